Background: an optimization exercise with open tools, aiming at small area. Do not read the settings as production practice.
RTL that was checked went through simulation tests only; none was proved equivalent to the original.
Order is by start time. A run may have started before the one above it ended, and the first run may already hold edits.
The series may have gaps, and a smaller design here may also do less where the tests do not look.
Only the layout flow was run in run 14; the RTL was not checked for function there.
No driver is modelled on the clock port, so clocking that relies on it looks cheaper here than on a real chip.
Power figures rest on the tool's default switching activity, not on a simulated workload.

<file path="flow/run.sh">
#!/bin/bash
# synth_recipe.tcl (not shown) runs the flow's synth.tcl, then flattens the netlist and writes it again
# the make line also repeats each setting of config.mk as NAME=value (left out here)
make -C /OpenROAD-flow-scripts/flow DESIGN_CONFIG=/design/flow/config.mk WORK_HOME=/design/flow/orfs CLKGATE_MAP_FILE= SYNTH_SCRIPT=/design/flow/synth_recipe.tcl finish
</file>
<file path="flow/config.mk">
export PLATFORM = sky130hd
export DESIGN_NAME = lx_bus_bridge
export DESIGN_NICKNAME = lx_bus_bridge
export VERILOG_FILES = /design/flow/design.v
export SDC_FILE = /design/flow/constraint.sdc
export NUM_CORES = 4
export LEC_CHECK = 0
export CAP_MARGIN = 20
export CORE_MARGIN = 2
export CORE_UTILIZATION = 40
export SLEW_MARGIN = 20
</file>
<file path="flow/constraint.sdc">
create_clock -name core_clock -period 5.0 [get_ports {clock}]
set_input_delay 1.0000 -clock core_clock [delete_from_list [all_inputs] [get_ports {clock}]]
set_output_delay 1.0000 -clock core_clock [all_outputs]
set_load 0.01 [all_outputs]
</file>
<file path="flow/design.v">
package lx_bus_pkg;
  localparam int word_width    = 32;
  localparam int address_width = 32;
  localparam int line_words       = 4;   
  localparam int line_offset_bits = 2;   
  localparam int bus_words       = 2;    
  localparam int line_beats      = line_words / bus_words;
  localparam int beat_index_bits = 1;    
  typedef enum logic [3:0] {
    NO_REQ     = 4'd0,
    R_REQ      = 4'd1,    
    WB_REQ     = 4'd2,    
    MEM_RESP   = 4'd3,
    MEM_RESP_S = 4'd4     
  } msg_t;
  typedef logic [address_width-1:0] addr_t;
  typedef logic [bus_words*word_width-1:0]  beat_t;
  typedef logic [line_words*word_width-1:0] line_t;
endpackage
module bridge_ctrl (
  input  logic                                  clock,
  input  logic                                  reset,
  input  lx_bus_pkg::msg_t                      bus_msg_in,
  input  logic                                  req_ready,
  input  lx_bus_pkg::msg_t                      cache_msg_in,
  output logic                                  accept,
  output logic                                  beat_write,
  output logic                                  line_load,
  output logic [lx_bus_pkg::beat_index_bits-1:0] beat_index,
  output logic                                  bus_load,
  output logic                                  bus_clear,
  output logic                                  cache_load,
  output logic                                  cache_clear,
  output lx_bus_pkg::msg_t                      bus_msg_next,
  output lx_bus_pkg::msg_t                      cache_msg_next
);
  typedef enum logic [2:0] {
    idle,
    fetch,            
    read_wait,
    transfer,         
    receive,          
    write_wait,
    bus_clear_wait
  } state_t;
  state_t                     state;
  logic [lx_bus_pkg::beat_index_bits-1:0] beat_count;
  logic                       is_read;
  lx_bus_pkg::msg_t                       resp_code;     
  logic read_req;
  logic bus_req;
  logic cache_resp;
  logic last_beat;
  assign read_req   = bus_msg_in == lx_bus_pkg::R_REQ;
  assign bus_req    = read_req | (bus_msg_in == lx_bus_pkg::WB_REQ);
  assign cache_resp = (cache_msg_in == lx_bus_pkg::MEM_RESP) | (cache_msg_in == lx_bus_pkg::MEM_RESP_S);
  assign last_beat  = beat_count == lx_bus_pkg::beat_index_bits'(lx_bus_pkg::line_beats - 1);
  assign beat_index = beat_count;
  assign cache_msg_next = (state == receive) ? lx_bus_pkg::WB_REQ : lx_bus_pkg::R_REQ;
  assign bus_msg_next   = (state == transfer) ? resp_code : cache_msg_in;
  always_comb begin
    accept      = 1'b0;
    beat_write  = 1'b0;
    line_load   = 1'b0;
    bus_load    = 1'b0;
    bus_clear   = 1'b0;
    cache_load  = 1'b0;
    cache_clear = 1'b0;
    case (state)
      idle: begin
        accept     = req_ready & bus_req;
        cache_load = req_ready & read_req;   
      end
      fetch, read_wait: begin
        line_load   = cache_resp;
        bus_load    = cache_resp;
        cache_clear = cache_resp;
      end
      transfer: bus_load = 1'b1;
      receive: begin
        beat_write = 1'b1;
        cache_load = last_beat;   
      end
      write_wait: begin
        cache_clear = cache_msg_in == lx_bus_pkg::MEM_RESP;
        bus_load    = cache_msg_in == lx_bus_pkg::MEM_RESP;   
      end
      bus_clear_wait: bus_clear = is_read | (bus_msg_in == lx_bus_pkg::NO_REQ);   
      default: ;
    endcase
  end
  always_ff @(posedge clock) begin
    if (reset) begin
      state      <= idle;
      beat_count <= '0;
      is_read    <= 1'b0;
      resp_code  <= lx_bus_pkg::NO_REQ;
    end else begin
      case (state)
        idle: begin
          if (accept) begin
            is_read <= read_req;
            state   <= read_req ? fetch : receive;
          end
        end
        fetch, read_wait: begin
          if (cache_resp) begin
            resp_code  <= cache_msg_in;
            beat_count <= beat_count + 1'b1;   
            state      <= transfer;
          end else begin
            state <= read_wait;
          end
        end
        transfer, receive: begin
          beat_count <= last_beat ? '0 : beat_count + 1'b1;
          if (last_beat) begin
            state <= (state == transfer) ? bus_clear_wait : write_wait;
          end
        end
        write_wait: begin
          if (cache_msg_in == lx_bus_pkg::MEM_RESP) state <= bus_clear_wait;
        end
        bus_clear_wait: begin
          if (bus_msg_in == lx_bus_pkg::NO_REQ) state <= idle;   
        end
        default: state <= idle;
      endcase
    end
  end
endmodule
module line_buffer (
  input  logic                                   clock,
  input  logic                                   reset,
  input  logic                                   beat_write,
  input  logic                                   line_load,
  input  logic [lx_bus_pkg::beat_index_bits-1:0] beat_index,
  input  lx_bus_pkg::beat_t                      bus_data_in,
  input  lx_bus_pkg::line_t                      cache_data_in,
  output lx_bus_pkg::line_t                      line,
  output lx_bus_pkg::beat_t                      beat
);
  localparam int beat_bits = lx_bus_pkg::bus_words * lx_bus_pkg::word_width;
  lx_bus_pkg::line_t line_q;
  lx_bus_pkg::line_t line_next;
  always_comb begin
    line_next = line_q;
    if (line_load) begin
      line_next = cache_data_in;
    end else if (beat_write) begin
      line_next[beat_index*beat_bits +: beat_bits] = bus_data_in;
    end
  end
  always_ff @(posedge clock) begin
    if (reset) begin
      line_q <= '0;
    end else begin
      line_q <= line_next;
    end
  end
  assign line = line_next;
  assign beat = line_next[beat_index*beat_bits +: beat_bits];
endmodule
module bus_port (
  input  logic                clock,
  input  logic                reset,
  input  logic                accept,
  input  lx_bus_pkg::addr_t   bus_address_in,
  input  logic                bus_load,
  input  logic                bus_clear,
  input  lx_bus_pkg::msg_t    bus_msg_next,
  input  lx_bus_pkg::beat_t   beat,
  output lx_bus_pkg::msg_t    bus_msg_out,
  output lx_bus_pkg::addr_t   bus_address_out,
  output lx_bus_pkg::beat_t   bus_data_out
);
  lx_bus_pkg::addr_t req_address;   
  always_ff @(posedge clock) begin
    if (accept) req_address <= bus_address_in;
  end
  always_ff @(posedge clock) begin
    if (reset || bus_clear) begin
      bus_msg_out     <= lx_bus_pkg::NO_REQ;
      bus_address_out <= '0;
      bus_data_out    <= '0;
    end else if (bus_load) begin
      bus_msg_out     <= bus_msg_next;
      bus_address_out <= req_address;
      bus_data_out    <= beat;
    end
  end
endmodule
module cache_port (
  input  logic                clock,
  input  logic                reset,
  input  logic                accept,
  input  lx_bus_pkg::addr_t   bus_address_in,
  input  logic                cache_load,
  input  logic                cache_clear,
  input  lx_bus_pkg::msg_t    cache_msg_next,
  input  lx_bus_pkg::line_t   line,
  output lx_bus_pkg::msg_t    cache_msg_out,
  output lx_bus_pkg::addr_t   cache_address_out,
  output lx_bus_pkg::line_t   cache_data_out
);
  lx_bus_pkg::addr_t line_address;   
  always_ff @(posedge clock) begin
    if (accept) line_address <= {bus_address_in[lx_bus_pkg::address_width-1:lx_bus_pkg::line_offset_bits],
                                 {lx_bus_pkg::line_offset_bits{1'b0}}};
  end
  lx_bus_pkg::addr_t load_address;
  assign load_address = accept ? {bus_address_in[lx_bus_pkg::address_width-1:lx_bus_pkg::line_offset_bits],
                                  {lx_bus_pkg::line_offset_bits{1'b0}}}
                               : line_address;
  always_ff @(posedge clock) begin
    if (reset || cache_clear) begin
      cache_msg_out     <= lx_bus_pkg::NO_REQ;
      cache_address_out <= '0;
      cache_data_out    <= '0;
    end else if (cache_load) begin
      cache_msg_out     <= cache_msg_next;
      cache_address_out <= load_address;
      cache_data_out    <= line;
    end
  end
endmodule
module lx_bus_bridge (
  input  logic                clock,
  input  logic                reset,
  input  lx_bus_pkg::msg_t    bus_msg_in,
  input  lx_bus_pkg::addr_t   bus_address_in,
  input  lx_bus_pkg::beat_t   bus_data_in,
  input  logic                req_ready,
  output lx_bus_pkg::msg_t    bus_msg_out,
  output lx_bus_pkg::addr_t   bus_address_out,
  output lx_bus_pkg::beat_t   bus_data_out,
  input  lx_bus_pkg::msg_t    cache_msg_in,
  input  lx_bus_pkg::line_t   cache_data_in,
  output lx_bus_pkg::msg_t    cache_msg_out,
  output lx_bus_pkg::addr_t   cache_address_out,
  output lx_bus_pkg::line_t   cache_data_out
);
  logic                       accept;
  logic                       beat_write;
  logic                       line_load;
  logic [lx_bus_pkg::beat_index_bits-1:0] beat_index;
  logic                       bus_load;
  logic                       bus_clear;
  logic                       cache_load;
  logic                       cache_clear;
  lx_bus_pkg::msg_t                       bus_msg_next;
  lx_bus_pkg::msg_t                       cache_msg_next;
  lx_bus_pkg::line_t                      line;
  lx_bus_pkg::beat_t                      beat;
  bridge_ctrl ctrl0 (
    .clock          (clock),
    .reset          (reset),
    .bus_msg_in     (bus_msg_in),
    .req_ready      (req_ready),
    .cache_msg_in   (cache_msg_in),
    .accept         (accept),
    .beat_write     (beat_write),
    .line_load      (line_load),
    .beat_index     (beat_index),
    .bus_load       (bus_load),
    .bus_clear      (bus_clear),
    .cache_load     (cache_load),
    .cache_clear    (cache_clear),
    .bus_msg_next   (bus_msg_next),
    .cache_msg_next (cache_msg_next)
  );
  line_buffer buffer0 (
    .clock         (clock),
    .reset         (reset),
    .beat_write    (beat_write),
    .line_load     (line_load),
    .beat_index    (beat_index),
    .bus_data_in   (bus_data_in),
    .cache_data_in (cache_data_in),
    .line          (line),
    .beat          (beat)
  );
  bus_port bus0 (
    .clock           (clock),
    .reset           (reset),
    .accept          (accept),
    .bus_address_in  (bus_address_in),
    .bus_load        (bus_load),
    .bus_clear       (bus_clear),
    .bus_msg_next    (bus_msg_next),
    .beat            (beat),
    .bus_msg_out     (bus_msg_out),
    .bus_address_out (bus_address_out),
    .bus_data_out    (bus_data_out)
  );
  cache_port cache0 (
    .clock             (clock),
    .reset             (reset),
    .accept            (accept),
    .bus_address_in    (bus_address_in),
    .cache_load        (cache_load),
    .cache_clear       (cache_clear),
    .cache_msg_next    (cache_msg_next),
    .line              (line),
    .cache_msg_out     (cache_msg_out),
    .cache_address_out (cache_address_out),
    .cache_data_out    (cache_data_out)
  );
endmodule
</file>
==> results of run 1 <==
[through the flow]
| stage | cell area, um^2 | hold slack (ps) | util (%) |
|---|---|---|---|
| after floorplan | 18900 | 428 | - |
| after global placement | 24200 | 437 | 52.0 |
| final | 25900 | 448 | 55.6 |
| after CTS | 25900 | 451 | 55.5 |
| after global routing | 25900 | 465 | 55.6 |
| after detailed placement | 24200 | 443 | 52.0 |
[logic make-up after synthesis]
group	count (synthesis)	share of synthesized area (%)
and+or+nand+nor	696	16.0
xor gates and xnor gates	3	0.139
DFF	463	50.8
buffers and inverters	179	4.38
muxes	225	13.0
AOI/OAI and AO/OA	468	15.7
other	1	0.0199
[path summary, 6_finish.rpt]
check	cells after the start	endpoint
worst min register to register	2	cache0.cache_data_out[76]
worst max-delay path	6	bus0.bus_data_out[62]
worst min-delay path	2	cache0.cache_data_out[76]
worst max register to register	6	bus0.bus_data_out[62]
[cell type report]
class                   instances  area (um^2)  area share [%]
repair buffers                527         5290            20.4
inverters                       6         22.5          0.0869
diodes                         15         37.5           0.145
flip-flops and latches        463         9590            37.0
well taps                     607          759            2.93
clock buffers                  72         1460            5.63
multi-input cells            1394         8540            33.0
clock inverters                24          198           0.763
[sequential cells by signal (all words and copies together) (netlist names)]
signal / flops
ctrl0.state: 3
bus0.bus_data_out: 64
bus0.req_address: 32
ctrl0.is_read: 1
ctrl0.resp_code: 4
ctrl0.beat_count: 1
cache0.cache_address_out: 32
cache0.cache_msg_out: 2
cache0.cache_data_out: 128
bus0.bus_address_out: 32
buffer0.line_q: 128
cache0.line_address: 32
bus0.bus_msg_out: 4
[tightest hold or removal path, stage by stage, from the launching register on]
cell,delay (ps)
dfxtp_1,310
nand2_1,50
a21oi_1,50
[cells in the final DEF, fill, tap and decap left out, types with 3 or more instances in the layout]
master           netlist  final
edfxtp_1              32     32
clkinv_1               1      6
mux2i_1               67     67
mux2_2               153    153
nand2_1              331    330
a311oi_1              48     48
clkinv_2               0     12
clkdlybuf4s50_1        0    495
nor2_1               200    200
mux2_1                 5      5
o211ai_1             127    127
buf_4                  5     24
bufinv_16              0      3
diode_2                0     15
o21ai_0               69     69
a211oi_1              20     20
and2_1                66     66
nand2_2               48     48
a221oi_1               3      3
inv_1                  5      4
nor3_1                32     32
buf_12                 0      7
dfxtp_1              431    430
clkbuf_16              0     54
clkbuf_1             101     14
a21oi_1              185    185
o21a_1                 3      3
clkbuf_8               0      4
[layer usage]
layer	vias up	part of all wire, %	GRT usage, %
met5	-	0.061	0
met4	6	3.4	10.4
met3	119	8.1	8.15
met2	511	46	41.2
met1	7846	43	31.9
li1	7922	-	-
[power breakdown]
part	internal [W]	switching, W
Clock	0.00219	0.00154
Sequential	0.00414	0.000255
Combinational	0.00120	0.00147
Total	0.00754	0.00326
==> out/qor.csv, run 1 <==
metric,value,unit
CTS tree,built,
Synth Cell Area,0.0189,mm^2
most frequent cell after synthesis,dfxtp_1,
Avg Inst Size Synth,9.27,um^2
ys async rst share,0,%
drt first pass iters,5,
worst-path maximum fanout,68,
slowest CP cell,dfxtp_4,
via count,16400,
Tmin final,3340,ps
DRC viols,0,
r2r setup slk,1660,ps
Yosys warnings,4,
Root Driver,clkbuf_16,
total chip power,0.0108,W
initial core utilization,40.5,%
first-pass GRT wire length,98.1,mm
CTS Buf Count,52,
share of cells above drive strength 1,13.1,%
IO Count,499,
Post-Route Skew,12.0,ps
wire length per cell,21.0,um
post-route ant nets,0,
critical path startpoint,ctrl0.beat_count,
Buffers & Inverters on Critical Path,1,
Worst setup SP type,flip-flop,
core footprint,0.0466,mm^2
fin cells,3108,
worst vdd rail ir drop,318,uV
Clock Latency Late Sink,590,ps
Post-Syn Instances,2035,
setup slack at placement,975,ps
sequence of cells on the critical path,"nor4bb_4, buf_4, mux2_2, mux2_2, a221oi_1, nor3_1",
setup TNS,0,ps
Detail Placement HPWL,41.7,mm
Clock Pin Slew Worst Setup and Hold Paths,60,ps
dominant cell type by area after synthesis,dfxtp_1,
Slew Limit Fails,0,
clk sink count,463,
Synth Register Bits,463,
CTS H-Tree Depth,2,
grt ovf,0,
# setup viols final,0,
number of synthesized flops with an enable pin,32,
Rel. slew slack,25.8,%
f_max,299,MHz
synth cell count leaders,"dfxtp_1 (431), nand2_1 (331), nor2_1 (200)",
Fillers,4243,
Inst Count DP,2996,
Setup Buffers After CTS,0,
vias in the first global route,15900,
Synth area leaders,"dfxtp_1 (46%), mux2_2 (9.1%), nand2_1 (6.6%), edfxtp_1 (5.1%), o211ai_1 (5.1%)",
Slew @ Worst Pin,1110,ps
GPL Wtd Cong,0.821,
routed vias/inst,5.28,
Die Span Y,221,um
Leakage,9.16,nW
post-synth cell types,54,
fin nets,2679,
Final Cycle Share,66.9,%
outcome,finished clean,
PostCTS Resize Cnt,0,
worst hold path class,reg -> reg,
largest net degree at the start of global routing,113,
initial DRC count,822,
Layout area overhead,37.3,%
die width,221,um
clock buffer depth,3,
Critical Path Max Stage Delay,1080,ps
final worst setup slack,1660,ps
reg2reg start,ctrl0.beat_count,
initial antenna violation count,15,
WP data arrival,3770,ps
Critical Path RT,5430,ps
Setup crit end kind,flip-flop,
Setup Crit Path Kind,reg -> reg,
min-delay src,cache0.cache_data_out[76],
most frequent CP cell,mux2_2,
row cnt,79,
Worst path top cell family by delay,flip-flops,
RSZ-0062 raised after global routing,no,
GRT Total Usage,25.6,%
"Top FF cell, synth",dfxtp_1,
drt total wl,65.1,mm
Synth top area share,45.7,%
Pwr Density,417,mW/mm^2
maxcap violations,0,
full die area,0.0489,mm^2
register area share after synthesis,50.8,%
Post-CTS Hold Buffers,0,
count of input and output buffers,496,
final hold viol count,0,
==> run 2, diff against run 1 <==
==> flow/design.v (replaced) <==
package lx_bus_pkg;
  localparam int word_width    = 32;
  localparam int address_width = 32;
  localparam int line_words       = 4;   
  localparam int line_offset_bits = 2;   
  localparam int bus_words       = 2;    
  localparam int line_beats      = line_words / bus_words;
  localparam int beat_index_bits = 1;    
  typedef enum logic [3:0] {
    NO_REQ     = 4'd0,
    R_REQ      = 4'd1,    
    WB_REQ     = 4'd2,    
    MEM_RESP   = 4'd3,
    MEM_RESP_S = 4'd4     
  } msg_t;
  typedef logic [address_width-1:0] addr_t;
  typedef logic [bus_words*word_width-1:0]  beat_t;
  typedef logic [line_words*word_width-1:0] line_t;
endpackage
module lx_bus_bridge (
  input  logic                clock,
  input  logic                reset,
  input  lx_bus_pkg::msg_t    bus_msg_in,
  input  lx_bus_pkg::addr_t   bus_address_in,
  input  lx_bus_pkg::beat_t   bus_data_in,
  input  logic                req_ready,
  output lx_bus_pkg::msg_t    bus_msg_out,
  output lx_bus_pkg::addr_t   bus_address_out,
  output lx_bus_pkg::beat_t   bus_data_out,
  input  lx_bus_pkg::msg_t    cache_msg_in,
  input  lx_bus_pkg::line_t   cache_data_in,
  output lx_bus_pkg::msg_t    cache_msg_out,
  output lx_bus_pkg::addr_t   cache_address_out,
  output lx_bus_pkg::line_t   cache_data_out
);
  logic rd_wait;     
  logic wb_wait;     
  logic wb_beat0;    
  logic wb_beat1;    
  logic resp_a;      
  logic resp_s;      
  logic rd_beat0;    
  logic rd_beat1;    
  logic rd_hold;     
  logic [63:0] hi, lo;
  lx_bus_pkg::addr_t addr;
  logic bus_req, rd_resp, wb_resp, busy, accept;
  assign bus_req = bus_msg_in[0] | bus_msg_in[1];
  assign rd_resp = cache_msg_in[0] | cache_msg_in[2];
  assign wb_resp = cache_msg_in[0];
  assign busy    = rd_wait | wb_wait | wb_beat0 | wb_beat1 | resp_a | resp_s | rd_hold;
  assign accept  = ~busy & req_ready & bus_req;
  always_ff @(posedge clock) begin
    if (reset) begin
      rd_wait  <= 1'b0;
      wb_wait  <= 1'b0;
      wb_beat0 <= 1'b0;
      wb_beat1 <= 1'b0;
      resp_a   <= 1'b0;
      resp_s   <= 1'b0;
      rd_beat0 <= 1'b0;
      rd_beat1 <= 1'b0;
      rd_hold  <= 1'b0;
    end else begin
      rd_wait  <= (accept & bus_msg_in[0]) | (rd_wait & ~rd_resp);
      wb_beat0 <= accept & ~bus_msg_in[0];
      wb_beat1 <= wb_beat0;
      wb_wait  <= wb_beat1 | (wb_wait & ~wb_resp);
      rd_beat0 <= rd_wait & rd_resp;
      rd_beat1 <= rd_beat0;
      resp_a   <= (rd_wait & rd_resp & ~cache_msg_in[2]) | (wb_wait & wb_resp)
                | (resp_a & (rd_beat0 | (~rd_beat1 & bus_req)));
      resp_s   <= (rd_wait & rd_resp & cache_msg_in[2]) | (resp_s & rd_beat0);
      rd_hold  <= (rd_beat1 | rd_hold) & bus_req;
    end
  end
  always_ff @(posedge clock) begin
    if (~busy) addr <= bus_address_in;
  end
  logic take;
  assign take = ~rd_wait & ~wb_wait;
  always_ff @(posedge clock) begin
    hi <= ({64{rd_wait}} & cache_data_in[127:64]) | ({64{take}} & bus_data_in) | ({64{wb_wait}} & hi);
    lo <= ({64{rd_wait}} & cache_data_in[63:0])   | ({64{take}} & hi)          | ({64{wb_wait}} & lo);
  end
  logic bus_on, cache_on;
  assign bus_on   = resp_a | resp_s;
  assign cache_on = rd_wait | wb_wait;
  assign bus_msg_out       = lx_bus_pkg::msg_t'({1'b0, resp_s, resp_a, resp_a});
  assign bus_address_out   = addr & {32{bus_on}};
  assign bus_data_out      = lo;
  assign cache_msg_out     = lx_bus_pkg::msg_t'({2'b00, wb_wait, rd_wait});
  assign cache_address_out = {addr[31:2] & {30{cache_on}}, 2'b00};
  assign cache_data_out    = {hi, lo};
endmodule
==> run 2 against run 1 <==
Against the previous run:
- the run now fails in I/O pin placement
- synthesized cell count is 62% lower
- area after synthesis down 63%
==> out/qor.csv, run 2 <==
metric,value,unit
outcome,did not finish,
Stop stage,I/O pin placement,
stop err,[ERROR PPL-0024] Number of IO pins (499) exceeds maximum number of available positions (488). Increase the die perimeter from 547.44um to 678.64um.,
Avg Inst Size Synth,9.22,um^2
dominant cell type by area after synthesis,dfxtp_1,
Die Span Y,137,um
Synth Register Bits,169,
most frequent cell after synthesis,nand2_1,
synth cell count leaders,"nand2_1 (257), dfxtp_1 (137), a22oi_1 (129)",
initial core utilization,40.8,%
row cnt,48,
Yosys warnings,1,
Post-Syn Instances,766,
number of synthesized flops with an enable pin,32,
ys async rst share,0,%
"Top FF cell, synth",dfxtp_1,
Synth top area share,38.8,%
register area share after synthesis,52.5,%
post-synth cell types,26,
Synth Cell Area,0.00706,mm^2
Synth area leaders,"dfxtp_1 (39%), a22oi_1 (14%), nand2_1 (14%), edfxtp_1 (14%), buf_4 (8.8%)",
die width,137,um
[run 2: cell types whose count changed after synthesis, sizes merged, moves of 47 or more]
cell	delta
clkbuf	-96
buf	+47
mux2	-158
and2	-66
nor2	-194
nand2	-122
a311oi	-48
o211ai	-127
a22oi	+128
nor2b	+56
dfxtp	-294
o21ai	-67
mux2i	-67
a21oi	-183
[run 2: cell families after synthesis]
kind of cell           count (synthesis)  share of synthesized area, %
buffers and inverters                125                          12.2
AO/OA/AOI/OAI                        137                          14.5
other                                  1                        0.0531
AND/OR/NAND/NOR                      334                          20.8
flip-flops                           169                          52.5
==> run 3, diff against run 2 <==
--- a/flow/config.mk
+++ b/flow/config.mk
@@ -7,5 +7,5 @@
 export LEC_CHECK = 0
 export CAP_MARGIN = 20
-export CORE_MARGIN = 2
-export CORE_UTILIZATION = 40
+export CORE_AREA = 5 5 175 175
+export DIE_AREA = 0 0 180 180
 export SLEW_MARGIN = 20
==> run 3 against run 2 <==
Against the previous run:
- the run now finishes clean
- synthesized cell count did not move
- area after synthesis did not move
==> out/qor.csv, run 3 <==
metric,value,unit
full die area,0.0324,mm^2
Antenna diodes,0,
via count,6725,
min-delay src,hi[49],
post-route ant nets,0,
IO Count,499,
P_int,0.00289,W
Detail Placement HPWL,21.1,mm
Layout area overhead,73.6,%
Root Driver,clkbuf_16,
Logic pwr share,23.0,%
Pwr Density,328,mW/mm^2
setup TNS,0,ps
reg2reg start,rd_wait,
Synth Register Bits,169,
Setup Crit Path Kind,reg -> out,
Slew Limit Fails,0,
Setup crit end kind,primary output,
vias in the first global route,6968,
routed vias/inst,4.32,
synth cell count leaders,"nand2_1 (257), dfxtp_1 (137), a22oi_1 (129)",
Sw Pwr,0.00113,W
critical path startpoint,rd_wait,
wire length per cell,18.0,um
post-synth cell types,26,
worst hold path class,reg -> reg,
number of synthesized flops with an enable pin,32,
final core occ,42.8,%
maxcap violations,0,
Clock Pin Slew Worst Setup and Hold Paths,80,ps
fin nets,1394,
area of the multi-input gates,0.00251,mm^2
register area share after synthesis,52.5,%
Synth area leaders,"dfxtp_1 (39%), a22oi_1 (14%), nand2_1 (14%), edfxtp_1 (14%), buf_4 (8.8%)",
# setup viols final,0,
f_max,303,MHz
drt total wl,28.0,mm
DRC viols,0,
Synth Cell Area,0.00706,mm^2
WP data arrival,2300,ps
count of input and output buffers,489,
GR peak layer,met2,
worst hold path depth,2,
dominant cell type by area after synthesis,dfxtp_1,
Die Span Y,180,um
Post-Route Skew,15.2,ps
Post-Syn Instances,766,
Top Registers,"hi (64), lo (64), addr (32)",
outcome,finished clean,
initial DRC count,271,
worst-path maximum fanout,59,
CTS tree,built,
Worst setup SP type,flip-flop,
grt ovf,0,
CTS Buf Count,17,
drt first pass iters,5,
most frequent cell after synthesis,nand2_1,
GRT Total Usage,16.3,%
row cnt,62,
final hold viol count,0,
Sequential Power Share,42.1,%
Final Cycle Share,66.1,%
Rel. slew slack,40.0,%
Tmin final,3300,ps
clk sink count,169,
first-pass GRT wire length,41.7,mm
GR Util met1,19.7,%
initial antenna violation count,0,
largest net degree at the start of global routing,80,
setup slack at placement,2100,ps
Setup Buffers After CTS,0,
die width,180,um
met3 GRT Util,5.19,%
Synth top area share,38.8,%
cells on worst reg2reg path,4,
GPL Wtd Cong,0.783,
RSZ-0062 raised after global routing,no,
most frequent cells in the layout,"clkdlybuf4s50_1 (489), nand2_1 (257), dfxtp_1 (135)",
initial core utilization,24.7,%
Sw Share,28.1,%
share of cells above drive strength 1,3.75,%
Yosys warnings,1,
Critical Path RT,4000,ps
"most common cell after layout, fill and taps aside",clkdlybuf4s50_1,
core footprint,0.0286,mm^2
Slew @ Worst Pin,900,ps
clock buffer depth,2,
Clk network pwr share,34.9,%
Leakage,5.01,nW
Avg Inst Size Synth,9.22,um^2
GRT met2 Usage,27.7,%
Fillers,2795,
ys async rst share,0,%
Sequential Area,0.00371,mm^2
total chip power,0.00402,W
Post-CTS Hold Buffers,0,
"Top FF cell, synth",dfxtp_1,
final worst setup slack,1700,ps
worst vdd rail ir drop,159,uV
Clock Latency Late Sink,430,ps
PostCTS Resize Cnt,0,
CTS H-Tree Depth,4,
## run 3: cell counts after synthesis
No cell type changed its count.
## run 3: through the flow
stage / area (um^2) / cells / hold slack [ps]
2_1_floorplan: 7080 / 770 / 419
3_3_place_gp: 11600 / 1524 / 440
3_5_place_dp: 11600 / 1524 / 437
4_1_cts: 12300 / 1556 / 440
5_1_grt: 12300 / 1556 / 449
6_report: 12300 / 1556 / 440
## run 3: path summary, 6_finish.rpt
kind / to / slack, ps
worst min register to register: lo[49] / 440
worst min-delay path: lo[49] / 440
worst max register to register: hi[38] / 2640
worst max-delay path: cache_address_out[4] / 1700
## run 3: logic make-up (layout without fill, tap and decap cells)
logic type	count (synthesis)	after routing	share of synthesized area [%]
AOI/OAI and AO/OA	137	137	14.5
buffers and inverters	125	527	12.2
DFF	169	169	52.5
other	1	5	0.0531
and+or+nand+nor	334	334	20.8
## run 3: power by group through the flow
| stage | logic [W] | clock network, W | registers, W |
|---|---|---|---|
| after CTS | 0.000936 | 0.00146 | 0.00169 |
| after detailed placement | 0.000934 | 0 | 0.00172 |
| after global placement | 0.000928 | 0 | 0.00172 |
| final | 0.000923 | 0.00140 | 0.00169 |
| after floorplan | 0.000340 | 0 | 0.00173 |
| after global routing | 0.000986 | 0.00150 | 0.00171 |
## run 3: routing by layer
metal  up-vias  share of wire (%)
met4         0                1.8
li1       3283                  -
met3        28                7.1
met2       294                 48
met5         -                  0
met1      3120                 43
## run 3: worst max-delay path, cell delays in order (launching register included)
cell             delay, ps
dfxtp_4                840
nor2_8                 260
nor2b_1                180
clkdlybuf4s50_1        580
## run 3: final cells by class
| type | instances | share of cell area (%) |
|---|---|---|
| Sequential cell | 169 | 30.3 |
| Inverter | 1 | 0.0306 |
| Tap cell | 384 | 3.92 |
| Multi-Input combinational cell | 476 | 20.5 |
| Clock inverter | 15 | 1.59 |
| Timing Repair Buffer | 494 | 40.2 |
| Clock buffer | 17 | 3.47 |
==> run 4, diff against run 3 <==
==> flow/flow/run.sh (new file) <==
#!/bin/bash
# Standard ORFS layout, with the port buffers made from the smallest buffer cell
# and a clock tree of small buffers without dummy loads.
set -o pipefail
export BUFFER_PORTS_ARGS="-buffer_cell sky130_fd_sc_hd__buf_1"
export CTS_ARGS="-sink_clustering_enable -repair_clock_nets -dont_use_dummy_load -buf_list sky130_fd_sc_hd__clkbuf_8 -sink_clustering_size 30"
bash standard.sh > standard.log 2>&1
==> flow/standard.sh (new file) <==
#!/bin/bash
# synth_recipe.tcl (not shown) runs the flow's synth.tcl, then flattens the netlist and writes it again
# the make line also repeats each setting of config.mk as NAME=value (left out here)
make -C /OpenROAD-flow-scripts/flow DESIGN_CONFIG=/design/flow/config.mk WORK_HOME=/design/flow/orfs CLKGATE_MAP_FILE= SYNTH_SCRIPT=/design/flow/synth_recipe.tcl "${@:-finish}"
removed: flow/run.sh
==> run 4 against run 3 <==
Against the previous run:
- combinational power down 41%
- largest power group unchanged
- setup slack got worse by 27 ps
- clock skew rose by 32 ps
- area after synthesis did not move
- maximum frequency down 0.81%
- sequential power barely moved
- synthesized cell count unchanged
- largest cell class is now registers
- first-iteration DRC count up 36%
- critical endpoint is now cache_address_out[12]
- routed wire length decreased by 14%
- global-route usage shrank 2.4 points
- power is 26% lower
==> out/qor.csv, run 4 <==
metric,value,unit
Leakage,3.53,nW
vias in the first global route,6463,
grt ovf,0,
CTS Buf Count,17,
Layout area overhead,24.8,%
Antenna diodes,0,
Slew Limit Fails,0,
Post-Route Skew,47.5,ps
Critical Path RT,4000,ps
Yosys warnings,1,
Synth Cell Area,0.00706,mm^2
largest net degree at the start of global routing,75,
WL met2,11.4,mm
initial DRC count,369,
worst hold path class,reg -> reg,
synth cell count leaders,"nand2_1 (257), dfxtp_1 (137), a22oi_1 (129)",
post-route ant nets,0,
Clock Latency Late Sink,450,ps
drt total wl,24.1,mm
register area share after synthesis,52.5,%
Setup Buffers After CTS,0,
Worst setup SP type,flip-flop,
Post-Syn Instances,766,
count of input and output buffers,489,
Root Driver,clkbuf_8,
Met3 Routed Length,2.16,mm
Rel. slew slack,43.6,%
"Top FF cell, synth",dfxtp_1,
Slew @ Worst Pin,846,ps
r2r setup slk,2330,ps
RSZ-0062 raised after global routing,no,
"most common cell after layout, fill and taps aside",buf_1,
Post-CTS Hold Buffers,0,
most frequent cells in the layout,"buf_1 (489), nand2_1 (257), dfxtp_1 (135)",
full die area,0.0324,mm^2
core footprint,0.0286,mm^2
WP data arrival,2330,ps
Die Span Y,180,um
# setup viols final,0,
IO Count,499,
routed vias/inst,4.30,
row cnt,62,
share of cells above drive strength 1,2.51,%
Synth area leaders,"dfxtp_1 (39%), a22oi_1 (14%), nand2_1 (14%), edfxtp_1 (14%), buf_4 (8.8%)",
cells on worst reg2reg path,4,
PostCTS Resize Cnt,0,
Fillers,3127,
initial antenna violation count,1,
Synth top area share,38.8,%
Setup crit end kind,primary output,
outcome,finished clean,
first-pass GRT wire length,36.5,mm
Detail Placement HPWL,18.3,mm
dominant cell type by area after synthesis,dfxtp_1,
Synth Register Bits,169,
wire length per cell,15.6,um
f_max,300,MHz
worst vdd rail ir drop,124,uV
Post-Route M1 WL,10.0,mm
number of synthesized flops with an enable pin,32,
total chip power,0.00299,W
setup TNS,0,ps
drt first pass iters,4,
Top Registers,"hi (64), lo (64), addr (32)",
fin nets,1394,
die width,180,um
clk sink count,169,
Final Cycle Share,66.6,%
final hold viol count,0,
Avg Inst Size Synth,9.22,um^2
Tmin final,3330,ps
via count,6619,
WHS,429,ps
worst-path maximum fanout,68,
Setup Crit Path Kind,reg -> out,
CTS H-Tree Depth,4,
clock buffer depth,2,
uppermost layer routed,met5,
Pwr Density,339,mW/mm^2
initial core utilization,24.7,%
GRT Total Usage,13.9,%
DRC viols,0,
Clock Pin Slew Worst Setup and Hold Paths,120,ps
ys async rst share,0,%
most frequent cell after synthesis,nand2_1,
post-synth cell types,26,
maxcap violations,0,
GPL Wtd Cong,0.913,
CTS tree,built,
worst hold path depth,2,
-- run 4: critical path, stage by stage (launching register included) --
cell and delay (ps):
dfxtp_4 560, nor2_8 410, buf_4 600, nor2b_1 110, buf_1 160
-- run 4: per-layer routing --
metal | global-route usage [%] | vias up
li1 | - | 3266
met1 | 17.5 | 3009
met2 | 22.8 | 311
met3 | 4.18 | 31
met4 | 4.69 | 2
met5 | 0 | -
-- run 4: final timing paths --
check / end / startpoint
hold / removal: lo[26] / hi[26]
setup reg to reg: addr[15] / rd_wait
hold reg to reg: lo[26] / hi[26]
setup / recovery: cache_address_out[12] / rd_wait
-- run 4: layout make-up --
type	count	area [um^2]	area share (%)
flip-flops and latches	169	3710	42.1
multi-input cells	476	2510	28.5
repair buffers	494	1870	21.3
well taps	384	480	5.45
clock buffers	17	234	2.66
inverters	1	3.75	0.0426
-- run 4: kinds of logic after synthesis --
group                  synth area share, %
AO/OA/AOI/OAI                         14.5
buffers and inverters                 12.2
flip-flops                            52.5
other                               0.0531
AND/OR/NAND/NOR                       20.8
-- run 4: where the power goes --
part	switching (W)	internal [W]
Combinational	0.000345	0.000202
Sequential	0.000136	0.00155
Clock	0.000448	0.000303
Total	0.000930	0.00206
-- run 4: through the flow --
stage	util, %	instance area (um^2)	cells	worst slack (ps)
final	30.8	8810	1541	1670
after global placement	30.0	8580	1524	2110
after floorplan	-	7080	770	3070
after CTS	30.8	8810	1541	1560
after detailed placement	30.0	8580	1524	2100
after global routing	30.8	8810	1541	1430
==> run 5, diff against run 4 <==
==> flow/flow/run.sh (replaced) <==
#!/bin/bash
# Standard ORFS layout with smallest-buffer port buffers and a custom clock tree.
set -o pipefail
export BUFFER_PORTS_ARGS="-buffer_cell sky130_fd_sc_hd__buf_1"
export CTS_ARGS="-sink_clustering_enable -repair_clock_nets -dont_use_dummy_load -buf_list {sky130_fd_sc_hd__clkbuf_4 sky130_fd_sc_hd__clkbuf_8}"

bash standard.sh > standard.log 2>&1
==> run 5 against run 4 <==
Against the previous run:
- design area stayed put
- clock skew stayed put
- flip-flop and latch count unchanged
- via count did not move
- die area did not move
- routed wire length did not move
- utilization unchanged
- power did not move
- synthesized cell count unchanged
- cell count did not move
- combinational power about the same
==> out/qor.csv, run 5 <==
metric,value,unit
Die Span Y,180,um
Clock Pin Slew Worst Setup and Hold Paths,120,ps
mux contribution to synthesized area,0,%
first-pass GRT wire length,36.5,mm
Slew Limit Fails,0,
drt first pass iters,4,
Setup Crit Path Kind,reg -> out,
Worst setup SP type,flip-flop,
initial DRC count,369,
GRT Total Usage,13.9,%
final hold viol count,0,
Post-CTS Hold Buffers,0,
Tmin final,3330,ps
Slew @ Worst Pin,846,ps
simple-gate share of the synthesized area,20.8,%
CTS tree,built,
register area share after synthesis,52.5,%
count of input and output buffers,489,
# setup viols final,0,
WP data arrival,2330,ps
full die area,0.0324,mm^2
Synth Cell Area,0.00706,mm^2
Synth area leaders,"dfxtp_1 (39%), a22oi_1 (14%), nand2_1 (14%), edfxtp_1 (14%), buf_4 (8.8%)",
outcome,finished clean,
f_max,300,MHz
core footprint,0.0286,mm^2
row cnt,62,
clock buffer depth,2,
dominant cell type by area after synthesis,dfxtp_1,
design area,0.00881,mm^2
"Top FF cell, synth",dfxtp_1,
worst hold path class,reg -> reg,
sequence of cells on the critical path,"nor2_8, buf_4, nor2b_1, buf_1",
Yosys warnings,1,
ys async rst share,0,%
Critical Path Max Stage Delay,600,ps
GPL Wtd Cong,0.913,
slowest CP cell,buf_4,
die width,180,um
Top Registers,"hi (64), lo (64), addr (32)",
Avg Inst Size Synth,9.22,um^2
setup TNS,0,ps
PostCTS Resize Cnt,0,
dpl cell area,0.00858,mm^2
DRC viols,0,
share of cells above drive strength 1,2.51,%
Setup crit end kind,primary output,
"most common cell after layout, fill and taps aside",buf_1,
Synth Register Bits,169,
Pwr Density,339,mW/mm^2
post-synthesis compound-gate area fraction,14.5,%
wire length per cell,15.6,um
Setup Buffers After CTS,0,
clk sink count,169,
RSZ-0062 raised after global routing,no,
most frequent cells in the layout,"buf_1 (489), nand2_1 (257), dfxtp_1 (135)",
Final Cycle Share,66.6,%
fin nets,1394,
grt ovf,0,
post-route ant nets,0,
largest net degree at the start of global routing,75,
Clock Latency Late Sink,450,ps
via count,6619,
Leakage,3.53,nW
largest family of logic cells by synthesized area,simple AND/OR/NAND/NOR gates,
initial core utilization,24.7,%
Root Driver,clkbuf_8,
post-synthesis xor/xnor area fraction,0,%
post-synth cell types,26,
final core occ,30.8,%
number of synthesized flops with an enable pin,32,
Detail Placement HPWL,18.3,mm
synth cell count leaders,"nand2_1 (257), dfxtp_1 (137), a22oi_1 (129)",
Post-Route Skew,47.5,ps
Post-Syn Instances,766,
Synth top area share,38.8,%
Antenna diodes,0,
Layout area overhead,24.8,%
adder-cell share of the synthesized area,0,%
routed vias/inst,4.30,
drt total wl,24.1,mm
WHS,429,ps
vias in the first global route,6463,
Rel. slew slack,43.6,%
IO Count,499,
worst-path maximum fanout,68,
CTS H-Tree Depth,4,
CTS Buf Count,17,
worst vdd rail ir drop,124,uV
maxcap violations,0,
most frequent cell after synthesis,nand2_1,
initial antenna violation count,1,
Critical Path RT,4000,ps
run 5: logic make-up after synthesis:
| kind of cell | Yosys count |
|---|---|
| other | 1 |
| buffers and inverters | 125 |
| AND/OR/NAND/NOR | 334 |
| AO/OA/AOI/OAI | 137 |
| flip-flops | 169 |
run 5: worst paths after layout:
kind / startpoint / end / slack, ps / depth (start not counted)
max: rd_wait / cache_address_out[12] / 1670 / 4
min: hi[26] / lo[26] / 430 / 2
max reg2reg: rd_wait / addr[15] / 2330 / 4
min reg2reg: hi[26] / lo[26] / 430 / 2
run 5: power breakdown:
part	switching (W)	internal [W]	total (W)
clock network	0.000448	0.000303	0.000751
logic	0.000345	0.000202	0.000547
registers	0.000136	0.00155	0.00169
run 5: final cells by class:
type                       instances  area (um^2)
inverter                           1         3.75
multi-input combinational        476         2510
fill                            3127        19800
timing repair buffer             494         1870
tap                              384          480
sequential                       169         3710
clock buffer                      17          234
run 5: metrics by stage:
stage | total power, W | instances | setup slack [ps]
2_1_floorplan | 0.00207 | 770 | 3070
3_3_place_gp | 0.00226 | 1524 | 2110
3_5_place_dp | 0.00227 | 1524 | 2100
4_1_cts | 0.00304 | 1541 | 1560
5_1_grt | 0.00316 | 1541 | 1430
6_report | 0.00299 | 1541 | 1670
run 5: routing by layer:
layer	share of wire, %	vias to the layer above	wire (um)	track usage, %
met4	2.2	2	520	4.69
met5	0.054	-	13	0
met2	47	311	11400	22.8
met1	42	3009	10000	17.5
met3	9.0	31	2160	4.18
li1	-	3266	-	-
run 5: critical path: cells and delay by family (launching register included):
| family | cells | cell delay [ps] |
|---|---|---|
| simple gates | 2 | 520 |
| buf+inv | 2 | 760 |
| flops | 1 | 560 |
==> run 6, diff against run 5 <==
==> flow/flow/run.sh (replaced) <==
#!/bin/bash
# Standard ORFS layout with three changes:
#  - port buffers made from the smallest buffer cell,
#  - a clock tree of clkbuf_4/8 without dummy loads,
#  - a222.tcl remaps the line register's select gates before floorplanning.
set -o pipefail
export BUFFER_PORTS_ARGS="-buffer_cell sky130_fd_sc_hd__buf_1"
export CTS_ARGS="-sink_clustering_enable -repair_clock_nets -dont_use_dummy_load -buf_list {sky130_fd_sc_hd__clkbuf_4 sky130_fd_sc_hd__clkbuf_8}"
export PRE_FLOORPLAN_TCL="$(pwd)/flow/a222.tcl"
bash standard.sh > standard.log 2>&1
==> flow/flow/a222.tcl (new file) <==
# Remap each three-input select feeding a flip-flop, built by synthesis as
#   D = nand2(a22oi(A1,A2,B1,B2), nand2(C1,C2))
# into the smaller equivalent
#   D = inv(a222oi(A1,A2,B1,B2,C1,C2)).
set block [ord::get_db_block]
set db [ord::get_db]
set m_a222 [$db findMaster sky130_fd_sc_hd__a222oi_1]
set m_inv [$db findMaster sky130_fd_sc_hd__inv_1]

proc net_driver { net } {
  foreach it [$net getITerms] {
    if { [$it isOutputSignal] } { return $it }
  }
  return ""
}
proc net_loads { net } {
  set n 0
  foreach it [$net getITerms] {
    if { [$it isInputSignal] } { incr n }
  }
  return [expr { $n + [llength [$net getBTerms]] }]
}

set count 0
foreach inst [$block getInsts] {
  if { [[$inst getMaster] getName] ne "sky130_fd_sc_hd__nand2_1" } { continue }
  set out [[$inst findITerm Y] getNet]
  set na [[$inst findITerm A] getNet]
  set nb [[$inst findITerm B] getNet]
  if { $out eq "NULL" || $na eq "NULL" || $nb eq "NULL" } { continue }
  set ok 0
  foreach pair [list [list $na $nb] [list $nb $na]] {
    lassign $pair n22 nh
    set d22 [net_driver $n22]
    set dh [net_driver $nh]
    if { $d22 eq "" || $dh eq "" } { continue }
    set i22 [$d22 getInst]
    set ih [$dh getInst]
    if { [[$i22 getMaster] getName] ne "sky130_fd_sc_hd__a22oi_1" } { continue }
    if { [[$ih getMaster] getName] ne "sky130_fd_sc_hd__nand2_1" } { continue }
    if { $ih eq $inst } { continue }
    if { [net_loads $n22] != 1 || [net_loads $nh] != 1 } { continue }
    set ok 1
    break
  }
  if { !$ok } { continue }
  set name [$inst getName]
  set conn [dict create]
  foreach p {A1 A2 B1 B2} { dict set conn $p [[$i22 findITerm $p] getNet] }
  dict set conn C1 [[$ih findITerm A] getNet]
  dict set conn C2 [[$ih findITerm B] getNet]
  foreach i [list $inst $i22 $ih] {
    foreach it [$i getITerms] { if { [$it getNet] ne "NULL" } { $it disconnect } }
  }
  odb::dbInst_destroy $i22
  odb::dbInst_destroy $ih
  odb::dbInst_destroy $inst
  odb::dbNet_destroy $n22
  odb::dbNet_destroy $nh
  set g [odb::dbInst_create $block $m_a222 "${name}_sel"]
  set v [odb::dbInst_create $block $m_inv "${name}_inv"]
  set ny [odb::dbNet_create $block "${name}_seln"]
  dict for {p n} $conn { [$g findITerm $p] connect $n }
  [$g findITerm Y] connect $ny
  [$v findITerm A] connect $ny
  [$v findITerm Y] connect $out
  incr count
}
puts "a222.tcl: remapped $count selects"
==> run 6 against run 5 <==
Against the previous run:
- die area is the same
- via count shrank 1.4%
- combinational power grew 2%
- non-clock buffer count is the same
- worst hold slack gained 43 ps
- global-route usage shrank 0.47 points
- setup slack lost 80 ps
- clock skew shrank 21 ps
- critical endpoint is now cache_address_out[17]
- largest cell class unchanged
==> out/qor.csv, run 6 <==
metric,value,unit
outcome,finished clean,
r2r setup slk,2850,ps
Setup crit end kind,primary output,
routed vias/inst,4.62,
most frequent cells in the layout,"buf_1 (489), dfxtp_1 (135), inv_1 (129)",
cells on worst reg2reg path,4,
Sw Pwr,0.000920,W
initial core utilization,24.1,%
Clk network pwr share,24.8,%
full die area,0.0324,mm^2
via count,6528,
WP data arrival,2410,ps
P_int,0.00207,W
worst hold path depth,1,
count of input and output buffers,489,
Synth Cell Area,0.00690,mm^2
RSZ-0062 raised after global routing,no,
Post-CTS Hold Buffers,0,
Avg Inst Size Synth,10.8,um^2
Rel. slew slack,43.4,%
Top Registers,"hi (64), lo (64), addr (32)",
# setup viols final,0,
Critical Path RT,4000,ps
Hold Path End,rd_hold,
setup TNS,0,ps
drt first pass iters,11,
reg2reg start,rd_wait,
Final Cycle Share,68.2,%
Pwr Density,346,mW/mm^2
CTS Buf Count,17,
Worst setup SP type,flip-flop,
Clock Latency Late Sink,440,ps
share of cells above drive strength 1,2.82,%
RR Endpoint,lo[38],
"most common cell after layout, fill and taps aside",buf_1,
vias in the first global route,6175,
post-route ant nets,0,
final hold viol count,0,
Post-Syn Instances,638,
Die Span Y,180,um
Sequential Power Share,56.6,%
largest net degree at the start of global routing,75,
worst hold path class,reg -> reg,
CTS H-Tree Depth,4,
PostCTS Resize Cnt,0,
die width,180,um
worst vdd rail ir drop,147,uV
GRT Total Usage,13.4,%
maxcap violations,0,
fin nets,1266,
clk sink count,169,
Layout area overhead,25.4,%
Clock Pin Slew Worst Setup and Hold Paths,90,ps
Slew @ Worst Pin,849,ps
CTS tree,built,
Sw Share,30.7,%
Setup Crit Path Kind,reg -> out,
min-delay src,rd_beat1,
IO Count,499,
row cnt,62,
worst-path maximum fanout,68,
initial DRC count,969,
Tmin final,3410,ps
Post-Route Skew,26.4,ps
Leakage,3.69,nW
Antenna diodes,0,
slowest CP cell,buf_4,
Detail Placement HPWL,17.6,mm
initial antenna violation count,0,
clock buffer depth,2,
wire length per cell,16.5,um
f_max,293,MHz
critical path startpoint,rd_wait,
sequence of cells on the critical path,"nor2_8, buf_4, nor2b_1, buf_1",
Setup Buffers After CTS,0,
GPL Wtd Cong,0.906,
grt ovf,0,
Logic pwr share,18.6,%
drt total wl,23.4,mm
core footprint,0.0286,mm^2
Yosys warnings,1,
Root Driver,clkbuf_8,
Slew Limit Fails,0,
Critical Path Max Stage Delay,580,ps
design area,0.00865,mm^2
DRC viols,0,
first-pass GRT wire length,35.1,mm
dpl cell area,0.00842,mm^2
run 6: cell type report:
cell class / instances / area, um^2
clock buffers: 17 / 234
inverters: 129 / 484
fillers: 3065 / 20000
repair buffers: 494 / 1870
multi-input cells: 220 / 1870
well taps: 384 / 480
flip-flops and latches: 169 / 3710
run 6: power by group through the flow:
stage	sequential, W	combinational, W	clock (W)
after floorplan	0.00173	0.000354	0
after global placement	0.00172	0.000559	0
after detailed placement	0.00172	0.000565	0
after CTS	0.00169	0.000565	0.000794
after global routing	0.00172	0.000614	0.000843
final	0.00169	0.000558	0.000741
run 6: worst max-delay path: cells and delay by family, from the launching register on:
| kind | cells | cell delay [ps] |
|---|---|---|
| and+or+nand+nor | 2 | 640 |
| buffers and inverters | 2 | 750 |
| DFF | 1 | 560 |
run 6: worst max-delay path by stage:
stage                                  to  slack [ps]  depth (start not counted)
floorplan             bus_address_out[22]        3070                          3
CTS                 cache_address_out[15]        1500                          4
detailed placement  cache_address_out[15]        2010                          4
finish              cache_address_out[17]        1590                          4
global placement    cache_address_out[15]        2030                          4
global route        cache_address_out[17]        1360                          4
run 6: stage by stage:
step / utilization (%) / cells / setup slack [ps] / total power [W] / hold slack [ps]
CTS: 30.2 / 1413 / 1500 / 0.00305 / 469
detailed placement: 29.4 / 1396 / 2010 / 0.00229 / 437
floorplan: - / 642 / 3070 / 0.00208 / 419
global placement: 29.4 / 1396 / 2030 / 0.00228 / 433
finish: 30.2 / 1413 / 1590 / 0.00299 / 471
global route: 30.2 / 1413 / 1360 / 0.00317 / 482
run 6: metal layers:
metal	vias up	routed length, um	GRT usage (%)
met4	0	544	5.00
met2	423	11000	21.0
met5	-	0	0
met1	3066	9200	17.0
met3	24	2660	4.97
li1	3015	-	-
==> run 7, diff against run 6 <==
--- a/flow/design.v
+++ b/flow/design.v
@@ -36,41 +36,35 @@
   logic rd_wait;     
   logic wb_wait;     
-  logic wb_beat0;    
-  logic wb_beat1;    
+  logic beat0;       
+  logic beat1;       
   logic resp_a;      
   logic resp_s;      
-  logic rd_beat0;    
-  logic rd_beat1;    
-  logic rd_hold;     
   logic [63:0] hi, lo;
   lx_bus_pkg::addr_t addr;
-  logic bus_req, rd_resp, wb_resp, busy, accept;
+  logic bus_req, rd_resp, wb_resp, bus_on, busy, accept, rd_hold, hold_next;
   assign bus_req = bus_msg_in[0] | bus_msg_in[1];
   assign rd_resp = cache_msg_in[0] | cache_msg_in[2];
   assign wb_resp = cache_msg_in[0];
-  assign busy    = rd_wait | wb_wait | wb_beat0 | wb_beat1 | resp_a | resp_s | rd_hold;
+  assign bus_on  = resp_a | resp_s;   
+  assign rd_hold   = beat0 & beat1;
+  assign hold_next = ((beat1 & bus_on) | rd_hold) & bus_req;
+  assign busy    = rd_wait | wb_wait | beat0 | beat1 | bus_on;
   assign accept  = ~busy & req_ready & bus_req;
   always_ff @(posedge clock) begin
     if (reset) begin
-      rd_wait  <= 1'b0;
-      wb_wait  <= 1'b0;
-      wb_beat0 <= 1'b0;
-      wb_beat1 <= 1'b0;
-      resp_a   <= 1'b0;
-      resp_s   <= 1'b0;
-      rd_beat0 <= 1'b0;
-      rd_beat1 <= 1'b0;
-      rd_hold  <= 1'b0;
+      rd_wait <= 1'b0;
+      wb_wait <= 1'b0;
+      beat0   <= 1'b0;
+      beat1   <= 1'b0;
+      resp_a  <= 1'b0;
+      resp_s  <= 1'b0;
     end else begin
-      rd_wait  <= (accept & bus_msg_in[0]) | (rd_wait & ~rd_resp);
-      wb_beat0 <= accept & ~bus_msg_in[0];
-      wb_beat1 <= wb_beat0;
-      wb_wait  <= wb_beat1 | (wb_wait & ~wb_resp);
-      rd_beat0 <= rd_wait & rd_resp;
-      rd_beat1 <= rd_beat0;
-      resp_a   <= (rd_wait & rd_resp & ~cache_msg_in[2]) | (wb_wait & wb_resp)
-                | (resp_a & (rd_beat0 | (~rd_beat1 & bus_req)));
-      resp_s   <= (rd_wait & rd_resp & cache_msg_in[2]) | (resp_s & rd_beat0);
-      rd_hold  <= (rd_beat1 | rd_hold) & bus_req;
+      rd_wait <= (accept & bus_msg_in[0]) | (rd_wait & ~rd_resp);
+      beat0   <= (accept & ~bus_msg_in[0]) | (rd_wait & rd_resp) | hold_next;
+      beat1   <= (beat0 & ~beat1) | hold_next;
+      wb_wait <= (beat1 & ~beat0 & ~bus_on) | (wb_wait & ~wb_resp);
+      resp_a  <= (rd_wait & rd_resp & ~cache_msg_in[2]) | (wb_wait & wb_resp)
+               | (resp_a & (beat0 | (~beat1 & bus_req)));
+      resp_s  <= (rd_wait & rd_resp & cache_msg_in[2]) | (resp_s & beat0);
     end
   end
@@ -84,6 +78,5 @@
     lo <= ({64{rd_wait}} & cache_data_in[63:0])   | ({64{take}} & hi)          | ({64{wb_wait}} & lo);
   end
-  logic bus_on, cache_on;
-  assign bus_on   = resp_a | resp_s;
+  logic cache_on;
   assign cache_on = rd_wait | wb_wait;
   assign bus_msg_out       = lx_bus_pkg::msg_t'({1'b0, resp_s, resp_a, resp_a});
==> flow/flow/run.sh (replaced) <==
#!/bin/bash
# Standard ORFS layout with three changes:
#  - port buffers made from the smallest buffer cell,
#  - a clock tree of clkbuf_4/8 without dummy loads,
#  - a222.tcl remaps the line register's select gates before floorplanning,
#  - one tie cell drives every constant output.
set -o pipefail
export BUFFER_PORTS_ARGS="-buffer_cell sky130_fd_sc_hd__buf_1"
export CTS_ARGS="-sink_clustering_enable -repair_clock_nets -dont_use_dummy_load -buf_list {sky130_fd_sc_hd__clkbuf_4 sky130_fd_sc_hd__clkbuf_8}"
export SKIP_REPAIR_TIE_FANOUT=1
export PRE_FLOORPLAN_TCL="$(pwd)/flow/a222.tcl"
bash standard.sh > standard.log 2>&1
==> run 7 against run 6 <==
Against the previous run:
- still clean
- global-route usage barely moved
- flip-flop and latch count fell by 3
- via count fell by 1.2%
- die area did not move
- clock-buffer cell count did not move
==> out/qor.csv, run 7 <==
metric,value,unit
outcome,finished clean,
drt first pass iters,9,
fin nets,1257,
# setup viols final,0,
Post-Route Skew,26.1,ps
grt ovf,0,
Slew @ Worst Pin,1050,ps
via count,6448,
critical path startpoint,rd_wait,
reg2reg start,rd_wait,
CTS Buf Count,17,
GRT met2 Usage,23.9,%
GR Util met1,14.9,%
r2r setup slk,2280,ps
Post-CTS Hold Buffers,0,
Root Driver,clkbuf_8,
wire length per cell,16.7,um
setup slack at placement,2180,ps
RR Endpoint,addr[31],
core footprint,0.0286,mm^2
largest net degree at the start of global routing,99,
CTS tree,built,
die width,180,um
Layout area overhead,26.1,%
final core occ,30.0,%
Setup Crit Path Kind,reg -> out,
Synth Cell Area,0.00680,mm^2
GRT Total Usage,13.4,%
Clock Pin Slew Worst Setup and Hold Paths,80,ps
WP data arrival,2120,ps
cells on worst reg2reg path,3,
Avg Inst Size Synth,10.7,um^2
maxcap violations,0,
CTS H-Tree Depth,4,
Clock Latency Late Sink,450,ps
Detail Placement HPWL,17.8,mm
drt total wl,23.5,mm
clock buffer depth,2,
Leakage,3.59,nW
initial core utilization,23.8,%
final hold viol count,0,
IO Count,499,
full die area,0.0324,mm^2
vias in the first global route,6093,
Worst setup SP type,flip-flop,
Slew Limit Fails,0,
Fillers,3041,
RSZ-0062 raised after global routing,no,
met3 GRT Util,4.12,%
worst vdd rail ir drop,132,uV
final worst setup slack,1880,ps
f_max,321,MHz
DRC viols,0,
Top Registers,"hi (64), lo (64), addr (32)",
GPL Wtd Cong,0.864,
GR peak layer,met2,
initial antenna violation count,1,
setup TNS,0,ps
PostCTS Resize Cnt,0,
Antenna diodes,0,
Tmin final,3120,ps
Die Span Y,180,um
Rel. slew slack,30.0,%
row cnt,62,
CP Capture Point,cache_address_out[23],
Final Cycle Share,62.4,%
worst-path maximum fanout,74,
first-pass GRT wire length,34.7,mm
Setup crit end kind,primary output,
clk sink count,166,
Yosys warnings,1,
share of cells above drive strength 1,2.94,%
Setup Buffers After CTS,0,
most frequent cells in the layout,"buf_1 (489), dfxtp_1 (132), inv_1 (129)",
Pwr Density,357,mW/mm^2
worst hold path class,reg -> reg,
initial DRC count,868,
count of input and output buffers,489,
post-route ant nets,0,
Critical Path RT,4000,ps
"most common cell after layout, fill and taps aside",buf_1,
routed vias/inst,4.59,
Post-Syn Instances,633,
==> run 7: layer usage <==
layer	routed length [um]	vias to the layer above
met2	11800	420
met5	13	-
li1	-	2996
met4	616	2
met1	8480	3001
met3	2560	29
==> run 7: worst min-delay path by stage <==
stage            from      to  slack, ps  depth (start not counted)
2_1_floorplan   beat0   beat1        480                          2
3_3_place_gp   hi[31]  lo[31]        470                          2
3_5_place_dp   hi[41]  lo[41]        480                          2
4_1_cts        hi[41]  lo[41]        490                          2
5_1_grt        hi[56]  lo[56]        530                          2
6_report       hi[41]  lo[41]        500                          2
==> run 7: stage by stage <==
step	total power, W	cells	area (um^2)	hold WS [ps]
finish	0.00306	1404	8580	495
CTS	0.00312	1404	8580	493
floorplan	0.00215	633	6800	477
detailed placement	0.00238	1387	8340	475
global route	0.00326	1404	8580	531
global placement	0.00237	1387	8340	472
==> run 7: cell type report <==
class | count | area (um^2) | area share [%]
Inverter | 129 | 484 | 5.64
Sequential cell | 166 | 3650 | 42.6
Multi-Input combinational cell | 214 | 1860 | 21.6
Timing Repair Buffer | 494 | 1870 | 21.8
Clock buffer | 17 | 234 | 2.73
Tap cell | 384 | 480 | 5.60
==> run 7: worst max-delay path, stage by stage, from the launching register on <==
cell	delay, ps
dfxtp_4	540
nor2_8	850
nor2b_1	110
buf_1	170
==> run 7: power by group <==
group	internal [W]	switching (W)	total [W]
combinational	0.000247	0.000389	0.000636
clock	0.000301	0.000418	0.000718
sequential	0.00155	0.000155	0.00170
total	0.00210	0.000962	0.00306
==> run 8, diff against run 7 <==
--- a/flow/design.v
+++ b/flow/design.v
@@ -75,6 +75,11 @@
   assign take = ~rd_wait & ~wb_wait;
   always_ff @(posedge clock) begin
-    hi <= ({64{rd_wait}} & cache_data_in[127:64]) | ({64{take}} & bus_data_in) | ({64{wb_wait}} & hi);
-    lo <= ({64{rd_wait}} & cache_data_in[63:0])   | ({64{take}} & hi)          | ({64{wb_wait}} & lo);
+    if (reset) begin
+      hi <= '0;
+      lo <= '0;
+    end else begin
+      hi <= ({64{rd_wait}} & cache_data_in[127:64]) | ({64{take}} & bus_data_in) | ({64{wb_wait}} & hi);
+      lo <= ({64{rd_wait}} & cache_data_in[63:0])   | ({64{take}} & hi)          | ({64{wb_wait}} & lo);
+    end
   end
   logic cache_on;
--- a/flow/flow/a222.tcl
+++ b/flow/flow/a222.tcl
@@ -1,10 +1,13 @@
 # Remap each three-input select feeding a flip-flop, built by synthesis as
-#   D = nand2(a22oi(A1,A2,B1,B2), nand2(C1,C2))
-# into the smaller equivalent
-#   D = inv(a222oi(A1,A2,B1,B2,C1,C2)).
+#   D = nand2(a22oi(A1,A2,B1,B2), nand2(C1,C2))        or
+#   D = a21oi(a22oi(A1,A2,B1,B2), nand2(C1,C2), R)     (with a reset R)
+# into the smaller equivalents
+#   D = inv(a222oi(A1,A2,B1,B2,C1,C2))                 or
+#   D = nor2(a222oi(A1,A2,B1,B2,C1,C2), R).
 set block [ord::get_db_block]
 set db [ord::get_db]
 set m_a222 [$db findMaster sky130_fd_sc_hd__a222oi_1]
 set m_inv [$db findMaster sky130_fd_sc_hd__inv_1]
+set m_nor [$db findMaster sky130_fd_sc_hd__nor2_1]
 
 proc net_driver { net } {
@@ -24,8 +27,18 @@
 set count 0
 foreach inst [$block getInsts] {
-  if { [[$inst getMaster] getName] ne "sky130_fd_sc_hd__nand2_1" } { continue }
+  set mname [[$inst getMaster] getName]
+  if { $mname eq "sky130_fd_sc_hd__nand2_1" } {
+    set na [[$inst findITerm A] getNet]
+    set nb [[$inst findITerm B] getNet]
+    set nr ""
+  } elseif { $mname eq "sky130_fd_sc_hd__a21oi_1" } {
+    set na [[$inst findITerm A1] getNet]
+    set nb [[$inst findITerm A2] getNet]
+    set nr [[$inst findITerm B1] getNet]
+    if { $nr eq "NULL" } { continue }
+  } else {
+    continue
+  }
   set out [[$inst findITerm Y] getNet]
-  set na [[$inst findITerm A] getNet]
-  set nb [[$inst findITerm B] getNet]
   if { $out eq "NULL" || $na eq "NULL" || $nb eq "NULL" } { continue }
   set ok 0
@@ -59,9 +72,15 @@
   odb::dbNet_destroy $nh
   set g [odb::dbInst_create $block $m_a222 "${name}_sel"]
-  set v [odb::dbInst_create $block $m_inv "${name}_inv"]
   set ny [odb::dbNet_create $block "${name}_seln"]
   dict for {p n} $conn { [$g findITerm $p] connect $n }
   [$g findITerm Y] connect $ny
-  [$v findITerm A] connect $ny
+  if { $nr eq "" } {
+    set v [odb::dbInst_create $block $m_inv "${name}_inv"]
+    [$v findITerm A] connect $ny
+  } else {
+    set v [odb::dbInst_create $block $m_nor "${name}_nor"]
+    [$v findITerm A] connect $ny
+    [$v findITerm B] connect $nr
+  }
   [$v findITerm Y] connect $out
   incr count
--- a/flow/config.mk
+++ b/flow/config.mk
@@ -6,6 +6,6 @@
 export NUM_CORES = 4
 export LEC_CHECK = 0
-export CAP_MARGIN = 20
+export CAP_MARGIN = 0
 export CORE_AREA = 5 5 175 175
 export DIE_AREA = 0 0 180 180
-export SLEW_MARGIN = 20
+export SLEW_MARGIN = 0
==> run 8 against run 7 <==
Against the previous run:
- worst hold slack worse by 2.9 ps
- still clean
- largest cell class unchanged
- area after synthesis grew 0.59%
- sequential power fell by 6%
==> out/qor.csv, run 8 <==
metric,value,unit
reg2reg start,wb_wait,
final hold viol count,0,
Layout area overhead,25.6,%
row cnt,62,
outcome,finished clean,
wire length per cell,18.2,um
Critical Path RT,4000,ps
initial DRC count,926,
drt total wl,25.7,mm
dpl cell area,0.00836,mm^2
core footprint,0.0286,mm^2
Root Driver,clkbuf_8,
drt first pass iters,9,
design area,0.00859,mm^2
GRT Total Usage,14.5,%
most frequent cells in the layout,"buf_1 (488), dfxtp_1 (132), nor2_1 (131)",
Tmin final,2880,ps
cells on worst reg2reg path,2,
worst hold path class,reg -> reg,
maxcap violations,0,
Clock Latency Late Sink,440,ps
Die Span Y,180,um
Setup Buffers After CTS,0,
largest net degree at the start of global routing,91,
Setup Crit Path Kind,reg -> out,
WHS,492,ps
clock buffer depth,2,
Avg Inst Size Synth,10.6,um^2
vias in the first global route,6360,
Slew Limit Fails,0,
CTS H-Tree Depth,4,
Pwr Density,329,mW/mm^2
die width,180,um
min-delay src,beat0,
Hold Path End,beat1,
Post-Route Skew,43.1,ps
count of input and output buffers,489,
Rel. slew slack,42.8,%
Worst setup SP type,flip-flop,
Post-CTS Hold Buffers,0,
clk sink count,166,
PostCTS Resize Cnt,0,
routed vias/inst,4.80,
Antenna diodes,0,
CTS tree,built,
Top Registers,"hi (64), lo (64), addr (32)",
worst vdd rail ir drop,115,uV
final worst setup slack,2120,ps
full die area,0.0324,mm^2
Leakage,2.99,nW
fin nets,1259,
initial core utilization,23.9,%
Final Cycle Share,57.5,%
Synth Cell Area,0.00684,mm^2
Yosys warnings,1,
"most common cell after layout, fill and taps aside",buf_1,
f_max,348,MHz
Slew @ Worst Pin,859,ps
first-pass GRT wire length,37.7,mm
Setup crit end kind,primary output,
grt ovf,0,
WP data arrival,1880,ps
# setup viols final,0,
DRC viols,0,
IO Count,499,
CTS Buf Count,17,
worst-path maximum fanout,55,
Clock Pin Slew Worst Setup and Hold Paths,80,ps
RSZ-0062 raised after global routing,no,
critical path startpoint,wb_wait,
initial antenna violation count,1,
GPL Wtd Cong,0.908,
share of cells above drive strength 1,3.23,%
post-route ant nets,0,
RR Endpoint,addr[30],
Post-Syn Instances,648,
setup TNS,0,ps
via count,6752,
Fillers,3086,
worst hold path depth,2,
total chip power,0.00282,W
r2r setup slk,2600,ps
setup slack at placement,2510,ps
Detail Placement HPWL,18.8,mm
-- run 8: how the worst max path moves through the flow --
stage,to,depth (start not counted)
global placement,cache_address_out[15],3
global route,cache_address_out[5],3
floorplan,addr[0],4
CTS,cache_address_out[5],3
finish,cache_address_out[5],3
detailed placement,cache_address_out[5],3
-- run 8: power breakdown --
group | internal (W) | switching [W]
combinational | 0.000198 | 0.000301
clock | 0.000302 | 0.000434
sequential | 0.00149 | 0.000100
-- run 8: cell type report --
cell class	instances	area (um^2)	share of cell area, %
Tap cell	384	480	5.59
Timing Repair Buffer	496	1900	22.2
Inverter	1	3.75	0.0437
Multi-Input combinational cell	342	2320	27.0
Clock buffer	17	234	2.72
Sequential cell	166	3650	42.5
-- run 8: critical path, cell delays in order, from the launching register on --
cell and delay [ps]:
dfxtp_4 550, nor2_8 600, nor2b_1 130, buf_1 160
-- run 8: stage by stage --
stage,instances,utilization (%)
final,1406,30.0
after global routing,1406,30.0
after CTS,1406,30.0
after detailed placement,1389,29.2
after global placement,1389,29.2
after floorplan,648,-
-- run 8: routing by layer --
layer | GRT usage, % | part of all wire [%] | vias up
met1 | 18.8 | 41 | 3205
met3 | 3.60 | 8.3 | 19
met4 | 3.75 | 1.5 | 2
met2 | 24.4 | 49 | 393
met5 | 0 | 0.051 | -
li1 | - | - | 3133
==> run 9, diff against run 8 <==
--- a/flow/config.mk
+++ b/flow/config.mk
@@ -6,6 +6,6 @@
 export NUM_CORES = 4
 export LEC_CHECK = 0
-export CAP_MARGIN = 0
+export CAP_MARGIN = 20
 export CORE_AREA = 5 5 175 175
 export DIE_AREA = 0 0 180 180
-export SLEW_MARGIN = 0
+export SLEW_MARGIN = 20
==> run 9 against run 8 <==
Against the previous run:
- utilization unchanged
- maximum frequency unchanged
- design area unchanged
- synthesized cell count unchanged
- non-clock buffer count unchanged
- sequential power about the same
- critical endpoint unchanged
- cell count unchanged
- flip-flop and latch count unchanged
- clock power about the same
- largest power group unchanged
==> out/qor.csv, run 9 <==
metric,value,unit
clock buffer depth,2,
Antenna diodes,0,
initial DRC count,926,
worst vdd rail ir drop,115,uV
Post-Route Skew,43.1,ps
Slew @ Worst Pin,859,ps
Critical Path RT,4000,ps
CTS tree,built,
f_max,348,MHz
IO Count,499,
cells on worst reg2reg path,2,
GRT Total Usage,14.5,%
grt ovf,0,
Layout area overhead,25.6,%
Detail Placement HPWL,18.8,mm
Top Registers,"hi (64), lo (64), addr (32)",
clk sink count,166,
r2r setup slk,2600,ps
wire length per cell,18.2,um
Final Cycle Share,57.5,%
Leakage,2.99,nW
RSZ-0062 raised after global routing,no,
first-pass GRT wire length,37.7,mm
Slew Limit Fails,0,
drt first pass iters,9,
share of cells above drive strength 1,3.23,%
"most common cell after layout, fill and taps aside",buf_1,
Rel. slew slack,42.8,%
Setup Buffers After CTS,0,
Tmin final,2880,ps
WHS,492,ps
Pwr Density,329,mW/mm^2
routed vias/inst,4.80,
Hold Path End,beat1,
Setup crit end kind,primary output,
largest net degree at the start of global routing,91,
Clock Latency Late Sink,440,ps
CTS H-Tree Depth,4,
reg2reg start,wb_wait,
full die area,0.0324,mm^2
drt total wl,25.7,mm
row cnt,62,
Post-CTS Hold Buffers,0,
vias in the first global route,6360,
RR Endpoint,addr[30],
Avg Inst Size Synth,10.6,um^2
setup TNS,0,ps
fin nets,1259,
PostCTS Resize Cnt,0,
min-delay src,beat0,
Root Driver,clkbuf_8,
most frequent cells in the layout,"buf_1 (488), dfxtp_1 (132), nor2_1 (131)",
initial antenna violation count,1,
Setup Crit Path Kind,reg -> out,
Die Span Y,180,um
Post-Syn Instances,648,
die width,180,um
worst hold path depth,2,
outcome,finished clean,
GPL Wtd Cong,0.908,
Clock Pin Slew Worst Setup and Hold Paths,80,ps
CTS Buf Count,17,
# setup viols final,0,
Yosys warnings,1,
maxcap violations,0,
WP data arrival,1880,ps
worst-path maximum fanout,55,
initial core utilization,23.9,%
final hold viol count,0,
Fillers,3086,
post-route ant nets,0,
final core occ,30.0,%
Synth Cell Area,0.00684,mm^2
worst hold path class,reg -> reg,
count of input and output buffers,489,
DRC viols,0,
core footprint,0.0286,mm^2
Worst setup SP type,flip-flop,
via count,6752,
## run 9: routing by layer
| metal | routed length (um) | vias up | global-route usage [%] | part of all wire [%] |
|---|---|---|---|---|
| met3 | 2130 | 19 | 3.60 | 8.3 |
| met2 | 12600 | 393 | 24.4 | 49 |
| met5 | 13 | - | 0 | 0.051 |
| met1 | 10600 | 3205 | 18.8 | 41 |
| li1 | - | 3133 | - | - |
| met4 | 373 | 2 | 3.75 | 1.5 |
## run 9: final cells by class
| type | count | area, um^2 | share of cell area (%) |
|---|---|---|---|
| Tap cell | 384 | 480 | 5.59 |
| Clock buffer | 17 | 234 | 2.72 |
| Inverter | 1 | 3.75 | 0.0437 |
| Sequential cell | 166 | 3650 | 42.5 |
| Multi-Input combinational cell | 342 | 2320 | 27.0 |
| Timing Repair Buffer | 496 | 1900 | 22.2 |
## run 9: report_power, final
| group | switching (W) | total [W] | internal (W) |
|---|---|---|---|
| registers | 0.000100 | 0.00159 | 0.00149 |
| clock network | 0.000434 | 0.000736 | 0.000302 |
| logic | 0.000301 | 0.000498 | 0.000198 |
## run 9: per-stage QoR
step / cell area [um^2] / total power, W / setup WS (ps) / instances
finish: 8590 / 0.00282 / 2120 / 1406
global route: 8590 / 0.00299 / 1910 / 1406
CTS: 8590 / 0.00288 / 2010 / 1406
detailed placement: 8360 / 0.00212 / 2510 / 1389
global placement: 8360 / 0.00212 / 2550 / 1389
floorplan: 6840 / 0.00193 / 3010 / 648
## run 9: worst max path at each step
stage | start | end | slack, ps | cells after the start
finish | wb_wait | cache_address_out[5] | 2120 | 3
floorplan | rd_wait | addr[0] | 3010 | 4
detailed placement | wb_wait | cache_address_out[5] | 2510 | 3
global placement | wb_wait | cache_address_out[15] | 2550 | 3
CTS | wb_wait | cache_address_out[5] | 2010 | 3
global route | wb_wait | cache_address_out[5] | 1910 | 3
## run 9: critical path, cell delays in order (launching register included)
cell,delay (ps)
dfxtp_4,550
nor2_8,600
nor2b_1,130
buf_1,160
==> run 10, diff against run 9 <==
--- a/flow/flow/run.sh
+++ b/flow/flow/run.sh
@@ -10,3 +10,4 @@
 export SKIP_REPAIR_TIE_FANOUT=1
 export PRE_FLOORPLAN_TCL="$(pwd)/flow/a222.tcl"
+export POST_CTS_TCL="$(pwd)/flow/clkdown.tcl"
 bash standard.sh > standard.log 2>&1
==> flow/flow/clkdown.tcl (new file) <==
estimate_parasitics -placement
set limit 0.085
set sizes {sky130_fd_sc_hd__clkbuf_2 sky130_fd_sc_hd__clkbuf_4}
proc sink_slew { inst } {
  set onet [get_nets -of_objects [get_pins -of_objects $inst -filter "direction==output"]]
  set mx 0
  foreach p [get_pins -of_objects $onet -filter "direction==input"] {
    set s [get_property $p slew_max]
    if { $s > $mx } { set mx $s }
  }
  return $mx
}
foreach inst [get_cells clkbuf_*] {
  set orig [get_property $inst ref_name]
  foreach m $sizes {
    replace_cell $inst $m
    set s [sink_slew $inst]
    if { $s < $limit } {
      puts "clkdown: [get_full_name $inst] $orig -> $m slew $s"
      break
    }
    replace_cell $inst $orig
  }
}
detailed_placement
check_placement -verbose
==> run 10 against run 9 <==
Against the previous run:
- die area unchanged
- setup slack is the same
- global-route usage did not move
- sequential power about the same
- largest cell class unchanged
- combinational power about the same
- flip-flop and latch count unchanged
- synthesized cell count unchanged
- routed wire length stayed put
- critical endpoint unchanged
- sequential share of layout area unchanged
- design area stayed put
- power unchanged
==> out/qor.csv, run 10 <==
metric,value,unit
Sw Share,29.6,%
fin nets,1259,
Critical Path RT,4000,ps
post-route ant nets,0,
IO Count,499,
Sw Pwr,0.000835,W
Clk network pwr share,26.1,%
# setup viols final,0,
drt first pass iters,9,
"most common cell after layout, fill and taps aside",buf_1,
count of input and output buffers,489,
worst-path maximum fanout,55,
Setup crit end kind,primary output,
worst hold path class,reg -> reg,
Logic pwr share,17.7,%
grt ovf,0,
CTS tree,built,
Sequential Power Share,56.3,%
dpl cell area,0.00836,mm^2
total chip power,0.00282,W
initial antenna violation count,1,
f_max,348,MHz
Rel. slew slack,42.8,%
final hold viol count,0,
vias in the first global route,6360,
via count,6752,
Synth Cell Area,0.00684,mm^2
RSZ-0062 raised after global routing,no,
routed vias/inst,4.80,
outcome,finished clean,
WP data arrival,1880,ps
Worst setup SP type,flip-flop,
Top Registers,"hi (64), lo (64), addr (32)",
largest net degree at the start of global routing,91,
die width,180,um
design area,0.00859,mm^2
Post-Route Skew,43.1,ps
drt total wl,25.7,mm
WHS,492,ps
Final Cycle Share,57.5,%
Avg Inst Size Synth,10.6,um^2
wire length per cell,18.2,um
Setup Crit Path Kind,reg -> out,
maxcap violations,0,
most frequent cells in the layout,"buf_1 (488), dfxtp_1 (132), nor2_1 (131)",
Post-Syn Instances,648,
Slew Limit Fails,0,
clk sink count,166,
Clock Pin Slew Worst Setup and Hold Paths,80,ps
row cnt,62,
full die area,0.0324,mm^2
initial DRC count,926,
setup TNS,0,ps
DRC viols,0,
fin cells,1406,
Clock Latency Late Sink,440,ps
GPL Wtd Cong,0.908,
core footprint,0.0286,mm^2
GRT Total Usage,14.5,%
Slew @ Worst Pin,859,ps
Antenna diodes,0,
Layout area overhead,25.6,%
Inst Count DP,1389,
worst vdd rail ir drop,115,uV
Die Span Y,180,um
Tmin final,2880,ps
P_int,0.00199,W
share of cells above drive strength 1,3.23,%
Leakage,2.99,nW
Detail Placement HPWL,18.8,mm
Pwr Density,329,mW/mm^2
Yosys warnings,1,
first-pass GRT wire length,37.7,mm
initial core utilization,23.9,%
-- run 10: final timing paths --
check	startpoint	end	cells after the start	slack [ps]
setup / recovery	wb_wait	cache_address_out[5]	3	2120
hold / removal	beat0	beat1	2	490
setup reg to reg	wb_wait	addr[30]	2	2600
hold reg to reg	beat0	beat1	2	490
-- run 10: critical path, stage by stage, from the launching register on --
cell	delay, ps
dfxtp_4	550
nor2_8	600
nor2b_1	130
buf_1	160
-- run 10: through the flow --
stage                     setup slack [ps]  util [%]
after floorplan                       3010         -
after global placement                2550      29.2
after detailed placement              2510      29.2
after global routing                  1910      30.0
final                                 2120      30.0
-- run 10: routing by layer --
layer  up-vias  routed length (um)  track usage [%]  part of all wire, %
met5         -                  13                0                0.051
met1      3205               10600             18.8                   41
met3        19                2130             3.60                  8.3
li1       3133                   -                -                    -
met2       393               12600             24.4                   49
met4         2                 373             3.75                  1.5
-- run 10: area by class of cell, without the clock buffers --
type	count	area, um^2
Sequential cell	166	3650
Tap cell	384	480
Fill cell	3086	20000
Multi-Input combinational cell	342	2320
Timing Repair Buffer	496	1900
Inverter	1	3.75
-- run 10: power groups by stage --
stage | combinational (W) | clock, W | sequential, W
floorplan | 0.000314 | 0 | 0.00161
global placement | 0.000500 | 0 | 0.00162
detailed placement | 0.000505 | 0 | 0.00162
global route | 0.000546 | 0.000834 | 0.00161
finish | 0.000498 | 0.000736 | 0.00159
==> run 11, diff against run 10 <==
--- a/flow/flow/run.sh
+++ b/flow/flow/run.sh
@@ -10,4 +10,3 @@
 export SKIP_REPAIR_TIE_FANOUT=1
 export PRE_FLOORPLAN_TCL="$(pwd)/flow/a222.tcl"
-export POST_CTS_TCL="$(pwd)/flow/clkdown.tcl"
 bash standard.sh > standard.log 2>&1
--- a/flow/config.mk
+++ b/flow/config.mk
@@ -9,3 +9,4 @@
 export CORE_AREA = 5 5 175 175
 export DIE_AREA = 0 0 180 180
+export PLACE_DENSITY = 0.35
 export SLEW_MARGIN = 20
removed: flow/flow/clkdown.tcl
==> run 11 against run 10 <==
Against the previous run:
- still clean
- setup slack worse by 360 ps
- global-route usage is 1.9 points higher
- design area hardly changed
- first-iteration DRC count is 13% lower
- area after synthesis stayed put
- critical path type unchanged
- highest routed layer is now met4
- flip-flop and latch count stayed put
- utilization hardly changed
- via count is 0.86% lower
==> out/qor.csv, run 11 <==
metric,value,unit
outcome,finished clean,
share of cells above drive strength 1,3.32,%
most frequent cells in the layout,"buf_1 (488), dfxtp_1 (132), nor2_1 (131)",
vias in the first global route,6754,
final worst setup slack,1770,ps
drt first pass iters,9,
PostCTS Resize Cnt,0,
clock buffer depth,2,
Detail Placement HPWL,20.4,mm
# setup viols final,0,
Post-CTS Hold Buffers,0,
Final Cycle Share,64.6,%
Tmin final,3230,ps
GR peak layer,met2,
maxcap violations,0,
Worst path top cell family by delay,simple AND/OR/NAND/NOR gates,
RSZ-0062 raised after global routing,no,
Slew Limit Fails,0,
min-delay src,beat0,
CTS tree,built,
count of input and output buffers,489,
reg2reg start,rd_wait,
routed vias/inst,4.75,
GPL Wtd Cong,0.806,
first-pass GRT wire length,42.1,mm
Critical Path RT,4000,ps
CTS Buf Count,17,
Clock Pin Slew Worst Setup and Hold Paths,70,ps
Die Span Y,180,um
r2r setup slk,2090,ps
Post-Route Skew,34.7,ps
cells on worst reg2reg path,4,
design area,0.00860,mm^2
"most common cell after layout, fill and taps aside",buf_1,
via count,6694,
initial antenna violation count,1,
slowest CP cell,nor2_8,
Clock Latency Late Sink,440,ps
Leakage,2.99,nW
Setup Crit Path Kind,reg -> out,
fin nets,1261,
full die area,0.0324,mm^2
Critical Path Max Stage Delay,580,ps
setup slack at placement,1970,ps
largest net degree at the start of global routing,75,
Worst setup SP type,flip-flop,
grt ovf,0,
Hold Path End,beat1,
initial DRC count,808,
initial core utilization,23.9,%
worst hold path depth,2,
CTS H-Tree Depth,4,
drt total wl,28.2,mm
WP data arrival,2230,ps
met3 GRT Util,5.68,%
Root Driver,clkbuf_8,
Rel. slew slack,39.0,%
Setup crit end kind,primary output,
Slew @ Worst Pin,915,ps
dpl cell area,0.00836,mm^2
GRT Total Usage,16.4,%
Synth Cell Area,0.00684,mm^2
core footprint,0.0286,mm^2
Setup Buffers After CTS,0,
RR Endpoint,addr[9],
DRC viols,0,
worst-path maximum fanout,66,
final core occ,30.0,%
Yosys warnings,1,
post-route ant nets,0,
Layout area overhead,25.6,%
sequence of cells on the critical path,"nor2_8, buf_4, nor2b_1, buf_1",
IO Count,499,
worst hold path class,reg -> reg,
GRT met2 Usage,29.2,%
final hold viol count,0,
f_max,309,MHz
Pwr Density,329,mW/mm^2
row cnt,62,
die width,180,um
Top Registers,"hi (64), lo (64), addr (32)",
setup TNS,0,ps
Avg Inst Size Synth,10.6,um^2
Post-Syn Instances,648,
GR Util met1,18.9,%
worst vdd rail ir drop,169,uV
clk sink count,166,
Fillers,3194,
wire length per cell,20.0,um
Buffers & Inverters on Critical Path,2,
==> run 11: cell type report <==
cell class	instances	area [um^2]	share of cell area, %
Tap cell	384	480	5.59
Timing Repair Buffer	498	1910	22.2
Inverter	1	3.75	0.0437
Antenna cell	1	2.50	0.0291
Sequential cell	166	3650	42.5
Clock buffer	17	234	2.72
Multi-Input combinational cell	342	2320	27.0
==> run 11: where the power goes <==
group          internal, W  total, W  switching [W]  leakage, nW
sequential         0.00149   0.00159       0.000105         1.43
combinational     0.000199  0.000497       0.000298         1.43
clock             0.000302  0.000743       0.000441        0.122
total              0.00199   0.00283       0.000843         2.99
==> run 11: layer usage <==
layer | vias up | wire [um]
met2 | 369 | 14400
li1 | 3135 | -
met4 | 0 | 643
met1 | 3162 | 10600
met3 | 28 | 2530
met5 | - | 0
==> run 11: worst max path at each step <==
stage / endpoint / start / cells after the start / slack [ps]
detailed placement: addr[10] / rd_wait / 4 / 1970
floorplan: addr[0] / rd_wait / 4 / 3010
CTS: cache_address_out[24] / rd_wait / 4 / 1630
global route: cache_address_out[24] / rd_wait / 4 / 1510
finish: cache_address_out[26] / rd_wait / 4 / 1770
global placement: addr[29] / rd_wait / 4 / 1940
==> run 11: tightest hold or removal path, delay by kind of cell (launching register included) <==
| family | cells | cell delay, ps |
|---|---|---|
| AO/OA/AOI/OAI | 1 | 50 |
| flip-flops | 1 | 340 |
| AND/OR/NAND/NOR | 1 | 70 |
==> run 11: per-stage QoR <==
step	power (W)	std cells	hold WS [ps]
after detailed placement	0.00213	1391	503
after global placement	0.00214	1391	503
after global routing	0.00301	1409	558
final	0.00283	1409	508
after floorplan	0.00193	648	472
after CTS	0.00290	1408	514
==> run 12, diff against run 11 <==
--- a/flow/config.mk
+++ b/flow/config.mk
@@ -9,4 +9,4 @@
 export CORE_AREA = 5 5 175 175
 export DIE_AREA = 0 0 180 180
-export PLACE_DENSITY = 0.35
+export PLACE_DENSITY = 0.85
 export SLEW_MARGIN = 20
==> run 12 against run 11 <==
Against the previous run:
- still clean on timing, DRC and antenna
- design area is 0.25% lower
- first-iteration DRC count up 24%
- maximum frequency increased by 6.6%
- clock skew shrank 16 ps
- global-route usage fell by 1.5 points
- clock power fell by 1%
- via count grew 5.0%
- register-to-register slack better by 330 ps
- critical endpoint is now cache_address_out[10]
- largest power group unchanged
- highest routed layer unchanged
==> out/qor.csv, run 12 <==
metric,value,unit
share of cells above drive strength 1,3.13,%
final core occ,30.0,%
Sw Share,29.9,%
wire length per cell,18.7,um
r2r setup slk,2420,ps
Clock Latency Late Sink,430,ps
Tmin final,3030,ps
"most common cell after layout, fill and taps aside",buf_1,
RSZ-0062 raised after global routing,no,
worst vdd rail ir drop,131,uV
drt first pass iters,9,
most frequent cells in the layout,"buf_1 (488), dfxtp_1 (132), nor2_1 (131)",
Final Cycle Share,60.6,%
Critical Path RT,4000,ps
full die area,0.0324,mm^2
IO Count,499,
Avg Inst Size Synth,10.6,um^2
GPL Wtd Cong,0.961,
die width,180,um
Die Span Y,180,um
Synth Cell Area,0.00684,mm^2
Sw Pwr,0.000846,W
Root Driver,clkbuf_8,
f_max,330,MHz
row cnt,62,
routed vias/inst,5.00,
Post-Syn Instances,648,
maxcap violations,0,
P_int,0.00199,W
core footprint,0.0286,mm^2
Clk network pwr share,25.9,%
first-pass GRT wire length,39.0,mm
Clock Pin Slew Worst Setup and Hold Paths,80,ps
DRC viols,0,
Top Registers,"hi (64), lo (64), addr (32)",
GRT Total Usage,15.0,%
Sequential Power Share,56.5,%
Slew @ Worst Pin,886,ps
outcome,finished clean,
Leakage,2.98,nW
PostCTS Resize Cnt,0,
initial antenna violation count,1,
initial DRC count,998,
CTS tree,built,
Pwr Density,330,mW/mm^2
drt total wl,26.2,mm
worst hold path class,reg -> reg,
Layout area overhead,25.3,%
grt ovf,0,
clock buffer depth,2,
total chip power,0.00283,W
post-route ant nets,0,
setup TNS,0,ps
Slew Limit Fails,0,
fin nets,1258,
Worst setup SP type,flip-flop,
Rel. slew slack,41.0,%
Logic pwr share,17.6,%
Detail Placement HPWL,19.8,mm
WP data arrival,2030,ps
worst-path maximum fanout,65,
# setup viols final,0,
via count,7030,
Yosys warnings,1,
Post-Route Skew,18.3,ps
vias in the first global route,6709,
CTS H-Tree Depth,4,
Post-CTS Hold Buffers,0,
final hold viol count,0,
initial core utilization,23.9,%
Setup Crit Path Kind,reg -> out,
clk sink count,166,
Setup crit end kind,primary output,
Setup Buffers After CTS,0,
largest net degree at the start of global routing,77,
CTS Buf Count,17,
count of input and output buffers,489,
==> run 12: changes by cell type in the layout (fill, tap and decap cells not counted) <==
| cell | before | now |
|---|---|---|
| and3b_1 | 1 | 0 |
| and3b_2 | 0 | 1 |
| buf_4 | 9 | 6 |
==> run 12: power groups by stage <==
stage / logic [W] / registers [W] / clock network (W)
6_report: 0.000498 / 0.00160 / 0.000734
5_1_grt: 0.000544 / 0.00162 / 0.000825
3_3_place_gp: 0.000487 / 0.00162 / 0
2_1_floorplan: 0.000314 / 0.00161 / 0
4_1_cts: 0.000499 / 0.00160 / 0.000780
3_5_place_dp: 0.000499 / 0.00163 / 0
==> run 12: area by class of cell <==
| class | count | area, um^2 |
|---|---|---|
| fillers | 3017 | 20100 |
| flip-flops and latches | 166 | 3650 |
| multi-input cells | 342 | 2320 |
| repair buffers | 495 | 1880 |
| well taps | 384 | 480 |
| clock buffers | 17 | 234 |
| inverters | 1 | 3.75 |
| diodes | 1 | 2.50 |
==> run 12: path summary, 6_finish.rpt <==
path,depth (start not counted),to,from
worst min register to register,2,beat1,beat0
worst min-delay path,2,beat1,beat0
worst max-delay path,3,cache_address_out[10],rd_wait
worst max register to register,2,addr[23],rd_wait
==> run 12: metal layers <==
layer	global-route usage (%)	up-vias	part of all wire, %
li1	-	3125	-
met1	18.7	3389	39
met2	24.7	490	48
met3	4.08	26	10
met4	5.88	0	2.6
met5	0	-	0
==> run 12: critical path, stage by stage, from the launching register on <==
cell     delay (ps)
dfxtp_4         550
nor2_8          690
nor2b_1         140
buf_1           170
==> run 12: through the flow <==
stage	hold slack, ps	setup WS (ps)	std cells	area, um^2
finish	511	1970	1406	8570
global route	530	1780	1405	8570
CTS	516	1890	1405	8570
detailed placement	509	2350	1388	8340
global placement	492	2390	1388	8340
floorplan	472	3010	648	6840
==> run 13, diff against run 12 <==
--- a/flow/config.mk
+++ b/flow/config.mk
@@ -9,4 +9,6 @@
 export CORE_AREA = 5 5 175 175
 export DIE_AREA = 0 0 180 180
+export GPL_ROUTABILITY_DRIVEN = 0
+export GPL_TIMING_DRIVEN = 0
 export PLACE_DENSITY = 0.85
 export SLEW_MARGIN = 20
==> run 13 against run 12 <==
Against the previous run:
- area after synthesis is the same
- clock skew grew 23 ps
- via count grew 9.3%
- clock-buffer cell count is the same
- largest power group unchanged
- highest routed layer is now met5
==> out/qor.csv, run 13 <==
metric,value,unit
outcome,finished clean,
Clock Pin Slew Worst Setup and Hold Paths,100,ps
Layout area overhead,37.6,%
Inst Count DP,1521,
Fillers,2926,
wire length per cell,21.2,um
Leakage,3.57,nW
worst-path maximum fanout,10,
Clock Latency Late Sink,440,ps
Sw Pwr,0.000910,W
setup slack at placement,2130,ps
slowest CP cell,nor2_1,
Worst path top cell family by delay,simple AND/OR/NAND/NOR gates,
count of input and output buffers,488,
Clk network pwr share,25.4,%
final hold viol count,0,
Setup crit end kind,primary output,
PostCTS Resize Cnt,0,
Sw Share,30.7,%
grt ovf,0,
drt total wl,32.7,mm
Root Driver,clkbuf_8,
Die Span Y,180,um
Setup Buffers After CTS,0,
CTS H-Tree Depth,4,
clk sink count,166,
drt first pass iters,8,
die width,180,um
WP data arrival,2190,ps
Final Cycle Share,63.8,%
IO Count,499,
worst hold path class,reg -> reg,
clock buffer depth,2,
routed vias/inst,4.99,
full die area,0.0324,mm^2
Post-Syn Instances,648,
Worst setup SP type,flip-flop,
sequence of cells on the critical path,"nor2_1, clkbuf_1, nor2b_1, buf_1",
vias in the first global route,7436,
Rel. slew slack,53.1,%
"most common cell after layout, fill and taps aside",buf_1,
Post-Route Skew,41.6,ps
Sequential Area,0.00364,mm^2
most frequent cells in the layout,"buf_1 (489), dfxtp_1 (134), nor2_1 (132)",
Avg Inst Size Synth,10.6,um^2
setup TNS,0,ps
CTS Buf Count,17,
first-pass GRT wire length,46.7,mm
Logic pwr share,20.9,%
CTS tree,built,
Detail Placement HPWL,26.1,mm
fin nets,1391,
Buffers & Inverters on Critical Path,2,
Post-CTS Hold Buffers,0,
maxcap violations,0,
initial core utilization,23.9,%
core footprint,0.0286,mm^2
share of cells above drive strength 1,12.0,%
GRT Total Usage,18.6,%
fin cells,1539,
via count,7685,
Tmin final,3190,ps
design area,0.00941,mm^2
f_max,314,MHz
post-route ant nets,0,
WHS,525,ps
initial antenna violation count,1,
area of the multi-input gates,0.00232,mm^2
DRC viols,0,
Slew Limit Fails,0,
Sequential Power Share,53.7,%
Yosys warnings,1,
largest net degree at the start of global routing,33,
P_int,0.00205,W
Synth Cell Area,0.00684,mm^2
final worst setup slack,1810,ps
row cnt,62,
Top Registers,"hi (64), lo (64), addr (32)",
RSZ-0062 raised after global routing,no,
Setup Crit Path Kind,reg -> out,
Pwr Density,315,mW/mm^2
initial DRC count,1225,
# setup viols final,0,
dpl cell area,0.00918,mm^2
worst vdd rail ir drop,163,uV
Critical Path RT,4000,ps
Slew @ Worst Pin,703,ps
Critical Path Max Stage Delay,550,ps
==> run 13: cell type report <==
type                    count  share of cell area, %
flip-flops and latches    166                   38.7
multi-input cells         342                   24.6
repair buffers            489                   19.7
plain buffers             139                   9.36
well taps                 384                   5.10
clock buffers              17                   2.49
inverters                   1                 0.0399
diodes                      1                 0.0266
==> run 13: worst reg2reg max path: cells and delay by family, from the launching register on <==
family        cells  cell delay [ps]
simple gates      2              810
flops             1              440
buf+inv           1              210
==> run 13: metal layers <==
metal  vias up  global-route usage [%]  part of all wire, %  routed length (um)
li1       3404                       -                    -                   -
met1      3662                    23.2                   39               12700
met2       563                    32.1                   49               16000
met3        54                    4.57                  9.7                3160
met4         2                    5.21                  2.2                 724
met5         -                       0                0.040                  13
==> run 13: path summary, 6_finish.rpt <==
kind,end,cells after the start,slack [ps],start
max,bus_address_out[2],4,1810,resp_a
min,lo[20],2,530,hi[20]
max reg2reg,addr[25],3,3210,resp_a
min reg2reg,lo[20],2,530,hi[20]
==> run 13: power by group through the flow <==
stage,logic [W],registers [W],clock network [W]
floorplan,0.000314,0.00161,0
global placement,0.000600,0.00161,0
detailed placement,0.000619,0.00162,0
CTS,0.000621,0.00159,0.000794
global route,0.000668,0.00160,0.000845
finish,0.000619,0.00159,0.000754
==> run 13: metrics by stage <==
step | total power (W) | utilization [%]
6_report | 0.00296 | 32.9
5_1_grt | 0.00311 | 32.9
4_1_cts | 0.00300 | 32.9
3_5_place_dp | 0.00223 | 32.1
3_3_place_gp | 0.00221 | 32.0
2_1_floorplan | 0.00193 | -
==> run 14, diff against run 13 <==
--- a/flow/design.v
+++ b/flow/design.v
@@ -41,5 +41,5 @@
   logic resp_s;      
   logic [63:0] hi, lo;
-  lx_bus_pkg::addr_t addr;
+  lx_bus_pkg::addr_t addr_n;   
   logic bus_req, rd_resp, wb_resp, bus_on, busy, accept, rd_hold, hold_next;
   assign bus_req = bus_msg_in[0] | bus_msg_in[1];
@@ -70,5 +70,5 @@
   end
   always_ff @(posedge clock) begin
-    if (~busy) addr <= bus_address_in;
+    if (~busy) addr_n <= ~bus_address_in;
   end
   logic take;
@@ -86,8 +86,8 @@
   assign cache_on = rd_wait | wb_wait;
   assign bus_msg_out       = lx_bus_pkg::msg_t'({1'b0, resp_s, resp_a, resp_a});
-  assign bus_address_out   = addr & {32{bus_on}};
+  assign bus_address_out   = ~(addr_n | {32{~bus_on}});
   assign bus_data_out      = lo;
   assign cache_msg_out     = lx_bus_pkg::msg_t'({2'b00, wb_wait, rd_wait});
-  assign cache_address_out = {addr[31:2] & {30{cache_on}}, 2'b00};
+  assign cache_address_out = {~(addr_n[31:2] | {30{~cache_on}}), 2'b00};
   assign cache_data_out    = {hi, lo};
 endmodule
--- a/flow/config.mk
+++ b/flow/config.mk
@@ -9,6 +9,4 @@
 export CORE_AREA = 5 5 175 175
 export DIE_AREA = 0 0 180 180
-export GPL_ROUTABILITY_DRIVEN = 0
-export GPL_TIMING_DRIVEN = 0
 export PLACE_DENSITY = 0.85
 export SLEW_MARGIN = 20
==> run 14 against run 13 <==
Against the previous run:
- clock skew shrank 8.2 ps
- flip-flop and latch count stayed put
- worst hold slack worse by 7.2 ps
- highest routed layer unchanged
- non-clock buffer count decreased by 128
==> out/qor.csv, run 14 <==
metric,value,unit
Post-CTS Hold Buffers,0,
Clock Latency Late Sink,450,ps
outcome,finished clean,
maxcap violations,0,
Slew Limit Fails,0,
drt total wl,24.4,mm
Clock Pin Slew Worst Setup and Hold Paths,70,ps
row cnt,62,
P_int,0.00198,W
IO Count,499,
CTS tree,built,
vias in the first global route,6692,
via count,7023,
full die area,0.0324,mm^2
most frequent cells in the layout,"buf_1 (488), nor2_1 (194), dfxtp_1 (132)",
f_max,332,MHz
WP data arrival,2010,ps
worst vdd rail ir drop,146,uV
"most common cell after layout, fill and taps aside",buf_1,
Clk network pwr share,25.9,%
initial core utilization,23.8,%
initial DRC count,1101,
count of input and output buffers,489,
Fillers,3003,
clk sink count,166,
Logic pwr share,17.5,%
PostCTS Resize Cnt,0,
largest net degree at the start of global routing,82,
Worst setup SP type,flip-flop,
die width,180,um
CTS Buf Count,17,
Setup Buffers After CTS,0,
total chip power,0.00281,W
Slew @ Worst Pin,905,ps
WHS,518,ps
GRT Total Usage,14.1,%
grt ovf,0,
# setup viols final,0,
Top Registers,"hi (64), lo (64), addr_n (32)",
DRC viols,0,
Die Span Y,180,um
Rel. slew slack,39.7,%
drt first pass iters,12,
Post-Route Skew,33.4,ps
Sw Share,29.6,%
routed vias/inst,4.86,
setup TNS,0,ps
final worst setup slack,1990,ps
Sequential Power Share,56.6,%
Detail Placement HPWL,18.0,mm
Setup crit end kind,primary output,
final core occ,30.0,%
RSZ-0062 raised after global routing,no,
CTS H-Tree Depth,4,
post-route ant nets,0,
setup slack at placement,1880,ps
Synth Cell Area,0.00681,mm^2
worst-path maximum fanout,55,
Post-Syn Instances,681,
worst hold path class,reg -> reg,
wire length per cell,16.9,um
Sw Pwr,0.000832,W
share of cells above drive strength 1,3.40,%
Yosys warnings,1,
Setup Crit Path Kind,reg -> out,
Avg Inst Size Synth,10.0,um^2
Tmin final,3010,ps
core footprint,0.0286,mm^2
Final Cycle Share,60.3,%
Critical Path RT,4000,ps
first-pass GRT wire length,36.8,mm
Leakage,3.21,nW
Pwr Density,327,mW/mm^2
fin nets,1296,
Root Driver,clkbuf_8,
initial antenna violation count,2,
Layout area overhead,26.1,%
final hold viol count,0,
GPL Wtd Cong,0.904,
clock buffer depth,2,
==> run 14: changes by cell type in the layout (fill, tap and decap cells not counted), moves of 2 or more <==
cell      delta
dfxtp_4      +2
dfxtp_1      -2
buf_6        -3
inv_1       +31
buf_4       -68
clkbuf_1    -22
buf_2       -34
nor2b_1     -61
nor2_1      +62
==> run 14: path summary, 6_finish.rpt <==
path / startpoint / to / slack, ps / depth (start not counted)
max: rd_wait / cache_address_out[17] / 1990 / 4
min: beat0 / beat1 / 520 / 2
max reg2reg: rd_wait / hi[25] / 2770 / 4
min reg2reg: beat0 / beat1 / 520 / 2
==> run 14: cell type report <==
type	count	area (um^2)	share of cell area (%)
sequential	166	3650	42.5
multi-input combinational	344	2160	25.2
timing repair buffer	500	1940	22.6
antenna	1	2.50	0.0291
clock buffer	17	234	2.72
tap	384	480	5.59
inverter	32	120	1.40
==> run 14: metal layers <==
layer | vias up | GRT usage (%) | share of wire, % | wire length [um]
met5 | - | 0 | 0.053 | 13
met4 | 2 | 6.37 | 3.0 | 726
met3 | 42 | 4.63 | 11 | 2750
met2 | 497 | 24.0 | 51 | 12300
met1 | 3280 | 16.0 | 35 | 8520
li1 | 3202 | - | - | -
==> run 14: power groups by stage <==
stage	Sequential [W]	Clock (W)	Combinational, W
3_5_place_dp	0.00162	0	0.000492
6_report	0.00159	0.000727	0.000492
3_3_place_gp	0.00161	0	0.000480
5_1_grt	0.00161	0.000840	0.000540
4_1_cts	0.00159	0.000771	0.000492
2_1_floorplan	0.00162	0	0.000303
==> run 14: stage by stage <==
stage,cells,area [um^2]
2_1_floorplan,681,6810
3_3_place_gp,1425,8330
3_5_place_dp,1425,8330
4_1_cts,1442,8560
5_1_grt,1444,8590
6_report,1444,8590
==> run 14: critical path, cell delays in order, from the launching register on <==
cell     delay, ps
dfxtp_4        530
nor2_4         470
buf_4          370
nor2_1          70
buf_1          130
==> run 15, diff against run 14 <==
--- a/flow/design.v
+++ b/flow/design.v
@@ -42,8 +42,7 @@
   logic [63:0] hi, lo;
   lx_bus_pkg::addr_t addr_n;   
-  logic bus_req, rd_resp, wb_resp, bus_on, busy, accept, rd_hold, hold_next;
+  logic bus_req, rd_resp, bus_on, busy, accept, rd_hold, hold_next;
   assign bus_req = bus_msg_in[0] | bus_msg_in[1];
   assign rd_resp = cache_msg_in[0] | cache_msg_in[2];
-  assign wb_resp = cache_msg_in[0];
   assign bus_on  = resp_a | resp_s;   
   assign rd_hold   = beat0 & beat1;
@@ -61,10 +60,10 @@
     end else begin
       rd_wait <= (accept & bus_msg_in[0]) | (rd_wait & ~rd_resp);
-      beat0   <= (accept & ~bus_msg_in[0]) | (rd_wait & rd_resp) | hold_next;
+      beat0   <= (accept & bus_msg_in[1]) | (rd_wait & rd_resp) | hold_next;
       beat1   <= (beat0 & ~beat1) | hold_next;
-      wb_wait <= (beat1 & ~beat0 & ~bus_on) | (wb_wait & ~wb_resp);
-      resp_a  <= (rd_wait & rd_resp & ~cache_msg_in[2]) | (wb_wait & wb_resp)
+      wb_wait <= (beat1 & ~beat0 & ~bus_on) | (wb_wait & ~cache_msg_in[0]);
+      resp_a  <= ((rd_wait | wb_wait) & cache_msg_in[0])
                | (resp_a & (beat0 | (~beat1 & bus_req)));
-      resp_s  <= (rd_wait & rd_resp & cache_msg_in[2]) | (resp_s & beat0);
+      resp_s  <= (rd_wait & cache_msg_in[2]) | (resp_s & beat0);
     end
   end
--- a/flow/flow/run.sh
+++ b/flow/flow/run.sh
@@ -9,4 +9,5 @@
 export CTS_ARGS="-sink_clustering_enable -repair_clock_nets -dont_use_dummy_load -buf_list {sky130_fd_sc_hd__clkbuf_4 sky130_fd_sc_hd__clkbuf_8}"
 export SKIP_REPAIR_TIE_FANOUT=1
+export RECOVER_POWER=100
 export PRE_FLOORPLAN_TCL="$(pwd)/flow/a222.tcl"
 bash standard.sh > standard.log 2>&1
==> run 15 against run 14 <==
Against the previous run:
- now fails the layout checks on capacitance limit, slew limit
- worst hold slack got worse by 22 ps
- combinational power rose by 8.3%
- routed wire length grew 4.3%
- clock skew increased by 11 ps
- via count is 0.90% higher
- critical path depth unchanged
- clock power rose by 2%
- area after synthesis about the same
- first-iteration DRC count down 11%
- sequential power hardly changed
- register-to-register slack worse by 1600 ps
- sequential share of layout area rose by 0.34 points
- largest cell class unchanged
==> out/qor.csv, run 15 <==
metric,value,unit
Post-Route Skew,44.5,ps
r2r setup slk,1170,ps
outcome,finished with violations,
setup slack at placement,2400,ps
# setup viols final,0,
most frequent cells in the layout,"buf_1 (488), nor2_1 (195), dfxtp_1 (133)",
Slew @ Worst Pin,1950,ps
RSZ-0062 raised after global routing,no,
Post-Syn Instances,680,
grt ovf,0,
core footprint,0.0286,mm^2
setup TNS,0,ps
largest net degree at the start of global routing,160,
WP data arrival,3810,ps
CTS Buf Count,17,
Final Cycle Share,76.5,%
routed vias/inst,4.93,
Clock Latency Late Sink,440,ps
final worst setup slack,1170,ps
share of cells above drive strength 1,2.47,%
Slew Limit Fails,213,
Post-CTS Hold Buffers,0,
f_max,261,MHz
Top Registers,"hi (64), lo (64), addr_n (32)",
Root Driver,clkbuf_8,
wire length per cell,17.7,um
Avg Inst Size Synth,10.0,um^2
Setup Crit Path Kind,reg -> reg,
Clk network pwr share,25.7,%
min-delay src,beat0,
RR Endpoint,addr_n[26],
via count,7086,
PostCTS Resize Cnt,0,
Synth Cell Area,0.00681,mm^2
P_int,0.00200,W
row cnt,62,
worst vdd rail ir drop,130,uV
Critical Path RT,4990,ps
CTS H-Tree Depth,4,
CTS tree,built,
Antenna diodes,0,
DRC viols,0,
worst hold path class,reg -> reg,
SO Viols,"capacitance limit, slew limit",
clock buffer depth,2,
Worst setup SP type,flip-flop,
total chip power,0.00290,W
die width,180,um
first-pass GRT wire length,37.5,mm
Logic pwr share,18.4,%
initial core utilization,23.8,%
vias in the first global route,6684,
clk sink count,166,
Setup Buffers After CTS,0,
initial antenna violation count,1,
maxcap violations,4,
Tmin final,3830,ps
Leakage,3.16,nW
Clock Pin Slew Worst Setup and Hold Paths,90,ps
Sw Share,30.9,%
full die area,0.0324,mm^2
cells on worst reg2reg path,4,
final hold viol count,0,
GRT Total Usage,14.4,%
GPL Wtd Cong,0.952,
Layout area overhead,25.1,%
Sequential Power Share,55.9,%
drt first pass iters,14,
"most common cell after layout, fill and taps aside",buf_1,
reg2reg start,wb_wait,
IO Count,499,
drt total wl,25.4,mm
Sw Pwr,0.000896,W
Hold Path End,beat1,
Pwr Density,341,mW/mm^2
Die Span Y,180,um
worst hold path depth,2,
worst-path maximum fanout,159,
fin nets,1290,
post-route ant nets,0,
Setup crit end kind,flip-flop,
Detail Placement HPWL,18.7,mm
Yosys warnings,1,
count of input and output buffers,489,
Rel. slew slack,-29.7,%
initial DRC count,981,
## run 15: how the worst max path moves through the flow
stage | from | to
floorplan | rd_wait | cache_address_out[20]
global placement | reset | hi[31]
detailed placement | reset | hi[28]
CTS | rd_wait | cache_address_out[9]
global route | wb_wait | addr_n[31]
finish | wb_wait | addr_n[26]
## run 15: metal layers
layer	wire (um)	part of all wire, %	track usage [%]
met1	9500	37	16.9
met3	2770	11	4.77
met5	0	0	0
met2	12400	49	24.3
met4	719	2.8	5.39
## run 15: layout make-up
type	instances	area [um^2]
clock buffers	17	234
fillers	3039	20100
inverters	32	120
multi-input cells	343	2150
flip-flops and latches	166	3650
well taps	384	480
repair buffers	495	1880
## run 15: critical path, cell delays in order, from the launching register on
cell and delay, ps:
dfxtp_1 830, nor2_4 310, buf_12 460, and3b_1 260
clkbuf_1 1370
## run 15: through the flow
| step | util, % | area (um^2) | hold slack (ps) | cells |
|---|---|---|---|---|
| floorplan | - | 6810 | 472 | 680 |
| global placement | 29.0 | 8300 | 491 | 1420 |
| detailed placement | 29.0 | 8300 | 500 | 1420 |
| global route | 29.7 | 8510 | 536 | 1437 |
| CTS | 29.8 | 8530 | 498 | 1437 |
| finish | 29.7 | 8510 | 497 | 1437 |
## run 15: power by group through the flow
stage	Combinational, W	Clock, W	Sequential (W)
floorplan	0.000338	0	0.00164
global placement	0.000523	0	0.00164
detailed placement	0.000534	0	0.00165
CTS	0.000535	0.000791	0.00162
global route	0.000586	0.000845	0.00164
finish	0.000533	0.000745	0.00162
==> run 16, diff against run 15 <==
--- a/flow/flow/run.sh
+++ b/flow/flow/run.sh
@@ -9,5 +9,4 @@
 export CTS_ARGS="-sink_clustering_enable -repair_clock_nets -dont_use_dummy_load -buf_list {sky130_fd_sc_hd__clkbuf_4 sky130_fd_sc_hd__clkbuf_8}"
 export SKIP_REPAIR_TIE_FANOUT=1
-export RECOVER_POWER=100
 export PRE_FLOORPLAN_TCL="$(pwd)/flow/a222.tcl"
 bash standard.sh > standard.log 2>&1
==> run 16 against run 15 <==
Against the previous run:
- the run now finishes clean
- combinational power about the same
- critical path depth is the same
- area after synthesis unchanged
- synthesized cell count unchanged
- clock power barely moved
- global-route usage did not move
- worst hold slack better by 0.64 ps
- routed wire length down 0.33%
- maximum frequency up 29%
- utilization rose by 0.070 points
- flip-flop and latch count unchanged
- clock-buffer cell count is the same
- highest routed layer unchanged
==> out/qor.csv, run 16 <==
metric,value,unit
CTS Buf Count,17,
WP data arrival,1970,ps
DRC viols,0,
GRT Total Usage,14.4,%
Yosys warnings,1,
PostCTS Resize Cnt,0,
Die Span Y,180,um
Sw Pwr,0.000894,W
via count,7077,
worst hold path depth,2,
Met3 Routed Length,2.63,mm
worst-path maximum fanout,159,
slowest CP cell,dfxtp_4,
Buffers & Inverters on Critical Path,2,
WL met2,12.4,mm
Tmin final,2970,ps
count of input and output buffers,489,
routed vias/inst,4.92,
Critical Path RT,4000,ps
full die area,0.0324,mm^2
Worst path top cell family by delay,flip-flops,
sequence of cells on the critical path,"nor2_4, buf_12, nor2_1, buf_1",
Worst setup SP type,flip-flop,
maxcap violations,0,
first-pass GRT wire length,37.5,mm
Setup Crit Path Kind,reg -> out,
Post-Route M1 WL,9.59,mm
post-route ant nets,0,
Detail Placement HPWL,18.7,mm
Post-Route Skew,41.3,ps
Pwr Density,339,mW/mm^2
f_max,337,MHz
Root Driver,clkbuf_8,
Leakage,3.18,nW
wire length per cell,17.6,um
clk sink count,166,
clock buffer depth,2,
share of cells above drive strength 1,2.94,%
Synth Cell Area,0.00681,mm^2
CTS H-Tree Depth,4,
row cnt,62,
Critical Path Max Stage Delay,720,ps
die width,180,um
Hold Path End,beat1,
worst hold path class,reg -> reg,
initial core utilization,23.8,%
Setup Buffers After CTS,0,
Clock Latency Late Sink,440,ps
Clk network pwr share,25.7,%
RR Endpoint,addr_n[20],
Final Cycle Share,59.3,%
CTS tree,built,
cells on worst reg2reg path,4,
core footprint,0.0286,mm^2
# setup viols final,0,
Slew Limit Fails,0,
IO Count,499,
uppermost layer routed,met4,
r2r setup slk,2650,ps
grt ovf,0,
Sw Share,30.9,%
Slew @ Worst Pin,1060,ps
"most common cell after layout, fill and taps aside",buf_1,
Logic pwr share,18.4,%
RSZ-0062 raised after global routing,no,
Clock Pin Slew Worst Setup and Hold Paths,90,ps
Top Registers,"hi (64), lo (64), addr_n (32)",
P_int,0.00200,W
fin nets,1290,
Avg Inst Size Synth,10.0,um^2
Post-CTS Hold Buffers,0,
Rel. slew slack,29.0,%
outcome,finished clean,
worst vdd rail ir drop,130,uV
GPL Wtd Cong,0.952,
initial antenna violation count,1,
most frequent cells in the layout,"buf_1 (488), nor2_1 (194), dfxtp_1 (132)",
Post-Syn Instances,680,
reg2reg start,rd_wait,
initial DRC count,1058,
Antenna diodes,0,
Setup crit end kind,primary output,
Sequential Power Share,55.9,%
Layout area overhead,25.3,%
vias in the first global route,6684,
total chip power,0.00290,W
drt first pass iters,14,
min-delay src,beat0,
largest net degree at the start of global routing,160,
drt total wl,25.3,mm
final hold viol count,0,
setup TNS,0,ps
==> run 16: worst register-to-register path: cells and delay by family, from the launching register on <==
family,cells,cell delay (ps)
buf+inv,2,830
simple gates,2,610
flops,1,510
==> run 16: area by class of cell <==
cell class,instances,area [um^2]
inverters,32,120
fillers,3038,20100
multi-input cells,343,2150
clock buffers,17,234
well taps,384,480
flip-flops and latches,166,3650
repair buffers,495,1900
==> run 16: power groups by stage <==
stage,Combinational (W),Sequential (W),Clock [W]
after floorplan,0.000338,0.00164,0
after global placement,0.000523,0.00164,0
after detailed placement,0.000534,0.00165,0
after CTS,0.000535,0.00162,0.000791
after global routing,0.000587,0.00163,0.000845
final,0.000533,0.00162,0.000743
==> run 16: worst max path at each step <==
stage                 start               endpoint  depth (start not counted)  slack, ps
floorplan           rd_wait  cache_address_out[20]                          5       2950
global placement      reset                 hi[31]                          3       2410
detailed placement    reset                 hi[28]                          3       2400
CTS                 rd_wait   cache_address_out[9]                          4       1950
global route        rd_wait  cache_address_out[12]                          4       1820
finish              rd_wait  cache_address_out[18]                          4       2030
==> run 16: through the flow <==
stage / hold slack, ps / cell area, um^2 / instances / setup WS, ps / util [%]
after floorplan: 472 / 6810 / 680 / 2950 / -
after global placement: 491 / 8300 / 1420 / 2410 / 29.0
after detailed placement: 500 / 8300 / 1420 / 2400 / 29.0
after CTS: 498 / 8530 / 1437 / 1950 / 29.8
after global routing: 536 / 8530 / 1437 / 1820 / 29.8
final: 497 / 8530 / 1437 / 2030 / 29.8
==> run 16: layer usage <==
layer,track usage [%],vias to the layer above
met3,4.77,45
met1,16.9,3355
li1,-,3189
met2,24.3,488
met4,5.39,0
met5,0,-
==> run 17, diff against run 16 <==
--- a/flow/config.mk
+++ b/flow/config.mk
@@ -7,6 +7,6 @@
 export LEC_CHECK = 0
 export CAP_MARGIN = 20
-export CORE_AREA = 5 5 175 175
-export DIE_AREA = 0 0 180 180
+export CORE_AREA = 4 4 168 168
+export DIE_AREA = 0 0 172 172
 export PLACE_DENSITY = 0.85
 export SLEW_MARGIN = 20
==> run 17 against run 16 <==
Against the previous run:
- combinational power is 1% lower
- via count is 0.96% lower
- design area is 0.72% lower
- maximum frequency is 13% lower
- die area is 8.7% lower
- area after synthesis stayed put
- register-to-register slack worse by 160 ps
- first-iteration DRC count is 9.5% higher
==> out/qor.csv, run 17 <==
metric,value,unit
outcome,finished clean,
worst-path maximum fanout,56,
clk sink count,166,
core footprint,0.0263,mm^2
Rel. slew slack,34.9,%
die width,172,um
IO Count,499,
Clock Pin Slew Worst Setup and Hold Paths,80,ps
count of input and output buffers,489,
Post-CTS Hold Buffers,0,
via count,7009,
Pwr Density,342,mW/mm^2
worst vdd rail ir drop,137,uV
uppermost layer routed,met4,
worst hold path class,reg -> reg,
cells on worst reg2reg path,4,
WP data arrival,2400,ps
Post-Route Skew,30.9,ps
share of cells above drive strength 1,3.04,%
dpl cell area,0.00823,mm^2
Post-Route M1 WL,9.56,mm
Die Span Y,172,um
Setup Buffers After CTS,0,
Top Registers,"hi (64), lo (64), addr_n (32)",
most frequent cells in the layout,"buf_1 (488), nor2_1 (194), dfxtp_1 (132)",
"most common cell after layout, fill and taps aside",buf_1,
Yosys warnings,1,
Synth Cell Area,0.00681,mm^2
Buffers & Inverters on Critical Path,2,
maxcap violations,0,
routed vias/inst,5.05,
PostCTS Resize Cnt,0,
setup TNS,0,ps
initial DRC count,1158,
grt ovf,0,
final worst setup slack,1600,ps
GPL Wtd Cong,0.916,
Antenna diodes,0,
slowest CP cell,nor2_4,
RSZ-0062 raised after global routing,no,
worst hold path depth,2,
row cnt,59,
WP depth,4,
post-route ant nets,0,
CTS H-Tree Depth,4,
sequence of cells on the critical path,"nor2_4, buf_4, nor2_1, buf_1",
Post-Syn Instances,680,
first-pass GRT wire length,35.3,mm
fin nets,1291,
wire length per cell,18.1,um
WL met2,12.5,mm
Clock Latency Late Sink,430,ps
largest net degree at the start of global routing,93,
Final Cycle Share,68.1,%
Tmin final,3400,ps
Worst setup SP type,flip-flop,
Worst path top cell family by delay,simple AND/OR/NAND/NOR gates,
setup slack at placement,2060,ps
Avg Inst Size Synth,10.0,um^2
drt first pass iters,11,
clock buffer depth,2,
Detail Placement HPWL,19.3,mm
Inst Count DP,1372,
initial core utilization,25.9,%
Root Driver,clkbuf_8,
f_max,294,MHz
Setup Crit Path Kind,reg -> out,
Critical Path Max Stage Delay,670,ps
DRC viols,0,
CTS Buf Count,17,
final hold viol count,0,
design area,0.00847,mm^2
Slew Limit Fails,0,
Leakage,3.18,nW
GRT Total Usage,15.2,%
Critical Path RT,4000,ps
fin cells,1389,
Slew @ Worst Pin,976,ps
Layout area overhead,24.4,%
vias in the first global route,6269,
Setup crit end kind,primary output,
initial antenna violation count,0,
drt total wl,25.1,mm
CTS tree,built,
# setup viols final,0,
Met3 Routed Length,2.56,mm
full die area,0.0296,mm^2
==> run 17: changes by cell type in the layout (fill, tap and decap cells not counted) <==
cell,previous run,this run
buf_12,1,0
buf_4,5,7
nor2_2,1,0
nor2_4,1,2
==> run 17: worst paths after layout <==
check / end / start / slack (ps)
worst min-delay path: beat1 / beat0 / 510
worst max register to register: hi[22] / rd_wait / 2490
worst min register to register: beat1 / beat0 / 510
worst max-delay path: cache_address_out[11] / rd_wait / 1600
==> run 17: power breakdown <==
part	switching [W]	internal, W
registers	0.000123	0.00150
logic	0.000330	0.000197
clock network	0.000445	0.000302
total	0.000898	0.00200
==> run 17: cell type report <==
cell class / count / area, um^2
tap: 335 / 419
fill: 2708 / 17800
inverter: 32 / 120
sequential: 166 / 3650
clock buffer: 17 / 234
timing repair buffer: 496 / 1890
multi-input combinational: 343 / 2160
==> run 17: per-stage QoR <==
| stage | util [%] | total power [W] | hold WS (ps) |
|---|---|---|---|
| final | 32.2 | 0.00290 | 513 |
| after global routing | 32.2 | 0.00306 | 549 |
| after CTS | 32.2 | 0.00294 | 511 |
| after detailed placement | 31.3 | 0.00218 | 493 |
| after global placement | 31.3 | 0.00216 | 484 |
| after floorplan | - | 0.00198 | 472 |
==> run 17: worst register-to-register path: stages (launching register included) <==
cell      delay [ps]
dfxtp_4          530
nor2_4           700
buf_4            780
a222oi_1         290
nor2_1           160
==> run 17: metal layers <==
layer,vias up,track usage (%)
li1,3189,-
met1,3310,18.4
met2,482,26.2
met3,28,4.21
met4,0,4.99
met5,-,0

==> port drivers added, routing unchanged <==
Ports are ideal in the flow. The routed layouts listed here were re-timed in OpenROAD. Step 1 sets driving cells, clkbuf_16 on the clock port and buf_2 on the other inputs (assumed; they add their load-dependent delay and slew). Step 2 also shifts input and output timing later by t, the mid clock arrival at the registers, as if the neighbouring blocks saw the same clock. a / b / c = ideal ports / drivers / drivers and shift; a / b = the first two.
run	t, ns	slack for setup (ns)	worst hold slack (ns)	worst slew at a driven data input, ns
run 1	0.643	1.657 / 1.649 / 1.005	0.448 / 0.448 / 0.448	0.12
run 3	0.469	1.697 / 1.650 / 2.119	0.440 / 0.440 / 0.440	0.08
run 4	0.466	1.670 / 1.628 / 2.093	0.429 / 0.429 / 0.429	0.06
run 5	0.466	1.670 / 1.628 / 2.093	0.429 / 0.429 / 0.429	0.06
run 6	0.469	1.591 / 1.550 / 2.019	0.471 / 0.471 / 0.471	0.07
run 7	0.475	1.882 / 1.845 / 2.279	0.495 / 0.495 / 0.495	0.09
run 8	0.459	2.125 / 2.086 / 2.545	0.492 / 0.492 / 0.492	0.09
run 9	0.459	2.125 / 2.086 / 2.545	0.492 / 0.492 / 0.492	0.09
run 10	0.459	2.125 / 2.086 / 2.545	0.492 / 0.492 / 0.492	0.09
run 11	0.468	1.768 / 1.725 / 2.092	0.508 / 0.508 / 0.508	0.08
run 12	0.461	1.969 / 1.931 / 2.392	0.511 / 0.511 / 0.511	0.09
run 13	0.464	1.811 / 1.772 / 2.236	0.525 / 0.525 / 0.525	0.08
run 14	0.470	1.986 / 1.950 / 2.356	0.518 / 0.518 / 0.518	0.10
run 15	0.456	1.174 / 1.174 / 1.046	0.497 / 0.497 / 0.497	0.12
run 16	0.454	2.033 / 1.994 / 2.413	0.497 / 0.497 / 0.497	0.12
run 17	0.454	1.596 / 1.560 / 2.014	0.513 / 0.513 / 0.513	0.09
For run 1, which loses most, drivers alone change the setup slack by -0.008 ns; drivers and shift together by -0.652 ns.
